Background: an optimization exercise with open tools, aiming at small area, a short achievable clock period and few clock cycles. Do not read the settings as production practice.
Function was checked by simulation only, so behaviour that the tests miss may differ from the original.
Order is by start time. A run may have started before the one above it ended, and the first run may already hold edits.
Some runs may be left out. An edit can pass the tests and still lose a function that they never use.

==> design/flow/design.v <==
`default_nettype none
package lweh_pkg;
	localparam int COUNT_W     = 32;
	localparam int OUT_W       = 32;
	localparam int ALPHA_N     = 26;
	localparam int NUM_LETTERS = 2 * ALPHA_N;
	localparam int IDX_W       = $clog2(NUM_LETTERS);
	localparam int RC_EXT_W    = (COUNT_W > OUT_W) ? COUNT_W : OUT_W;
	localparam int QUEUE_DEPTH = 4;
	localparam int QUEUE_PTR_W = $clog2(QUEUE_DEPTH);
	localparam int QUEUE_CNT_W = $clog2(QUEUE_DEPTH + 1);
	localparam logic [7:0] CHAR_LOWER_A = 8'h61;
	localparam logic [7:0] CHAR_LOWER_Z = 8'h7a;
	localparam logic [7:0] CHAR_UPPER_A = 8'h41;
	localparam logic [7:0] CHAR_UPPER_Z = 8'h5a;
	localparam logic OP_COUNT = 1'b0;
	localparam logic OP_READ  = 1'b1;
	typedef struct packed {
		logic             op;
		logic [7:0]       byte_value;
		logic [IDX_W-1:0] query_letter;
	} in_item_t;
	typedef struct packed {
		logic [OUT_W-1:0] freq_count;
		logic [OUT_W-1:0] begin_count;
		logic [OUT_W-1:0] end_count;
		logic [OUT_W-1:0] total_letters;
	} out_item_t;
	typedef enum logic [1:0] {
		CMD_LETTER = 2'd0,
		CMD_END    = 2'd1,
		CMD_READ   = 2'd2
	} cmd_kind_t;
	typedef struct packed {
		cmd_kind_t        kind;
		logic             first;      
		logic             in_range;   
		logic [IDX_W-1:0] idx;
	} cmd_t;
	typedef struct packed {
		logic valid;
		cmd_t cmd;
	} q_push_t;
	typedef struct packed {
		logic valid;
		cmd_t cmd;
	} q_head_t;
	function automatic logic [COUNT_W-1:0] sat_inc(input logic [COUNT_W-1:0] v);
		if (v == {COUNT_W{1'b1}})
			sat_inc = v;
		else
			sat_inc = v + COUNT_W'(1);
	endfunction
	function automatic logic [OUT_W-1:0] report_count(input logic [COUNT_W-1:0] v);
		logic [RC_EXT_W-1:0] ext;
		ext = RC_EXT_W'(v);
		if (ext > RC_EXT_W'({OUT_W{1'b1}}))
			report_count = {OUT_W{1'b1}};
		else
			report_count = ext[OUT_W-1:0];
	endfunction
endpackage
`default_nettype wire
`default_nettype none
module lweh_front (
	input  wire                    clk,
	input  wire                    arst_n,
	input  wire                    in_valid,
	output logic                   in_stall,
	input  wire  [14:0]            in_data,
	input  wire                    case_sensitive,
	input  wire                    q_full,
	output logic [10:0]            push
);
	logic                          in_word_q;
	logic [lweh_pkg::IDX_W-1:0]    last_letter_q;
	logic                          accept;
	logic                          is_lower;
	logic                          is_upper;
	logic                          is_letter;
	logic [lweh_pkg::IDX_W-1:0]    raw_idx;
	logic [lweh_pkg::IDX_W-1:0]    fold_cur;
	logic [lweh_pkg::IDX_W-1:0]    fold_last;
	logic                          q_ok;
	lweh_pkg::in_item_t            in_d;
	lweh_pkg::q_push_t             push_s;
	assign in_d = in_data;
	assign push = push_s;
	assign in_stall = q_full;
	assign accept   = in_valid && !q_full;
	always_comb begin
		is_lower  = (in_d.byte_value >= lweh_pkg::CHAR_LOWER_A) &&
		            (in_d.byte_value <= lweh_pkg::CHAR_LOWER_Z);
		is_upper  = (in_d.byte_value >= lweh_pkg::CHAR_UPPER_A) &&
		            (in_d.byte_value <= lweh_pkg::CHAR_UPPER_Z);
		is_letter = is_lower || is_upper;
		if (is_lower) begin
			raw_idx = lweh_pkg::IDX_W'(in_d.byte_value - lweh_pkg::CHAR_LOWER_A);
		end else begin
			raw_idx = lweh_pkg::IDX_W'(in_d.byte_value - lweh_pkg::CHAR_UPPER_A) +
			          lweh_pkg::IDX_W'(lweh_pkg::ALPHA_N);
		end
		fold_cur = raw_idx;
		if (!case_sensitive && raw_idx >= lweh_pkg::IDX_W'(lweh_pkg::ALPHA_N))
			fold_cur = raw_idx - lweh_pkg::IDX_W'(lweh_pkg::ALPHA_N);
		fold_last = last_letter_q;
		if (!case_sensitive && last_letter_q >= lweh_pkg::IDX_W'(lweh_pkg::ALPHA_N))
			fold_last = last_letter_q - lweh_pkg::IDX_W'(lweh_pkg::ALPHA_N);
		q_ok = in_d.query_letter < lweh_pkg::IDX_W'(lweh_pkg::NUM_LETTERS);
	end
	always_comb begin
		push_s.valid        = 1'b0;
		push_s.cmd.kind     = lweh_pkg::CMD_READ;
		push_s.cmd.first    = 1'b0;
		push_s.cmd.in_range = 1'b1;
		push_s.cmd.idx      = '0;
		if (in_d.op == lweh_pkg::OP_READ) begin
			push_s.valid        = accept;
			push_s.cmd.kind     = lweh_pkg::CMD_READ;
			push_s.cmd.in_range = q_ok;
			push_s.cmd.idx      = q_ok ? in_d.query_letter : '0;
		end else if (is_letter) begin
			push_s.valid     = accept;
			push_s.cmd.kind  = lweh_pkg::CMD_LETTER;
			push_s.cmd.first = !in_word_q;
			push_s.cmd.idx   = fold_cur;
		end else if (in_word_q) begin
			push_s.valid    = accept;
			push_s.cmd.kind = lweh_pkg::CMD_END;
			push_s.cmd.idx  = fold_last;
		end
	end
	always_ff @(posedge clk or negedge arst_n) begin
		if (!arst_n) begin
			in_word_q     <= 1'b0;
			last_letter_q <= '0;
		end else if (accept && in_d.op == lweh_pkg::OP_COUNT) begin
			if (is_letter) begin
				in_word_q     <= 1'b1;
				last_letter_q <= raw_idx;
			end else begin
				in_word_q <= 1'b0;
			end
		end
	end
endmodule
`default_nettype wire
`default_nettype none
module lweh_queue (
	input  wire                   clk,
	input  wire                   arst_n,
	input  wire  [10:0]           push,
	input  wire                   pop,
	output logic                  full,
	output logic [10:0]           head
);
	logic [9:0]                         slot_q [lweh_pkg::QUEUE_DEPTH];
	logic [lweh_pkg::QUEUE_PTR_W-1:0]   wr_ptr_q;
	logic [lweh_pkg::QUEUE_PTR_W-1:0]   rd_ptr_q;
	logic [lweh_pkg::QUEUE_CNT_W-1:0]   count_q;
	lweh_pkg::q_push_t                  push_s;
	lweh_pkg::q_head_t                  head_s;
	assign push_s = push;
	assign head   = head_s;
	assign full       = count_q == lweh_pkg::QUEUE_CNT_W'(lweh_pkg::QUEUE_DEPTH);
	assign head_s.valid = count_q != '0;
	assign head_s.cmd   = slot_q[rd_ptr_q];
	function automatic logic [lweh_pkg::QUEUE_PTR_W-1:0] next_ptr(
		input logic [lweh_pkg::QUEUE_PTR_W-1:0] p);
		if (p == lweh_pkg::QUEUE_PTR_W'(lweh_pkg::QUEUE_DEPTH - 1))
			next_ptr = '0;
		else
			next_ptr = p + lweh_pkg::QUEUE_PTR_W'(1);
	endfunction
	always_ff @(posedge clk) begin
		if (push_s.valid)
			slot_q[wr_ptr_q] <= push_s.cmd;
	end
	always_ff @(posedge clk or negedge arst_n) begin
		if (!arst_n) begin
			wr_ptr_q <= '0;
			rd_ptr_q <= '0;
			count_q  <= '0;
		end else begin
			if (push_s.valid)
				wr_ptr_q <= next_ptr(wr_ptr_q);
			if (pop)
				rd_ptr_q <= next_ptr(rd_ptr_q);
			case ({push_s.valid, pop})
				2'b10: count_q <= count_q + lweh_pkg::QUEUE_CNT_W'(1);
				2'b01: count_q <= count_q - lweh_pkg::QUEUE_CNT_W'(1);
				default: count_q <= count_q;
			endcase
		end
	end
endmodule
`default_nettype wire
`default_nettype none
module lweh_back (
	input  wire                   clk,
	input  wire                   arst_n,
	input  wire  [10:0]           head,
	output logic                  pop,
	output logic                  out_valid,
	input  wire                   out_stall,
	output logic [127:0]          out_data
);
	logic [lweh_pkg::COUNT_W-1:0]     freq_mem [lweh_pkg::NUM_LETTERS];
	logic [lweh_pkg::COUNT_W-1:0]     beg_mem  [lweh_pkg::NUM_LETTERS];
	logic [lweh_pkg::COUNT_W-1:0]     end_mem  [lweh_pkg::NUM_LETTERS];
	logic [lweh_pkg::NUM_LETTERS-1:0] freq_vld_q;
	logic [lweh_pkg::NUM_LETTERS-1:0] beg_vld_q;
	logic [lweh_pkg::NUM_LETTERS-1:0] end_vld_q;
	logic                             vld_s1;
	lweh_pkg::cmd_t                   cmd_s1;
	logic [lweh_pkg::COUNT_W-1:0]     freq_raw_s1;
	logic [lweh_pkg::COUNT_W-1:0]     beg_raw_s1;
	logic [lweh_pkg::COUNT_W-1:0]     end_raw_s1;
	logic                             freq_ok_s1;
	logic                             beg_ok_s1;
	logic                             end_ok_s1;
	logic                             fwd_freq_v_q;
	logic                             fwd_beg_v_q;
	logic                             fwd_end_v_q;
	logic [lweh_pkg::IDX_W-1:0]       fwd_idx_q;
	logic [lweh_pkg::COUNT_W-1:0]     fwd_freq_q;
	logic [lweh_pkg::COUNT_W-1:0]     fwd_beg_q;
	logic [lweh_pkg::COUNT_W-1:0]     fwd_end_q;
	logic [lweh_pkg::COUNT_W-1:0]     total_q;
	logic                             out_v_q;
	lweh_pkg::out_item_t              out_q;
	logic                             s1_done;
	logic                             adv;
	logic                             is_read;
	logic                             wr_freq;
	logic                             wr_beg;
	logic                             wr_end;
	logic [lweh_pkg::COUNT_W-1:0]     cur_freq;
	logic [lweh_pkg::COUNT_W-1:0]     cur_beg;
	logic [lweh_pkg::COUNT_W-1:0]     cur_end;
	logic [lweh_pkg::COUNT_W-1:0]     new_freq;
	logic [lweh_pkg::COUNT_W-1:0]     new_beg;
	logic [lweh_pkg::COUNT_W-1:0]     new_end;
	lweh_pkg::q_head_t                head_s;
	assign head_s = head;
	assign out_valid = out_v_q;
	assign out_data  = out_q;
	always_comb begin
		is_read = cmd_s1.kind == lweh_pkg::CMD_READ;
		s1_done = vld_s1 && (!is_read || !out_v_q || !out_stall);
		adv     = !vld_s1 || s1_done;
		pop     = head_s.valid && adv;
	end
	always_comb begin
		cur_freq = freq_ok_s1 ? freq_raw_s1 : '0;
		cur_beg  = beg_ok_s1 ? beg_raw_s1 : '0;
		cur_end  = end_ok_s1 ? end_raw_s1 : '0;
		if (fwd_freq_v_q && fwd_idx_q == cmd_s1.idx)
			cur_freq = fwd_freq_q;
		if (fwd_beg_v_q && fwd_idx_q == cmd_s1.idx)
			cur_beg = fwd_beg_q;
		if (fwd_end_v_q && fwd_idx_q == cmd_s1.idx)
			cur_end = fwd_end_q;
		new_freq = lweh_pkg::sat_inc(cur_freq);
		new_beg  = lweh_pkg::sat_inc(cur_beg);
		new_end  = lweh_pkg::sat_inc(cur_end);
	end
	always_comb begin
		wr_freq = 1'b0;
		wr_beg  = 1'b0;
		wr_end  = 1'b0;
		case (cmd_s1.kind)
			lweh_pkg::CMD_LETTER: begin
				wr_freq = s1_done;
				wr_beg  = s1_done && cmd_s1.first;
			end
			lweh_pkg::CMD_END: begin
				wr_end = s1_done;
			end
			default: begin
				wr_freq = 1'b0;
			end
		endcase
	end
	always_ff @(posedge clk) begin
		if (wr_freq)
			freq_mem[cmd_s1.idx] <= new_freq;
		if (wr_beg)
			beg_mem[cmd_s1.idx] <= new_beg;
		if (wr_end)
			end_mem[cmd_s1.idx] <= new_end;
		if (pop) begin
			cmd_s1      <= head_s.cmd;
			freq_raw_s1 <= freq_mem[head_s.cmd.idx];
			beg_raw_s1  <= beg_mem[head_s.cmd.idx];
			end_raw_s1  <= end_mem[head_s.cmd.idx];
			freq_ok_s1  <= freq_vld_q[head_s.cmd.idx];
			beg_ok_s1   <= beg_vld_q[head_s.cmd.idx];
			end_ok_s1   <= end_vld_q[head_s.cmd.idx];
		end
		if (adv) begin
			fwd_idx_q  <= cmd_s1.idx;
			fwd_freq_q <= new_freq;
			fwd_beg_q  <= new_beg;
			fwd_end_q  <= new_end;
		end
		if (s1_done && is_read) begin
			out_q.freq_count    <= cmd_s1.in_range ? lweh_pkg::report_count(cur_freq) : '0;
			out_q.begin_count   <= cmd_s1.in_range ? lweh_pkg::report_count(cur_beg) : '0;
			out_q.end_count     <= cmd_s1.in_range ? lweh_pkg::report_count(cur_end) : '0;
			out_q.total_letters <= lweh_pkg::report_count(total_q);
		end
	end
	always_ff @(posedge clk or negedge arst_n) begin
		if (!arst_n) begin
			vld_s1       <= 1'b0;
			fwd_freq_v_q <= 1'b0;
			fwd_beg_v_q  <= 1'b0;
			fwd_end_v_q  <= 1'b0;
			freq_vld_q   <= '0;
			beg_vld_q    <= '0;
			end_vld_q    <= '0;
			total_q      <= '0;
			out_v_q      <= 1'b0;
		end else begin
			if (adv) begin
				vld_s1       <= head_s.valid;
				fwd_freq_v_q <= wr_freq;
				fwd_beg_v_q  <= wr_beg;
				fwd_end_v_q  <= wr_end;
			end
			if (wr_freq) begin
				freq_vld_q[cmd_s1.idx] <= 1'b1;
				total_q                <= lweh_pkg::sat_inc(total_q);
			end
			if (wr_beg)
				beg_vld_q[cmd_s1.idx] <= 1'b1;
			if (wr_end)
				end_vld_q[cmd_s1.idx] <= 1'b1;
			if (s1_done && is_read)
				out_v_q <= 1'b1;
			else if (!out_stall)
				out_v_q <= 1'b0;
		end
	end
endmodule
`default_nettype wire
`default_nettype none
module letter_word_edge_histogram (
	input  wire                    clk,
	input  wire                    arst_n,
	input  wire                    in_valid,
	output logic                   in_stall,
	input  wire  [14:0]            in_data,
	output logic                   out_valid,
	input  wire                    out_stall,
	output logic [127:0]           out_data,
	input  wire                    cfg_wr_en,
	input  wire                    cfg_wr_data
);
	logic                case_sensitive_q;
	logic                q_full;
	logic                q_pop;
	logic [10:0]         q_push;
	logic [10:0]         q_head;
	always_ff @(posedge clk or negedge arst_n) begin
		if (!arst_n)
			case_sensitive_q <= 1'b0;
		else if (cfg_wr_en)
			case_sensitive_q <= cfg_wr_data;
	end
	lweh_front u_front (
		.clk            (clk),
		.arst_n         (arst_n),
		.in_valid       (in_valid),
		.in_stall       (in_stall),
		.in_data        (in_data),
		.case_sensitive (case_sensitive_q),
		.q_full         (q_full),
		.push           (q_push)
	);
	lweh_queue u_queue (
		.clk    (clk),
		.arst_n (arst_n),
		.push   (q_push),
		.pop    (q_pop),
		.full   (q_full),
		.head   (q_head)
	);
	lweh_back u_back (
		.clk       (clk),
		.arst_n    (arst_n),
		.head      (q_head),
		.pop       (q_pop),
		.out_valid (out_valid),
		.out_stall (out_stall),
		.out_data  (out_data)
	);
endmodule
`default_nettype wire
==> design/flow/run.sh <==
#!/bin/bash
# synth_recipe.tcl (not shown) runs the flow's synth.tcl, then flattens the netlist and writes it again
# the make line also repeats each setting of config.mk as NAME=value (left out here)
make -C /OpenROAD-flow-scripts/flow DESIGN_CONFIG=/design/flow/config.mk WORK_HOME=/design/flow/orfs CLKGATE_MAP_FILE= SYNTH_SCRIPT=/design/flow/synth_recipe.tcl finish
==> design/flow/config.mk <==
export PLATFORM = sky130hd
export DESIGN_NAME = letter_word_edge_histogram
export DESIGN_NICKNAME = letter_word_edge_histogram
export VERILOG_FILES = /design/flow/design.v
export SDC_FILE = /design/flow/constraint.sdc
export NUM_CORES = 4
export LEC_CHECK = 0
export CAP_MARGIN = 20
export CORE_MARGIN = 2
export CORE_UTILIZATION = 40
export SLEW_MARGIN = 20
==> design/flow/constraint.sdc <==
create_clock -name core_clock -period 5.0 [get_ports {clk}]
set_input_delay 1.0000 -clock core_clock [delete_from_list [all_inputs] [get_ports {clk}]]
set_output_delay 1.0000 -clock core_clock [all_outputs]
set_load 0.01 [all_outputs]
==> results.py, run 1 <==
metrics = {
    "clocking": {
        "tritoncts.num_buffers": 580,
        "tritoncts_num_sinks": 5579,
        "path_clk_slew_ns": 0.06,
        "cts_tree": "built",
        "ctsRootBufferMaster": "clkbuf_16",
        "clock_insertion_delay_worst_skew_ns": 1.12,
        "max-clock-path-buffers": 4,
        "h-tree-depth": 6,
    },
    "sta": {
        "max_slew.worst_pin.slew_ns": 1.22,
        "timing.final.crit_share_pct": 97.1,
        "min_period_ns": 4.85,
        "max_freq_ghz": 0.206,
        "clock_skew_ns": 0.103,
        "whs_ns": 0.446,
        "slew_headroom_pct": 18.4,
        "rsz0062_at_grt": "no",
        "finalSetupViolCount": 0,
        "slew_viol_final": 0,
        "final.setup.tns_ns": 0,
        "finalHoldViolCount": 0,
    },
    "placed_design": {
        "buffer_ports.inserted": 150,
        "dp_hpwl_mm": 368,
        "gpl.final_weighted_congestion": 0.902,
    },
    "grt": {
        "largest_net_degree_at_the_start_of_global_routing": 133,
        "grt_pass1_vias": 128000,
        "grt_antenna_before_repair": 22,
        "grt_first_pass_wirelength_mm": 942,
        "grt_use_total_pct": 23.4,
        "overflow_left_after_global_routing": 0,
    },
    "yosys": {
        "synth.area.mux_share_pct": 5.58,
        "post_synth_xor_area_fraction_pct": 0.574,
        "combinational_family_with_the_most_area_after_synthesis": "simple AND/OR/NAND/NOR gates",
        "synthesis.area_per_instance_um2": 15.0,
        "ys_seq_area_share_pct": 76.1,
        "synth-compound-area-share_pct": 5.71,
        "synth_fp_nets": 14600,
        "synthAdderAreaFrac_pct": 0.118,
        "synth.lib_cells_used.distinct": 80,
        "synth_cells": 14600,
        "yosys_register_bits": 5579,
        "synth_enable_flop_cells": 5371,
        "synthFlopType": "edfxtp_1",
        "mappedNetlistArea_mm2": 0.219,
        "yosys.area_share.simple_pct": 10.2,
        "synth.yosys.warnings": 4,
        "async_reset_ff_share_pct": 3.73,
    },
    "detailed_routing": {
        "routed_wl_mm": 668,
        "drt_first_iter_violations": 18300,
        "routed_via_count_divided_by_cell_count": 5.90,
        "vias": 135000,
        "drt_first_pass_iters": 6,
        "detail_route.wl_per_cell_um": 29.3,
        "route.antenna.remaining_nets": 0,
        "drcViolationCount": 0,
    },
    "floorplan": {
        "top_level_ports": 151,
        "die_w_um": 743,
        "start_util_pct": 40.2,
        "placement_rows": 271,
        "total_die_area_mm2": 0.553,
        "dieHeight_um": 743,
        "core-area_mm2": 0.545,
    },
    "critical_path": {
        "data_arrival_time_of_the_critical_path_ns": 5.61,
        "r2r_setup_slack_ns": 0.15,
        "worstPathRequired_ns": 5.75,
        "worst_setup_path_endpoint": "u_back.freq_mem[32][10]",
        "cp-startpoint": "u_back.cmd_s1[3]",
        "critical_path_class": "flip-flop to flip-flop",
        "worstPathMaxFanout": 32,
        "start_kind": "flip-flop",
        "critPathCaptureType": "flip-flop",
        "rr_worst_depth": 16,
        "rr_startpoint": "u_back.cmd_s1[3]",
        "r2r-end": "u_back.freq_mem[32][10]",
    },
    "finish": {
        "core_utilization_of_the_finished_layout_pct": 46.7,
        "drive_gt1_share_pct": 14.0,
        "seq_area_mm2": 0.166,
        "multi_input_comb_area_mm2": 0.0512,
        "number_of_nets_in_the_final_layout": 15200,
        "areaGrowthSynthToFinish_pct": 16.3,
        "num-fill-cells": 46700,
    },
    "run": {
        "cap_violations": 0,
    },
    "hold_path": {
        "hp-class": "input pin to asynchronous set/reset pin",
    },
    "outcome": {
        "run_status": "no timing/DRC/antenna violations",
    },
}
## layer usage
layer	vias up	GRT usage [%]	wire (um)
li1	56800	-	-
met1	69600	32.7	270000
met2	7115	37.0	308000
met3	1192	4.34	64400
met4	14	7.94	25100
met5	-	0	91
## metrics by stage
stage / cell area [um^2] / instances / setup WS (ns)
after CTS: 254000 / 22800 / 0.131
after global routing: 254000 / 22800 / 0.00583
after detailed placement: 236000 / 21800 / 0.170
after global placement: 236000 / 21800 / 0.195
after floorplan: 219000 / 14600 / -0.395
final: 254000 / 22800 / 0.145
## cell type report
type                            instances  area share, %
Timing Repair Buffer                  908           3.67
Clock buffer                          744           6.10
Clock inverter                        284          0.955
Inverter                               33         0.0645
Sequential cell                      5579           65.5
Multi-Input combinational cell       8025           20.2
Tap cell                             7234           3.56
Antenna cell                           16         0.0157
## worst max-delay path: stages (launching register included)
cell and delay (ns):
edfxtp_1 0.43, xnor2_2 0.32, buf_4 0.21, nand3_1 0.27, buf_4 0.29, o211ai_1 0.24
nand2_1 0.12, ha_1 0.26, nand4_1 0.13, nor2_1 0.07, a21oi_1 0.16, or3_1 0.15
nor4_2 0.06, buf_4 0.22, nor4_2 0.90, xnor2_4 0.32, buf_4 0.34
## worst min-delay path by stage
stage                            endpoint  depth (start not counted)  slack [ns]
floorplan            u_back.beg_vld_q[18]                          1        0.42
detailed placement  u_back.freq_vld_q[21]                          1        0.44
global placement     u_back.beg_vld_q[18]                          1        0.43
finish                  u_back.total_q[8]                          2        0.45
CTS                     u_back.total_q[8]                          2        0.43
global route        u_back.freq_vld_q[49]                          1        0.47
## layout by cell type (no fill, tap or decap), types with 17 or more instances in the layout
cell	instances
nor2_4	162
buf_12	158
clkbuf_1	138
nand3_1	1080
dfrtp_1	208
o22ai_1	101
a21oi_1	298
nor2_1	290
and3_1	96
buf_4	590
clkdlybuf4s50_1	149
bufinv_16	27
mux2i_1	511
a31oi_1	507
nor4_1	17
o21ai_0	31
a311oi_1	97
clkinv_1	117
o21bai_1	76
xor2_4	21
mux4_2	307
nand2_1	3279
inv_6	27
a32oi_1	491
inv_1	27
ha_1	19
nor2b_1	91
edfxtp_1	5371
clkinv_2	82
xnor2_1	34
xnor2_4	28
nor3_1	57
nand4_1	48
o211ai_1	17
clkbuf_16	590
a21o_1	83
and2_1	43
xnor2_2	45
## what timing repair did
action,in CTS,in global routing
endpoints found under the hold margin,83,0
setup buffers,0,0
endpoints found under the setup margin,0,336
gates resized for setup,0,8
hold buffers,1,0
## synthesized netlist by cell type, types with 5 or more instances
library cell | instances | area (um^2)
a21o_1 | 83 | 623
a21oi_1 | 304 | 1520
a222oi_1 | 5 | 50.1
a22oi_1 | 9 | 67.6
a311oi_1 | 97 | 850
a31oi_1 | 508 | 3180
a32oi_1 | 491 | 4300
and2_1 | 43 | 269
and3_1 | 97 | 607
and4_1 | 7 | 61.3
buf_1 | 104 | 390
buf_2 | 73 | 365
buf_4 | 6 | 45.0
clkbuf_1 | 736 | 2760
dfrtp_1 | 208 | 5200
edfxtp_1 | 5371 | 161000
ha_1 | 19 | 238
inv_1 | 31 | 116
mux2_2 | 14 | 158
mux2i_1 | 511 | 5110
mux4_2 | 308 | 6940
nand2_1 | 3279 | 12300
nand2b_1 | 15 | 93.8
nand3_1 | 1084 | 5430
nand4_1 | 48 | 300
nor2_1 | 453 | 1700
nor2b_1 | 91 | 569
nor3_1 | 59 | 295
nor3b_1 | 6 | 45.0
nor4_1 | 23 | 144
o2111ai_1 | 14 | 123
o211ai_1 | 17 | 128
o21ai_0 | 31 | 155
o21bai_1 | 76 | 571
o22ai_1 | 103 | 644
or2_2 | 8 | 50.1
or3_1 | 15 | 93.8
xnor2_1 | 100 | 876
xnor2_2 | 5 | 81.3
xor2_1 | 34 | 298
## sequential cells by signal, indices dropped and copies added (netlist names), 40 cells and up
| name | count |
|---|---|
| u_queue.slot_q | 40 |
| u_back.freq_vld_q | 52 |
| u_back.beg_mem | 1664 |
| u_back.end_vld_q | 52 |
| u_back.freq_mem | 1664 |
| u_back.end_mem | 1664 |
| u_back.beg_vld_q | 52 |
| u_back.out_q | 128 |
## cell families (layout without fill, tap and decap cells)
logic type	after synthesis	after routing
DFF	5579	5579
and+or+nand+nor	5260	5260
AOI/OAI and AO/OA	1771	1771
buffers and inverters	956	1969
muxes	833	833
xor gates and xnor gates	139	141
adders and majority gates	20	20
other	0	16
Testbench counts, summed over its fixed seeds: cycles 20,024.
Power of run 1 is not shown: the default activity estimate is doubtful for this run.
==> inputs of run 2 (changes only) <==
==> design/flow/design.v (replaced) <==
`default_nettype none
package lweh_pkg;
	localparam int COUNT_W = 32;
	localparam int NLANE   = 4;
	localparam int NROW    = 13;
	localparam int DW      = 3;    
	localparam logic [NROW-1:0] TAPS = 13'b1_0100_1001_0010;
	localparam int ENT_W   = 6 + NROW;
	function automatic logic [NROW-1:0] row_hot(input logic [3:0] r);
		row_hot = '0;
		for (int i = 0; i < NROW; i++)
			if (r == 4'(i))
				row_hot[i] = 1'b1;
	endfunction
	function automatic logic [COUNT_W-1:0] sat_add(input logic [COUNT_W-1:0] v,
	                                               input logic [DW-1:0] d);
		logic [COUNT_W:0] s;
		s = {1'b0, v} + {{(COUNT_W+1-DW){1'b0}}, d};
		sat_add = s[COUNT_W] ? {COUNT_W{1'b1}} : s[COUNT_W-1:0];
	endfunction
	function automatic logic [DW:0] low_add(input logic [DW-1:0] v, input logic [DW-1:0] d);
		low_add = {1'b0, v} + {1'b0, d};
	endfunction
	function automatic logic [COUNT_W-1:0] high_carry(input logic [COUNT_W-1:0] v, input logic c);
		if (c && (&v[COUNT_W-1:DW]))
			high_carry = {COUNT_W{1'b1}};
		else
			high_carry = {v[COUNT_W-1:DW] + (COUNT_W-DW)'(c), v[DW-1:0]};
	endfunction
	function automatic logic [COUNT_W-1:0] sat_add_fast(input logic [COUNT_W-1:0] v,
	                                                    input logic [DW-1:0] d);
		logic [DW:0]         lo;
		logic [COUNT_W-DW-1:0] hi, hi1;
		lo  = {1'b0, v[DW-1:0]} + {1'b0, d};
		hi  = v[COUNT_W-1:DW];
		hi1 = hi + 1'b1;
		if (lo[DW] && (&hi))
			sat_add_fast = {COUNT_W{1'b1}};
		else
			sat_add_fast = {lo[DW] ? hi1 : hi, lo[DW-1:0]};
	endfunction
	function automatic logic [COUNT_W-1:0] sat_inc(input logic [COUNT_W-1:0] v);
		sat_inc = (&v) ? v : v + 1'b1;
	endfunction
endpackage
`default_nettype wire
`default_nettype none
module lweh_front (
	input  wire         clk,
	input  wire         arst_n,
	input  wire         head_valid,
	input  wire  [lweh_pkg::ENT_W-1:0] head,
	input  wire         take,         
	output logic        c_valid,      
	output logic        c_letter,
	output logic        c_first,
	output logic        c_end,
	output logic        c_read,
	output logic        c_inr,        
	output logic [3:0]  c_lane,       
	output logic [12:0] c_row         
);
	logic        mode, op, is_letter, u, c0;
	logic [12:0] row;
	logic        in_word_q;
	logic        last_u_q;
	logic        last_c0_q;
	logic [12:0] last_row_q;
	logic        s_u, s_c0;
	assign {mode, op, is_letter, c_inr, u, c0, row} = head;
	always_comb begin
		c_letter = 1'b0;
		c_first  = 1'b0;
		c_end    = 1'b0;
		c_read   = 1'b0;
		s_u      = u;
		s_c0     = c0;
		c_row    = row;
		if (op) begin
			c_read = 1'b1;
		end else if (is_letter) begin
			c_letter = 1'b1;
			c_first  = !in_word_q;
			s_u      = u && mode;
		end else begin
			c_end = in_word_q;
			s_u   = last_u_q && mode;
			s_c0  = last_c0_q;
			c_row = last_row_q;
		end
		c_valid = head_valid && (c_letter || c_end || c_read);
		c_lane  = {s_u && s_c0, s_u && !s_c0, !s_u && s_c0, !s_u && !s_c0};
	end
	always_ff @(posedge clk or negedge arst_n) begin
		if (!arst_n) begin
			in_word_q  <= 1'b0;
			last_u_q   <= 1'b0;
			last_c0_q  <= 1'b0;
			last_row_q <= '0;
		end else if (take && head_valid && !op) begin
			if (is_letter) begin
				in_word_q  <= 1'b1;
				last_u_q   <= u;
				last_c0_q  <= c0;
				last_row_q <= row;
			end else begin
				in_word_q <= 1'b0;
			end
		end
	end
endmodule
`default_nettype wire
`default_nettype none
module lweh_queue (
	input  wire         clk,
	input  wire         arst_n,
	input  wire         in_valid,
	output logic        in_stall,
	input  wire  [14:0] in_data,
	input  wire         mode,
	input  wire         pop,
	output logic        head_valid,
	output logic [lweh_pkg::ENT_W-1:0] head
);
	localparam int EW = lweh_pkg::ENT_W;
	logic          v0_q, v1_q;
	logic [EW-1:0] e0_q, e1_q;
	logic          push;
	logic [EW-1:0] ent;
	always_comb begin
		logic       op, is_lower, is_upper, inr;
		logic [7:0] b;
		logic [5:0] q;
		logic       u;
		logic [4:0] c;
		op       = in_data[14];
		b        = in_data[13:6];
		q        = in_data[5:0];
		is_lower = (b >= 8'h61) && (b <= 8'h7a);
		is_upper = (b >= 8'h41) && (b <= 8'h5a);
		inr      = q < 6'd52;
		if (op) begin
			u = inr && (q >= 6'd26);
			c = !inr ? 5'd0 : (q >= 6'd26) ? 5'(q - 6'd26) : q[4:0];
		end else begin
			u = is_upper;
			c = b[4:0] - 5'd1;
		end
		ent = {mode, op, is_lower || is_upper, inr, u, c[0], lweh_pkg::row_hot(c[4:1])};
	end
	assign in_stall   = v1_q;
	assign push       = in_valid && !v1_q;
	assign head_valid = v0_q;
	assign head       = e0_q;
	always_ff @(posedge clk) begin
		if (pop || !v0_q)
			e0_q <= v1_q ? e1_q : ent;
		if (push && v0_q && !pop)
			e1_q <= ent;
	end
	always_ff @(posedge clk or negedge arst_n) begin
		if (!arst_n) begin
			v0_q <= 1'b0;
			v1_q <= 1'b0;
		end else begin
			if (pop || !v0_q)
				v0_q <= v1_q || push;
			if (pop)
				v1_q <= 1'b0;
			else if (push && v0_q)
				v1_q <= 1'b1;
		end
	end
endmodule
`default_nettype wire
`default_nettype none
module lweh_back (
	input  wire         clk,
	input  wire         arst_n,
	input  wire         c_valid,
	input  wire         c_letter,
	input  wire         c_first,
	input  wire         c_end,
	input  wire         c_read,
	input  wire         c_inr,
	input  wire  [3:0]  c_lane,
	input  wire  [12:0] c_row,
	input  wire         head_valid,
	output logic        take,
	output logic        out_valid,
	input  wire         out_stall,
	output logic [127:0] out_data
);
	localparam int W  = lweh_pkg::COUNT_W;
	localparam int NL = lweh_pkg::NLANE;
	localparam int NR = lweh_pkg::NROW;
	localparam int DW = lweh_pkg::DW;
	logic [NR-1:0] rot_q;       
	logic [NR-1:0] rot_n;
	logic [NR-1:0] hrow;        
	logic [NR-1:0] vld_q;       
	logic [3*W-1:0] ring_q [NL][NR];
	logic [DW-1:0] pocc_q [NL][NR];
	logic [DW-1:0] pbeg_q [NL][NR];
	logic [DW-1:0] pend_q [NL][NR];
	logic          s_valid_q, s_letter_q, s_first_q, s_end_q, s_read_q, s_inr_q;
	logic [NL-1:0] s_lane_q;
	logic [NR-1:0] s_row_q;
	logic [NR-1:0] s_pos_q;
	logic          ovf_q;       
	logic [W-1:0]  total_q;
	logic            rw_valid_q;
	logic [NL-1:0]   rw_lane_q;   
	logic [NR-1:0]   rw_pos_q;
	logic [3*DW-1:0] rw_pend_q;
	logic [W-1:0]    rw_total_q;
	logic           o_valid_q;
	logic [127:0]   o_data_q;
	logic            hold, go, cap, s_rd;
	logic [NL-1:0]   skip_q;
	logic [NR-1:0]   c_pos_hot;
	logic [3*DW-1:0] rd_pend;
	assign out_valid = o_valid_q;
	assign out_data  = o_data_q;
	always_comb begin
		s_rd = s_valid_q && s_read_q;
		cap  = rw_valid_q && (|(rw_pos_q & lweh_pkg::TAPS)) && (!o_valid_q || !out_stall);
		hold = s_valid_q && (ovf_q || (s_read_q && rw_valid_q && !cap));
		go   = s_valid_q && !hold;
		take = !hold;
	end
	always_comb begin
		rot_n = {rot_q[NR-2:0], rot_q[NR-1]};
		for (int y = 0; y < NR; y++)
			hrow[y] = rot_q[(NR - 1 - y) % NR];
		for (int p = 0; p < NR; p++) begin
			c_pos_hot[p] = 1'b0;
			for (int y = 0; y < NR; y++)
				c_pos_hot[p] = c_pos_hot[p] | (c_row[y] && rot_n[(p - y + NR) % NR]);
		end
	end
	logic ovf_c, ovf_s;
	always_comb begin
		logic nf_o, nf_b, nf_e;
		ovf_c = 1'b0;
		ovf_s = 1'b0;
		for (int l = 0; l < NL; l++)
			for (int r = 0; r < NR; r++) begin
				nf_o = pocc_q[l][r][DW-1] && pocc_q[l][r][DW-2];
				nf_b = pbeg_q[l][r][DW-1] && pbeg_q[l][r][DW-2];
				nf_e = pend_q[l][r][DW-1] && pend_q[l][r][DW-2];
				if (c_lane[l] && c_row[r] &&
				    ((c_letter && (nf_o || (c_first && nf_b))) || (c_end && nf_e)))
					ovf_c = 1'b1;
				if (s_lane_q[l] && s_row_q[r] &&
				    ((s_letter_q && (nf_o || (s_first_q && nf_b))) || (s_end_q && nf_e)))
					ovf_s = 1'b1;
			end
	end
	always_ff @(posedge clk) begin
		if (take) begin
			s_letter_q <= c_letter;
			s_first_q  <= c_first;
			s_end_q    <= c_end;
			s_read_q   <= c_read;
			s_inr_q    <= c_inr;
			s_lane_q   <= c_lane;
			s_row_q    <= c_row;
			s_pos_q    <= c_pos_hot;
		end else begin
			s_pos_q    <= {s_pos_q[NR-2:0], s_pos_q[NR-1]};
		end
	end
	always_ff @(posedge clk or negedge arst_n) begin
		if (!arst_n) begin
			s_valid_q <= 1'b0;
			ovf_q     <= 1'b0;
			rot_q     <= NR'(1);
			vld_q     <= '0;
			skip_q    <= '0;
		end else begin
			if (take)
				s_valid_q <= c_valid;
			ovf_q  <= take ? ovf_c : ovf_s;
			rot_q  <= rot_n;
			vld_q  <= {vld_q[NR-2:0], 1'b1};
			for (int l = 0; l < NL; l++)
				skip_q[l] <= (rw_valid_q && rw_lane_q[l] && rw_pos_q[NR-2]) ||
				             (s_rd && s_lane_q[l] && s_pos_q[NR-2]) ||
				             (take && c_read && c_lane[l] && c_pos_hot[NR-1]);
		end
	end
	for (genvar l = 0; l < NL; l++) begin : g_lane
		logic [3*DW-1:0] hp;
		logic [3*W-1:0]  base;
		logic [2:0]      cy_q;      
		logic [DW:0]     lo [3];
		always_comb begin
			hp = '0;
			for (int r = 0; r < NR; r++)
				if (hrow[r])
					hp = hp | {pocc_q[l][r], pbeg_q[l][r], pend_q[l][r]};
			if (skip_q[l])
				hp = '0;
			base = vld_q[NR-1] ? ring_q[l][NR-1] : '0;
			for (int k = 0; k < 3; k++)
				lo[k] = lweh_pkg::low_add(base[k*W +: DW], hp[k*DW +: DW]);
		end
		always_ff @(posedge clk) begin
			for (int k = 0; k < 3; k++) begin
				ring_q[l][0][k*W +: W] <= {base[k*W+DW +: W-DW], lo[k][DW-1:0]};
				cy_q[k]                <= lo[k][DW];
				ring_q[l][1][k*W +: W] <= lweh_pkg::high_carry(ring_q[l][0][k*W +: W], cy_q[k]);
			end
			for (int p = 2; p < NR; p++)
				ring_q[l][p] <= ring_q[l][p-1];
		end
		for (genvar r = 0; r < NR; r++) begin : g_row
			logic hit, clr;
			assign hit = go && s_lane_q[l] && s_row_q[r];
			assign clr = hrow[r] && !skip_q[l];
			always_ff @(posedge clk or negedge arst_n) begin
				if (!arst_n) begin
					pocc_q[l][r] <= '0;
					pbeg_q[l][r] <= '0;
					pend_q[l][r] <= '0;
				end else begin
					pocc_q[l][r] <= (clr ? '0 : pocc_q[l][r]) + DW'(hit && s_letter_q);
					pbeg_q[l][r] <= (clr ? '0 : pbeg_q[l][r]) + DW'(hit && s_letter_q && s_first_q);
					pend_q[l][r] <= (clr ? '0 : pend_q[l][r]) + DW'(hit && s_end_q);
				end
			end
		end
	end
	always_ff @(posedge clk or negedge arst_n) begin
		if (!arst_n)
			total_q <= '0;
		else if (go && s_letter_q)
			total_q <= lweh_pkg::sat_inc(total_q);
	end
	always_comb begin
		rd_pend = '0;
		for (int l = 0; l < NL; l++)
			for (int r = 0; r < NR; r++)
				if (s_lane_q[l] && s_row_q[r])
					rd_pend = rd_pend | {pocc_q[l][r], pbeg_q[l][r], pend_q[l][r]};
	end
	always_ff @(posedge clk) begin
		if (go && s_read_q) begin
			rw_lane_q  <= s_inr_q ? s_lane_q : '0;
			rw_pos_q   <= {s_pos_q[NR-2:0], s_pos_q[NR-1]};
			rw_pend_q  <= s_inr_q ? rd_pend : '0;
			rw_total_q <= total_q;
		end else begin
			rw_pos_q   <= {rw_pos_q[NR-2:0], rw_pos_q[NR-1]};
		end
	end
	logic [NL-1:0][NR-1:0] rw_sel_q;
	always_ff @(posedge clk) begin
		logic [NL-1:0] ln;
		logic [NR-1:0] ps;
		if (go && s_read_q) begin
			ln = s_inr_q ? s_lane_q : '0;
			ps = {s_pos_q[NR-2:0], s_pos_q[NR-1]};
		end else begin
			ln = rw_lane_q;
			ps = {rw_pos_q[NR-2:0], rw_pos_q[NR-1]};
		end
		for (int l = 0; l < NL; l++)
			for (int p = 0; p < NR; p++)
				rw_sel_q[l][p] <= lweh_pkg::TAPS[p] && ln[l] && ps[p] && (p == 0 || vld_q[(p + NR - 1) % NR]);
	end
	logic [3*W-1:0] rd_ring;
	always_comb begin
		rd_ring = '0;
		for (int l = 0; l < NL; l++)
			for (int p = 0; p < NR; p++)
				if (lweh_pkg::TAPS[p] && rw_sel_q[l][p])
					rd_ring = rd_ring | ring_q[l][p];
	end
	always_ff @(posedge clk) begin
		if (cap)
			o_data_q <= {lweh_pkg::sat_add_fast(rd_ring[3*W-1:2*W], rw_pend_q[3*DW-1:2*DW]),
			             lweh_pkg::sat_add_fast(rd_ring[2*W-1:W],   rw_pend_q[2*DW-1:DW]),
			             lweh_pkg::sat_add_fast(rd_ring[W-1:0],     rw_pend_q[DW-1:0]),
			             rw_total_q};
	end
	always_ff @(posedge clk or negedge arst_n) begin
		if (!arst_n) begin
			rw_valid_q <= 1'b0;
			o_valid_q  <= 1'b0;
		end else begin
			rw_valid_q <= (go && s_read_q) || (rw_valid_q && !cap);
			if (cap)
				o_valid_q <= 1'b1;
			else if (!out_stall)
				o_valid_q <= 1'b0;
		end
	end
endmodule
`default_nettype wire
`default_nettype none
module letter_word_edge_histogram (
	input  wire                    clk,
	input  wire                    arst_n,
	input  wire                    in_valid,
	output logic                   in_stall,
	input  wire  [14:0]            in_data,
	output logic                   out_valid,
	input  wire                    out_stall,
	output logic [127:0]           out_data,
	input  wire                    cfg_wr_en,
	input  wire                    cfg_wr_data
);
	logic        case_sensitive_q;
	logic        head_valid;
	logic [lweh_pkg::ENT_W-1:0] head;
	logic        take;
	logic        c_valid, c_letter, c_first, c_end, c_read, c_inr;
	logic [3:0]  c_lane;
	logic [12:0] c_row;
	always_ff @(posedge clk or negedge arst_n) begin
		if (!arst_n)
			case_sensitive_q <= 1'b0;
		else if (cfg_wr_en)
			case_sensitive_q <= cfg_wr_data;
	end
	lweh_queue u_queue (
		.clk        (clk),
		.arst_n     (arst_n),
		.in_valid   (in_valid),
		.in_stall   (in_stall),
		.in_data    (in_data),
		.mode       (case_sensitive_q),
		.pop        (take && head_valid),
		.head_valid (head_valid),
		.head       (head)
	);
	lweh_front u_front (
		.clk        (clk),
		.arst_n     (arst_n),
		.head_valid (head_valid),
		.head       (head),
		.take       (take),
		.c_valid    (c_valid),
		.c_letter   (c_letter),
		.c_first    (c_first),
		.c_end      (c_end),
		.c_read     (c_read),
		.c_inr      (c_inr),
		.c_lane     (c_lane),
		.c_row      (c_row)
	);
	lweh_back u_back (
		.clk        (clk),
		.arst_n     (arst_n),
		.c_valid    (c_valid),
		.c_letter   (c_letter),
		.c_first    (c_first),
		.c_end      (c_end),
		.c_read     (c_read),
		.c_inr      (c_inr),
		.c_lane     (c_lane),
		.c_row      (c_row),
		.head_valid (head_valid),
		.take       (take),
		.out_valid  (out_valid),
		.out_stall  (out_stall),
		.out_data   (out_data)
	);
endmodule
`default_nettype wire
--- a/design/flow/config.mk
+++ b/design/flow/config.mk
@@ -5,7 +5,9 @@
 export SDC_FILE = /design/flow/constraint.sdc
 export NUM_CORES = 4
 export LEC_CHECK = 0
+export ABC_CLOCK_PERIOD_IN_PS = 2500
 export CAP_MARGIN = 20
 export CORE_MARGIN = 2
-export CORE_UTILIZATION = 40
+export CORE_UTILIZATION = 55
+export SETUP_SLACK_MARGIN = 1.8
 export SLEW_MARGIN = 20
==> run 2 against run 1 <==
Still clean. Hold slack got worse by 0.40 ns. Area after synthesis down 24%. Via count shrank 20%. Global-route usage is 14 points higher. Critical endpoint is now u_back.o_data_q[93]. Critical path type unchanged. Sequential cell count is 257 higher. Clock skew is 0.037 ns lower. Routed wire length shrank 11%.
==> results.py, run 2 <==
metrics = {
    "sta": {
        "clock_skew_ns": 0.0662,
        "min_period_ns": 3.48,
        "finalSetupViolCount": 0,
        "finalHoldViolCount": 0,
        "rsz0062_at_grt": "yes",
        "final.setup.tns_ns": 0,
        "max_freq_ghz": 0.287,
        "timing.final.crit_share_pct": 69.7,
        "max_slew.worst_pin.slew_ns": 1.23,
        "slew_viol_final": 0,
        "slew_headroom_pct": 17.7,
    },
    "critical_path": {
        "critical_path_class": "flip-flop to flip-flop",
        "cp-startpoint": "u_back.rw_sel_q[10]",
        "data_arrival_time_of_the_critical_path_ns": 4.23,
        "worstPathMaxFanout": 5,
        "start_kind": "flip-flop",
        "critPathCaptureType": "flip-flop",
        "worstPathRequired_ns": 5.75,
        "rr_startpoint": "u_back.rw_sel_q[10]",
    },
    "yosys": {
        "synthesis.area_per_instance_um2": 13.4,
        "ys_seq_area_share_pct": 72.9,
        "synth.yosys.warnings": 12,
        "synth-compound-area-share_pct": 9.64,
        "synthFlopType": "dfxtp_1",
        "synthAdderAreaFrac_pct": 3.09,
        "synthMostInstantiatedCell": "dfxtp_1",
        "yosysTopAreaCell": "dfxtp_1",
        "post_synth_xor_area_fraction_pct": 2.46,
        "yosys.area_share.simple_pct": 9.64,
        "mappedNetlistArea_mm2": 0.167,
        "synth_top_cells_by_area": "dfxtp_1 (61%), dfrtp_1 (8.3%), edfxtp_1 (4.1%)",
        "synth_top_area_share_pct": 60.5,
        "synth_enable_flop_cells": 229,
        "synth_cells": 12400,
        "async_reset_ff_share_pct": 9.48,
        "synth.lib_cells_used.distinct": 90,
        "combinational_family_with_the_most_area_after_synthesis": "simple AND/OR/NAND/NOR gates",
        "ys_top_cells_by_count": "dfxtp_1 (5054), nand2_1 (810), and2_1 (774)",
        "yosys_register_bits": 5836,
        "synth_fp_nets": 12900,
        "synth.area.mux_share_pct": 0.359,
    },
    "detailed_routing": {
        "route.antenna.remaining_nets": 0,
        "routed_via_count_divided_by_cell_count": 6.12,
        "drcViolationCount": 0,
        "detail_route.wl_per_cell_um": 33.7,
        "vias": 108000,
        "routed_wl_mm": 595,
        "drt_first_iter_violations": 13100,
        "drt_first_pass_iters": 13,
    },
    "finish": {
        "number_of_nets_in_the_final_layout": 13600,
        "top_reg_by_flops": "u_back.ring_q",
        "most-common-layout-cells": "dfxtp_1 (5034), nand2_1 (785), and2_1 (764)",
        "seq_area_mm2": 0.122,
        "largest_register_ffs": 4992,
        "mostFrequentLayoutCell": "dfxtp_1",
        "multi_input_comb_area_mm2": 0.0433,
        "areaGrowthSynthToFinish_pct": 18.0,
        "num-fill-cells": 21900,
        "drive_gt1_share_pct": 12.9,
    },
    "clocking": {
        "tritoncts_num_sinks": 5836,
        "clock_insertion_delay_worst_skew_ns": 1.04,
        "h-tree-depth": 6,
        "cts_tree": "built",
        "max-clock-path-buffers": 4,
        "path_clk_slew_ns": 0.06,
        "tritoncts.num_buffers": 550,
        "ctsRootBufferMaster": "clkbuf_16",
    },
    "grt": {
        "global_route.usage.met3_pct": 9.29,
        "grt_util_met2_pct": 55.4,
        "grt_first_pass_wirelength_mm": 816,
        "use_met1_pct": 50.8,
        "largest_net_degree_at_the_start_of_global_routing": 134,
        "overflow_left_after_global_routing": 0,
        "grt.busiest_layer": "met2",
        "grt_antenna_before_repair": 64,
        "grt_pass1_vias": 106000,
        "grt_use_total_pct": 37.5,
    },
    "placed_design": {
        "buffer_ports.inserted": 150,
        "dp_hpwl_mm": 381,
        "gpl.final_weighted_congestion": 1.09,
    },
    "outcome": {
        "run_status": "no timing/DRC/antenna violations",
    },
    "floorplan": {
        "dieHeight_um": 555,
        "placement_rows": 202,
        "die_w_um": 555,
        "total_die_area_mm2": 0.308,
        "top_level_ports": 151,
        "start_util_pct": 55.2,
        "core-area_mm2": 0.303,
    },
    "run": {
        "cap_violations": 0,
    },
    "hold_path": {
        "hp-class": "input pin to asynchronous set/reset pin",
    },
}
## run 2: cell types whose count changed after synthesis, sizes merged, moves of 502 or more
cell | previous run | this run
mux2i | 511 | 6
a221oi | 2 | 504
edfxtp | 5371 | 229
and2 | 44 | 774
nand2 | 3280 | 810
nand3 | 1087 | 302
dfxtp | 0 | 5054
## run 2: cell type report
type                       count  area share [%]
antenna                       69          0.0875
clock buffer                 777            8.13
clock inverter               226            1.51
inverter                      61           0.117
multi-input combinational   6013            22.0
sequential                  5836            61.9
tap                         3978            2.52
timing repair buffer         694            3.80
## run 2: kinds of logic (layout without fill, tap and decap cells)
kind of cell / Yosys count / count (layout)
flip-flops: 5836 / 5836
AND/OR/NAND/NOR: 3034 / 3035
AO/OA/AOI/OAI: 2049 / 2049
buffers and inverters: 597 / 1758
XOR/XNOR: 470 / 470
adder cells (fa/ha/maj): 404 / 404
multiplexers: 54 / 54
other: 1 / 70
## run 2: final timing paths
check	end	slack [ns]	depth (start not counted)
worst min register to register	u_back.ring_q[17][66]	0.28	0
worst max-delay path	u_back.o_data_q[93]	1.52	13
worst min-delay path	u_front.last_row_q[8]	0.05	1
max in group asynchronous	u_back.pocc_q[41][2]	3.71	2
min in group core_clock	u_back.ring_q[17][66]	0.28	0
worst max register to register	u_back.o_data_q[93]	1.52	13
## run 2: what timing repair did
item | CTS | global route
resized for setup | 185 | 172
hold buffers | 0 | 0
setup buffers | 203 | 74
pin swaps | 41 | 46
endpoints found under the setup margin | 257 | 119
cloned | 16 | 3
## run 2: metrics by stage
step | instance area [um^2] | utilization, % | std cells | hold slack [ns] | setup WS, ns
2_1_floorplan | 167000 | - | 12400 | 0.310 | 1.40
3_3_place_gp | 173000 | 57.3 | 16300 | 0.309 | 0.785
3_5_place_dp | 173000 | 57.3 | 16300 | 0.312 | 0.788
4_1_cts | 196000 | 64.6 | 17500 | 0.0492 | 1.72
5_1_grt | 197000 | 65.2 | 17600 | 0.0998 | 1.47
6_report | 197000 | 65.2 | 17700 | 0.0502 | 1.52
## run 2: critical path, stage by stage, from the launching register on
cell	delay [ns]
dfxtp_4	0.38
buf_6	0.13
a22o_1	0.21
a221oi_2	0.24
nand4_1	0.31
ha_1	0.40
a21o_1	0.15
a21oi_4	0.11
a21oi_4	0.18
nand3_2	0.15
nor4b_4	0.31
buf_6	0.17
nand4_1	0.12
mux2_4	0.34
## run 2: metal layers
metal / part of all wire (%) / wire, um
met5: 0.035 / 209
met4: 6.3 / 37300
met3: 9.4 / 56200
met2: 43 / 255000
met1: 41 / 247000
Testbench counts for the RTL of run 2, summed over its fixed seeds: cycles 20,301.
Power of run 2 is not shown: the default activity estimate is doubtful for this run.
==> inputs of run 3 (changes only) <==
--- a/design/flow/design.v
+++ b/design/flow/design.v
@@ -3,7 +3,7 @@
 	localparam int COUNT_W = 32;
 	localparam int NLANE   = 4;
 	localparam int NROW    = 13;
-	localparam int DW      = 3;    
+	localparam int DW      = 2;    
 	localparam logic [NROW-1:0] TAPS = 13'b1_0100_1001_0010;
 	localparam int ENT_W   = 6 + NROW;
 	function automatic logic [NROW-1:0] row_hot(input logic [3:0] r);
@@ -214,9 +214,13 @@
 	logic [NR-1:0]   rw_pos_q;
 	logic [3*DW-1:0] rw_pend_q;
 	logic [W-1:0]    rw_total_q;
+	logic            r_valid_q;
+	logic [3*W-1:0]  r_ring_q;
+	logic [3*DW-1:0] r_pend_q;
+	logic [W-1:0]    r_total_q;
 	logic           o_valid_q;
 	logic [127:0]   o_data_q;
-	logic            hold, go, cap, s_rd;
+	logic            hold, go, cap, s_rd, r_move;
 	logic [NL-1:0]   skip_q;
 	logic [NR-1:0]   c_pos_hot;
 	logic [3*DW-1:0] rd_pend;
@@ -224,7 +228,8 @@
 	assign out_data  = o_data_q;
 	always_comb begin
 		s_rd = s_valid_q && s_read_q;
-		cap  = rw_valid_q && (|(rw_pos_q & lweh_pkg::TAPS)) && (!o_valid_q || !out_stall);
+		r_move = r_valid_q && (!o_valid_q || !out_stall);
+		cap    = rw_valid_q && (|(rw_pos_q & lweh_pkg::TAPS)) && (!r_valid_q || r_move);
 		hold = s_valid_q && (ovf_q || (s_read_q && rw_valid_q && !cap));
 		go   = s_valid_q && !hold;
 		take = !hold;
@@ -241,21 +246,29 @@
 	end
 	logic ovf_c, ovf_s;
 	always_comb begin
-		logic nf_o, nf_b, nf_e;
-		ovf_c = 1'b0;
-		ovf_s = 1'b0;
+		logic clr, same, inc_o, inc_b, inc_e;
+		logic f3o, f3b, f3e, f2o, f2b, f2e;
+		f3o = 1'b0; f3b = 1'b0; f3e = 1'b0;
+		f2o = 1'b0; f2b = 1'b0; f2e = 1'b0;
 		for (int l = 0; l < NL; l++)
 			for (int r = 0; r < NR; r++) begin
-				nf_o = pocc_q[l][r][DW-1] && pocc_q[l][r][DW-2];
-				nf_b = pbeg_q[l][r][DW-1] && pbeg_q[l][r][DW-2];
-				nf_e = pend_q[l][r][DW-1] && pend_q[l][r][DW-2];
-				if (c_lane[l] && c_row[r] &&
-				    ((c_letter && (nf_o || (c_first && nf_b))) || (c_end && nf_e)))
-					ovf_c = 1'b1;
-				if (s_lane_q[l] && s_row_q[r] &&
-				    ((s_letter_q && (nf_o || (s_first_q && nf_b))) || (s_end_q && nf_e)))
-					ovf_s = 1'b1;
+				clr = hrow[r] && !skip_q[l];
+				if (c_lane[l] && c_row[r] && !clr) begin
+					f3o = f3o | (pocc_q[l][r] == 2'd3);
+					f3b = f3b | (pbeg_q[l][r] == 2'd3);
+					f3e = f3e | (pend_q[l][r] == 2'd3);
+					f2o = f2o | (pocc_q[l][r] == 2'd2);
+					f2b = f2b | (pbeg_q[l][r] == 2'd2);
+					f2e = f2e | (pend_q[l][r] == 2'd2);
+				end
 			end
+		ovf_s = ovf_q && !(|(s_row_q & hrow) && |(s_lane_q & ~skip_q));
+		same  = (|(s_lane_q & c_lane)) && (|(s_row_q & c_row)) && go;
+		inc_o = same && s_letter_q;
+		inc_b = same && s_letter_q && s_first_q;
+		inc_e = same && s_end_q;
+		ovf_c = (c_letter && ((f3o || (f2o && inc_o)) || (c_first && (f3b || (f2b && inc_b))))) ||
+		        (c_end && (f3e || (f2e && inc_e)));
 	end
 	always_ff @(posedge clk) begin
 		if (take) begin
@@ -379,19 +392,26 @@
 					rd_ring = rd_ring | ring_q[l][p];
 	end
 	always_ff @(posedge clk) begin
-		if (cap)
-			o_data_q <= {lweh_pkg::sat_add_fast(rd_ring[3*W-1:2*W], rw_pend_q[3*DW-1:2*DW]),
-			             lweh_pkg::sat_add_fast(rd_ring[2*W-1:W],   rw_pend_q[2*DW-1:DW]),
-			             lweh_pkg::sat_add_fast(rd_ring[W-1:0],     rw_pend_q[DW-1:0]),
-			             rw_total_q};
+		if (cap) begin
+			r_ring_q  <= rd_ring;
+			r_pend_q  <= rw_pend_q;
+			r_total_q <= rw_total_q;
+		end
+		if (r_move)
+			o_data_q <= {lweh_pkg::sat_add_fast(r_ring_q[3*W-1:2*W], r_pend_q[3*DW-1:2*DW]),
+			             lweh_pkg::sat_add_fast(r_ring_q[2*W-1:W],   r_pend_q[2*DW-1:DW]),
+			             lweh_pkg::sat_add_fast(r_ring_q[W-1:0],     r_pend_q[DW-1:0]),
+			             r_total_q};
 	end
 	always_ff @(posedge clk or negedge arst_n) begin
 		if (!arst_n) begin
 			rw_valid_q <= 1'b0;
+			r_valid_q  <= 1'b0;
 			o_valid_q  <= 1'b0;
 		end else begin
 			rw_valid_q <= (go && s_read_q) || (rw_valid_q && !cap);
-			if (cap)
+			r_valid_q  <= cap || (r_valid_q && !r_move);
+			if (r_move)
 				o_valid_q <= 1'b1;
 			else if (!out_stall)
 				o_valid_q <= 1'b0;
--- a/design/flow/config.mk
+++ b/design/flow/config.mk
@@ -8,6 +8,9 @@
 export ABC_CLOCK_PERIOD_IN_PS = 2500
 export CAP_MARGIN = 20
 export CORE_MARGIN = 2
-export CORE_UTILIZATION = 55
-export SETUP_SLACK_MARGIN = 1.8
+export CORE_UTILIZATION = 60
+export CTS_CLUSTER_DIAMETER = 80
+export CTS_CLUSTER_SIZE = 24
+export PLACE_DENSITY = 0.68
+export SETUP_SLACK_MARGIN = 1.75
 export SLEW_MARGIN = 20
==> run 3 against run 2 <==
Still clean on timing, DRC and antenna. Critical path depth is 4 lower. Sequential share of layout area is 6.1 points higher. Synthesized cell count is 2.8% lower. Final cell count is 8.8% lower. Routed wire length is 12% lower. Clock skew is 0.0042 ns lower.
==> results.py, run 3 <==
metrics = {
    "yosys": {
        "synth_enable_flop_cells": 360,
        "synth_cells": 12100,
        "synth_top_area_share_pct": 62.3,
        "async_reset_ff_share_pct": 6.85,
        "synth_top_cells_by_area": "dfxtp_1 (62%), edfxtp_1 (6.7%), dfrtp_1 (6.1%)",
        "synth.yosys.warnings": 12,
        "synthFlopType": "dfxtp_1",
        "yosys_register_bits": 5812,
        "synth_fp_nets": 12300,
        "ys_top_cells_by_count": "dfxtp_1 (5054), nand2_1 (875), and2_1 (538)",
        "ys_seq_area_share_pct": 75.1,
        "mappedNetlistArea_mm2": 0.162,
        "synthesis.area_per_instance_um2": 13.4,
        "yosysTopAreaCell": "dfxtp_1",
        "synth.lib_cells_used.distinct": 88,
        "synthMostInstantiatedCell": "dfxtp_1",
    },
    "sta": {
        "layout_setup_ws_ns": 1.12,
        "max_freq_ghz": 0.258,
        "final.setup.tns_ns": 0,
        "slew_headroom_pct": 16.1,
        "max_slew.worst_pin.slew_ns": 1.26,
        "clock_skew_ns": 0.0620,
        "timing.final.crit_share_pct": 77.5,
        "rsz0062_at_grt": "yes",
        "slew_viol_final": 0,
        "finalSetupViolCount": 0,
        "min_period_ns": 3.88,
        "finalHoldViolCount": 0,
    },
    "finish": {
        "areaGrowthSynthToFinish_pct": 10.5,
        "most-common-layout-cells": "dfxtp_1 (5034), nand2_1 (863), and2_1 (533)",
        "top_reg_by_flops": "u_back.ring_q",
        "number_of_nets_in_the_final_layout": 12600,
        "final_cell_area_mm2": 0.180,
        "largest_registers": "u_back.ring_q (4992), u_back.o_data_q (128)",
        "instances_no_fill": 16100,
        "drive_gt1_share_pct": 7.97,
        "largest_register_ffs": 4992,
        "mostFrequentLayoutCell": "dfxtp_1",
    },
    "placed_design": {
        "gpl.final_weighted_congestion": 1.08,
        "detailed_place.area_mm2": 0.170,
        "place.detailed.instances": 15600,
        "buffer_ports.inserted": 150,
        "pre_cts_slack_ns": 0.409,
        "dp_hpwl_mm": 345,
    },
    "floorplan": {
        "total_die_area_mm2": 0.275,
        "core-area_mm2": 0.270,
        "dieHeight_um": 524,
        "die_w_um": 524,
        "top_level_ports": 151,
        "placement_rows": 191,
        "start_util_pct": 60.2,
    },
    "critical_path": {
        "critical_path_class": "flip-flop to flip-flop",
        "start_kind": "flip-flop",
        "rr_startpoint": "u_back.rot_q[2]",
        "critPathBufInv": 1,
        "worstPathRequired_ns": 5.81,
        "critPathCaptureType": "flip-flop",
        "rr_worst_depth": 9,
        "data_arrival_time_of_the_critical_path_ns": 4.68,
        "family_of_cells_with_the_greatest_summed_delay_on_the_critical_path": "compound AO/OA/AOI/OAI gates",
        "worst_path_largest_cell_delay_ns": 0.64,
        "cp_slowest_cell": "dfrtp_1",
        "r2r_setup_slack_ns": 1.12,
        "r2r-end": "u_back.ovf_q",
        "worstPathMaxFanout": 12,
        "worstPathCellList": "buf_4, nand2_1, nand3_1, o221ai_1, o311ai_2, o2111ai_2, o311a_1, or4_4, a221o_1",
    },
    "grt": {
        "grt_first_pass_wirelength_mm": 728,
        "largest_net_degree_at_the_start_of_global_routing": 122,
        "grt_antenna_before_repair": 37,
        "grt_pass1_vias": 98700,
        "overflow_left_after_global_routing": 0,
        "grt_use_total_pct": 37.2,
    },
    "clocking": {
        "tritoncts_num_sinks": 5812,
        "h-tree-depth": 5,
        "path_clk_slew_ns": 0.09,
        "clock_insertion_delay_worst_skew_ns": 0.95,
        "max-clock-path-buffers": 4,
        "cts.hold.buffers_added": 0,
        "tritoncts.num_buffers": 292,
        "cts_tree": "built",
        "ctsRootBufferMaster": "clkbuf_16",
    },
    "hold_path": {
        "hp-class": "input pin to asynchronous set/reset pin",
    },
    "detailed_routing": {
        "routed_wl_mm": 524,
        "drcViolationCount": 0,
        "detail_route.wl_per_cell_um": 32.5,
        "drt_first_iter_violations": 11500,
        "drt_first_pass_iters": 10,
        "routed_via_count_divided_by_cell_count": 6.25,
        "vias": 101000,
        "route.antenna.remaining_nets": 0,
    },
    "run": {
        "cap_violations": 0,
    },
    "outcome": {
        "run_status": "no timing/DRC/antenna violations",
    },
}
-- run 3: cell types whose count changed after synthesis, sizes merged, moves of 139 or more --
cell / change
buf: -162
and2: -235
clkbuf: +167
dfrtp: -155
a22oi: -139
ha: -186
-- run 3: layout make-up --
cell class / instances / area [um^2]
sequential: 5812 / 122000
fill: 19300 / 90500
multi-input combinational: 5642 / 39200
clock buffer: 382 / 7780
timing repair buffer: 528 / 4920
tap: 3570 / 4470
clock inverter: 45 / 733
inverter: 106 / 414
antenna: 16 / 40.0
-- run 3: per-layer routing --
layer	up-vias	share of wire (%)	global-route usage (%)
li1	43000	-	-
met1	50800	42	51.6
met4	22	5.8	18.0
met2	5335	43	56.1
met5	-	0.025	0
met3	1444	8.9	7.46
-- run 3: through the flow --
step                      util [%]  hold WS (ns)
after floorplan                  -         0.310
after global placement        62.8         0.309
after detailed placement      62.8         0.312
after CTS                     66.4         0.180
after global routing          66.5         0.204
final                         66.5         0.134
-- run 3: worst reg2reg max path, delay by kind of cell, from the launching register on --
kind | cells | cell delay, ns
compound gates | 5 | 1.61
simple gates | 3 | 1.07
flops | 1 | 0.64
buf+inv | 1 | 0.46
-- run 3: timing repair --
item                                    4_1_cts  5_1_grt
endpoints found under the setup margin      117       82
gates resized for setup                     134       21
pin swaps                                    26        8
setup buffers                                56        7
gates cloned                                  3        3
-- run 3: worst max path at each step --
stage	from	endpoint	slack [ns]	cells past startpoint
floorplan	out_stall	u_queue.e0_q[0]	1.29	4
finish	u_back.rot_q[2]	u_back.ovf_q	1.12	9
detailed placement	u_queue.e0_q[17]	u_back.ovf_q	0.41	11
global placement	u_queue.e0_q[16]	u_back.ovf_q	0.38	12
global route	u_queue.e0_q[17]	u_back.ovf_q	1.18	13
CTS	u_queue.e0_q[16]	u_back.ovf_q	1.35	11
-- run 3: logic make-up after synthesis --
family	Yosys count	synth area share [%]
AO/OA/AOI/OAI	1853	9.02
multiplexers	32	0.218
XOR/XNOR	519	2.80
other	1	0.00231
buffers and inverters	647	1.53
flip-flops	5812	75.1
adder cells (fa/ha/maj)	218	1.75
AND/OR/NAND/NOR	3014	9.63
Testbench counts for the RTL of run 3, summed over its fixed seeds: cycles 20,365.
Power of run 3 is not shown: the default activity estimate is doubtful for this run.
==> inputs of run 4 (changes only) <==
--- a/design/flow/design.v
+++ b/design/flow/design.v
@@ -50,6 +50,7 @@
 	input  wire         arst_n,
 	input  wire         head_valid,
 	input  wire  [lweh_pkg::ENT_W-1:0] head,
+	output logic        pop,          
 	input  wire         take,         
 	output logic        c_valid,      
 	output logic        c_letter,
@@ -60,51 +61,72 @@
 	output logic [3:0]  c_lane,       
 	output logic [12:0] c_row         
 );
-	logic        mode, op, is_letter, u, c0;
+	logic        mode, op, is_letter, inr, u, c0;
 	logic [12:0] row;
 	logic        in_word_q;
 	logic        last_u_q;
 	logic        last_c0_q;
 	logic [12:0] last_row_q;
 	logic        s_u, s_c0;
-	assign {mode, op, is_letter, c_inr, u, c0, row} = head;
+	logic        n_letter, n_first, n_end, n_read;
+	logic [3:0]  n_lane;
+	logic [12:0] n_row;
+	assign {mode, op, is_letter, inr, u, c0, row} = head;
+	assign pop = head_valid && (!c_valid || take);
 	always_comb begin
-		c_letter = 1'b0;
-		c_first  = 1'b0;
-		c_end    = 1'b0;
-		c_read   = 1'b0;
+		n_letter = 1'b0;
+		n_first  = 1'b0;
+		n_end    = 1'b0;
+		n_read   = 1'b0;
 		s_u      = u;
 		s_c0     = c0;
-		c_row    = row;
+		n_row    = row;
 		if (op) begin
-			c_read = 1'b1;
+			n_read = 1'b1;
 		end else if (is_letter) begin
-			c_letter = 1'b1;
-			c_first  = !in_word_q;
+			n_letter = 1'b1;
+			n_first  = !in_word_q;
 			s_u      = u && mode;
 		end else begin
-			c_end = in_word_q;
+			n_end = in_word_q;
 			s_u   = last_u_q && mode;
 			s_c0  = last_c0_q;
-			c_row = last_row_q;
+			n_row = last_row_q;
+		end
+		n_lane = {s_u && s_c0, s_u && !s_c0, !s_u && s_c0, !s_u && !s_c0};
+	end
+	always_ff @(posedge clk) begin
+		if (pop) begin
+			c_letter <= n_letter;
+			c_first  <= n_first;
+			c_end    <= n_end;
+			c_read   <= n_read;
+			c_inr    <= inr;
+			c_lane   <= n_lane;
+			c_row    <= n_row;
 		end
-		c_valid = head_valid && (c_letter || c_end || c_read);
-		c_lane  = {s_u && s_c0, s_u && !s_c0, !s_u && s_c0, !s_u && !s_c0};
 	end
 	always_ff @(posedge clk or negedge arst_n) begin
 		if (!arst_n) begin
+			c_valid    <= 1'b0;
 			in_word_q  <= 1'b0;
 			last_u_q   <= 1'b0;
 			last_c0_q  <= 1'b0;
 			last_row_q <= '0;
-		end else if (take && head_valid && !op) begin
-			if (is_letter) begin
-				in_word_q  <= 1'b1;
-				last_u_q   <= u;
-				last_c0_q  <= c0;
-				last_row_q <= row;
-			end else begin
-				in_word_q <= 1'b0;
+		end else begin
+			if (pop)
+				c_valid <= n_letter || n_end || n_read;
+			else if (take)
+				c_valid <= 1'b0;
+			if (pop && !op) begin
+				if (is_letter) begin
+					in_word_q  <= 1'b1;
+					last_u_q   <= u;
+					last_c0_q  <= c0;
+					last_row_q <= row;
+				end else begin
+					in_word_q <= 1'b0;
+				end
 			end
 		end
 	end
@@ -220,7 +242,7 @@
 	logic [W-1:0]    r_total_q;
 	logic           o_valid_q;
 	logic [127:0]   o_data_q;
-	logic            hold, go, cap, s_rd, r_move;
+	logic            hold, go, go_cnt, cap, s_rd, r_move;
 	logic [NL-1:0]   skip_q;
 	logic [NR-1:0]   c_pos_hot;
 	logic [3*DW-1:0] rd_pend;
@@ -232,6 +254,7 @@
 		cap    = rw_valid_q && (|(rw_pos_q & lweh_pkg::TAPS)) && (!r_valid_q || r_move);
 		hold = s_valid_q && (ovf_q || (s_read_q && rw_valid_q && !cap));
 		go   = s_valid_q && !hold;
+		go_cnt = s_valid_q && !ovf_q;
 		take = !hold;
 	end
 	always_comb begin
@@ -246,14 +269,13 @@
 	end
 	logic ovf_c, ovf_s;
 	always_comb begin
-		logic clr, same, inc_o, inc_b, inc_e;
+		logic c_clr, same, inc_o, inc_b, inc_e;
 		logic f3o, f3b, f3e, f2o, f2b, f2e;
 		f3o = 1'b0; f3b = 1'b0; f3e = 1'b0;
 		f2o = 1'b0; f2b = 1'b0; f2e = 1'b0;
 		for (int l = 0; l < NL; l++)
-			for (int r = 0; r < NR; r++) begin
-				clr = hrow[r] && !skip_q[l];
-				if (c_lane[l] && c_row[r] && !clr) begin
+			for (int r = 0; r < NR; r++)
+				if (c_lane[l] && c_row[r]) begin
 					f3o = f3o | (pocc_q[l][r] == 2'd3);
 					f3b = f3b | (pbeg_q[l][r] == 2'd3);
 					f3e = f3e | (pend_q[l][r] == 2'd3);
@@ -261,14 +283,15 @@
 					f2b = f2b | (pbeg_q[l][r] == 2'd2);
 					f2e = f2e | (pend_q[l][r] == 2'd2);
 				end
-			end
-		ovf_s = ovf_q && !(|(s_row_q & hrow) && |(s_lane_q & ~skip_q));
-		same  = (|(s_lane_q & c_lane)) && (|(s_row_q & c_row)) && go;
+		c_clr = (|(c_row & hrow)) && (|(c_lane & ~skip_q));
+		ovf_s = ovf_q && !((|(s_row_q & hrow)) && (|(s_lane_q & ~skip_q)));
+		same  = (|(s_lane_q & c_lane)) && (|(s_row_q & c_row)) && go_cnt;
 		inc_o = same && s_letter_q;
 		inc_b = same && s_letter_q && s_first_q;
 		inc_e = same && s_end_q;
-		ovf_c = (c_letter && ((f3o || (f2o && inc_o)) || (c_first && (f3b || (f2b && inc_b))))) ||
-		        (c_end && (f3e || (f2e && inc_e)));
+		ovf_c = !c_clr &&
+		        ((c_letter && ((f3o || (f2o && inc_o)) || (c_first && (f3b || (f2b && inc_b))))) ||
+		         (c_end && (f3e || (f2e && inc_e))));
 	end
 	always_ff @(posedge clk) begin
 		if (take) begin
@@ -300,7 +323,7 @@
 			for (int l = 0; l < NL; l++)
 				skip_q[l] <= (rw_valid_q && rw_lane_q[l] && rw_pos_q[NR-2]) ||
 				             (s_rd && s_lane_q[l] && s_pos_q[NR-2]) ||
-				             (take && c_read && c_lane[l] && c_pos_hot[NR-1]);
+				             (take && c_valid && c_read && c_lane[l] && c_pos_hot[NR-1]);
 		end
 	end
 	for (genvar l = 0; l < NL; l++) begin : g_lane
@@ -330,7 +353,7 @@
 		end
 		for (genvar r = 0; r < NR; r++) begin : g_row
 			logic hit, clr;
-			assign hit = go && s_lane_q[l] && s_row_q[r];
+			assign hit = go_cnt && s_lane_q[l] && s_row_q[r];
 			assign clr = hrow[r] && !skip_q[l];
 			always_ff @(posedge clk or negedge arst_n) begin
 				if (!arst_n) begin
@@ -348,7 +371,7 @@
 	always_ff @(posedge clk or negedge arst_n) begin
 		if (!arst_n)
 			total_q <= '0;
-		else if (go && s_letter_q)
+		else if (go_cnt && s_letter_q)
 			total_q <= lweh_pkg::sat_inc(total_q);
 	end
 	always_comb begin
@@ -436,6 +459,7 @@
 	logic        head_valid;
 	logic [lweh_pkg::ENT_W-1:0] head;
 	logic        take;
+	logic        pop;
 	logic        c_valid, c_letter, c_first, c_end, c_read, c_inr;
 	logic [3:0]  c_lane;
 	logic [12:0] c_row;
@@ -452,7 +476,7 @@
 		.in_stall   (in_stall),
 		.in_data    (in_data),
 		.mode       (case_sensitive_q),
-		.pop        (take && head_valid),
+		.pop        (pop),
 		.head_valid (head_valid),
 		.head       (head)
 	);
@@ -461,6 +485,7 @@
 		.arst_n     (arst_n),
 		.head_valid (head_valid),
 		.head       (head),
+		.pop        (pop),
 		.take       (take),
 		.c_valid    (c_valid),
 		.c_letter   (c_letter),
--- a/design/flow/config.mk
+++ b/design/flow/config.mk
@@ -12,5 +12,5 @@
 export CTS_CLUSTER_DIAMETER = 80
 export CTS_CLUSTER_SIZE = 24
 export PLACE_DENSITY = 0.68
-export SETUP_SLACK_MARGIN = 1.75
+export SETUP_SLACK_MARGIN = 1.85
 export SLEW_MARGIN = 20
==> run 4 against run 3 <==
Area after synthesis barely moved. Non-clock buffer count fell by 142. Clock-buffer cell count rose by 5. Sequential share of layout area rose by 1.2 points. Worst setup slack improved by 0.68 ns. First-iteration DRC count rose by 4.6%. Synthesized cell count fell by 1.0%. Critical path depth fell by 4. Clock skew fell by 0.0070 ns. Utilization fell by 0.80 points. Critical path type unchanged.
==> results.py, run 4 <==
metrics = {
    "sta": {
        "max_freq_ghz": 0.313,
        "slew_headroom_pct": 19.3,
        "rsz0062_at_grt": "yes",
        "finalHoldViolCount": 0,
        "final.setup.tns_ns": 0,
        "slew_viol_final": 0,
        "finalSetupViolCount": 0,
        "timing.final.crit_share_pct": 64.0,
        "max_slew.worst_pin.slew_ns": 1.21,
        "clock_skew_ns": 0.0550,
        "min_period_ns": 3.20,
    },
    "placed_design": {
        "gpl.final_weighted_congestion": 1.04,
        "buffer_ports.inserted": 150,
        "dp_hpwl_mm": 326,
    },
    "critical_path": {
        "critical_path_class": "flip-flop to flip-flop",
        "family_of_cells_with_the_greatest_summed_delay_on_the_critical_path": "compound AO/OA/AOI/OAI gates",
        "critPathCaptureType": "flip-flop",
        "data_arrival_time_of_the_critical_path_ns": 3.82,
        "worstPathCellList": "buf_4, a22oi_1, a31oi_1, a21oi_1, a41oi_1",
        "critPathBufInv": 1,
        "worstPathRequired_ns": 5.62,
        "start_kind": "flip-flop",
        "cp_slowest_cell": "edfxtp_1",
        "worst_path_largest_cell_delay_ns": 0.94,
        "worstPathMaxFanout": 17,
    },
    "yosys": {
        "synth-compound-area-share_pct": 8.36,
        "synth.lib_cells_used.distinct": 82,
        "mappedNetlistArea_mm2": 0.162,
        "synthAdderAreaFrac_pct": 1.75,
        "synth_fp_nets": 12200,
        "synth_cells": 12000,
        "synth.area.mux_share_pct": 0.356,
        "post_synth_xor_area_fraction_pct": 2.89,
        "async_reset_ff_share_pct": 6.84,
        "yosysTopAreaCell": "dfxtp_1",
        "combinational_family_with_the_most_area_after_synthesis": "simple AND/OR/NAND/NOR gates",
        "synth_top_area_share_pct": 62.3,
        "yosys.area_share.simple_pct": 9.59,
        "ys_seq_area_share_pct": 75.5,
        "synthesis.area_per_instance_um2": 13.6,
        "synth_top_cells_by_area": "dfxtp_1 (62%), edfxtp_1 (7.1%), dfrtp_1 (6.1%)",
        "synthMostInstantiatedCell": "dfxtp_1",
        "ys_top_cells_by_count": "dfxtp_1 (5054), nand2_1 (836), and2_1 (552)",
        "synth.yosys.warnings": 12,
        "synth_enable_flop_cells": 382,
        "yosys_register_bits": 5835,
        "synthFlopType": "dfxtp_1",
    },
    "grt": {
        "grt_antenna_before_repair": 25,
        "grt_pass1_vias": 96200,
        "grt_use_total_pct": 35.6,
        "grt_first_pass_wirelength_mm": 702,
        "overflow_left_after_global_routing": 0,
        "largest_net_degree_at_the_start_of_global_routing": 138,
    },
    "finish": {
        "top_reg_by_flops": "u_back.ring_q",
        "seq_area_mm2": 0.123,
        "areaGrowthSynthToFinish_pct": 9.22,
        "multi_input_comb_area_mm2": 0.0375,
        "num-fill-cells": 19700,
        "largest_registers": "u_back.ring_q (4992), u_back.o_data_q (128)",
        "most-common-layout-cells": "dfxtp_1 (5034), nand2_1 (832), and2_1 (552)",
        "largest_register_ffs": 4992,
        "drive_gt1_share_pct": 6.01,
        "mostFrequentLayoutCell": "dfxtp_1",
        "number_of_nets_in_the_final_layout": 12300,
    },
    "clocking": {
        "max-clock-path-buffers": 4,
        "h-tree-depth": 5,
        "clock_insertion_delay_worst_skew_ns": 0.96,
        "cts.hold.buffers_added": 0,
        "path_clk_slew_ns": 0.10,
        "ctsRootBufferMaster": "clkbuf_16",
        "tritoncts_num_sinks": 5835,
        "tritoncts.num_buffers": 295,
        "cts_tree": "built",
    },
    "floorplan": {
        "start_util_pct": 60.1,
        "die_w_um": 524,
        "placement_rows": 191,
        "dieHeight_um": 524,
        "total_die_area_mm2": 0.275,
        "core-area_mm2": 0.270,
        "top_level_ports": 151,
    },
    "detailed_routing": {
        "routed_wl_mm": 500,
        "drt_first_iter_violations": 12000,
        "drcViolationCount": 0,
        "vias": 97400,
        "routed_via_count_divided_by_cell_count": 6.15,
        "route.antenna.remaining_nets": 0,
        "detail_route.wl_per_cell_um": 31.5,
        "drt_first_pass_iters": 10,
    },
    "hold_path": {
        "hp-class": "input pin to asynchronous set/reset pin",
    },
    "outcome": {
        "run_status": "no timing/DRC/antenna violations",
    },
    "run": {
        "cap_violations": 0,
    },
}
[run 4: through the flow]
step                instances  util, %  setup WS (ns)  hold WS (ns)  area (um^2)
floorplan               12000        -           1.41         0.310       162000
global placement        15300     62.4           1.32         0.310       168000
detailed placement      15300     62.4           1.23         0.312       168000
CTS                     15800     65.6           1.81        0.0675       177000
global route            15800     65.7           1.80        0.0712       177000
finish                  15800     65.7           1.80        0.0282       177000
[run 4: area by class of cell]
cell class | instances | area share [%]
timing repair buffer | 386 | 2.08
tap | 3570 | 2.52
clock inverter | 49 | 0.405
antenna | 46 | 0.0649
multi-input combinational | 5483 | 21.2
inverter | 89 | 0.191
clock buffer | 387 | 4.42
sequential | 5835 | 69.2
[run 4: kinds of logic (layout without fill, tap and decap cells)]
| family | after synthesis | count (layout) |
|---|---|---|
| xor+xnor | 536 | 536 |
| other cells | 1 | 47 |
| flops | 5835 | 5835 |
| mux | 52 | 52 |
| compound gates | 1688 | 1688 |
| simple gates | 2988 | 2988 |
| buf+inv | 654 | 911 |
| fa+ha+maj | 218 | 218 |
[run 4: final timing paths]
kind | from | end | slack [ns] | cells past startpoint
min in group core_clock | u_back.ring_q[35][25] | u_back.ring_q[36][25] | 0.31 | 0
worst min register to register | u_back.ring_q[35][25] | u_back.ring_q[36][25] | 0.31 | 0
worst max-delay path | u_back.s_row_q[12] | u_back.rw_pend_q[2] | 1.80 | 5
worst min-delay path | arst_n | u_back.total_q[12] | 0.03 | 1
worst max register to register | u_back.s_row_q[12] | u_back.rw_pend_q[2] | 1.80 | 5
max in group asynchronous | arst_n | u_back.pend_q[19][0] | 3.88 | 2
[run 4: what timing repair did]
action                                 in CTS  in global routing
setup endpoints to repair                  84                 53
endpoints found under the hold margin       0                  0
gates cloned                                1                  0
resized for setup                          29                 20
pin swaps                                   0                  2
setup buffers                               6                  5
[run 4: metal layers]
metal	GRT usage [%]	vias up	wire length [um]
met5	0.0347	-	99
met3	6.99	1392	41800
met4	17.5	14	28900
li1	-	42200	-
met2	53.9	4806	218000
met1	49.1	49000	211000
Testbench counts for the RTL of run 4, summed over its fixed seeds: cycles 20,365.
Power of run 4 is not shown: the default activity estimate is doubtful for this run.

-- static timing again, ports no longer ideal --
Ports are ideal in the flow. The routed layouts listed here were re-timed in OpenROAD. Step 1: set_driving_cell puts a clkbuf_16 on clk and a buf_2 on each other input, an assumption about the parent block. Step 2 adds t to the input delays and takes it off the output delays; t is the mean of the earliest and latest rising clock arrival at the registers after step 1. Input paths then give back, and output paths get back, about the clock's delay inside the block. Slacks: no drivers / after step 1 / after step 2; pairs: no drivers / after step 1.
run | shift t [ns] | setup slack, ns | hold slack, ns | worst setup path after step 2
run 1 | 1.192 | 0.145 / 0.145 / 0.145 | 0.446 / 0.341 / 0.451 | register to register
run 2 | 1.111 | 1.517 / 1.517 / 0.969 | 0.050 / -0.007 / 0.284 | input to register
run 3 | 1.036 | 1.125 / 1.125 / 0.624 | 0.134 / 0.068 / 0.312 | input to register
run 4 | 1.036 | 1.802 / 1.802 / 1.236 | 0.028 / -0.022 / 0.310 | input to register
After both steps every run listed still meets setup and hold. For run 4, which loses most, drivers alone change the setup slack by 0.000 ns; drivers and shift together by -0.566 ns.
